Context: an optimization exercise on an open-source flow, tuned for small area. The choices shown serve that exercise and are no tape-out recipe. In this exercise RTL edits were held to simulation tests only and were not proved equivalent to the original. Runs are listed by start time; runs that overlapped did not see each other's results, and the first one shown may already differ from the original design. Not every run is shown, and edits may drop behaviour that the tests do not exercise. Power figures rest on the tool's default switching activity, not on a simulated workload. The flow treats the clock pin as an ideal source, which a real chip does not have.

==> flow/design.v <==
module vec_dot_loader #(
  parameter int unsigned EXP_WIDTH = 8,
  parameter int unsigned MAN_WIDTH = 23,
  parameter int          BIAS      = -127,
  parameter int unsigned VEC_SIZE  = 17,
  localparam int unsigned FloatWidth = 1 + EXP_WIDTH + MAN_WIDTH,
  localparam int unsigned VecWidth   = VEC_SIZE * FloatWidth,
  localparam int unsigned CountWidth = $clog2(VEC_SIZE + 1),
  localparam int unsigned IdxWidth   = (VEC_SIZE > 1) ? $clog2(VEC_SIZE) : 1
) (
  input  logic                  clk_i,
  input  logic                  rst_ni,
  input  logic                  in_valid_i,
  output logic                  in_ready_o,
  input  logic [FloatWidth-1:0] in_lhs_i,
  input  logic [FloatWidth-1:0] in_rhs_i,
  input  logic                  in_last_i,
  output logic                  out_valid_o,
  input  logic                  out_ready_i,
  output logic [VecWidth-1:0]   out_lhs_o,
  output logic [VecWidth-1:0]   out_rhs_o,
  output logic [CountWidth-1:0] out_count_o
);
  if (BIAS > 0) begin : g_bias_positive
  end
  logic [VecWidth-1:0]   lhs0_q, lhs0_d, lhs1_q, lhs1_d;
  logic [VecWidth-1:0]   rhs0_q, rhs0_d, rhs1_q, rhs1_d;
  logic [CountWidth-1:0] cnt0_q, cnt0_d, cnt1_q, cnt1_d;
  logic [1:0]            full_q, full_d;
  logic                  wr_bank_q, wr_bank_d;
  logic                  rd_bank_q, rd_bank_d;
  logic [IdxWidth-1:0]   wr_idx_q, wr_idx_d;
  logic accept, release_bank;
  assign in_ready_o   = ~full_q[wr_bank_q];
  assign out_valid_o  = full_q[rd_bank_q];
  assign accept       = in_valid_i & in_ready_o;
  assign release_bank = out_valid_o & out_ready_i;
  assign out_lhs_o   = out_valid_o ? (rd_bank_q ? lhs1_q : lhs0_q) : '0;
  assign out_rhs_o   = out_valid_o ? (rd_bank_q ? rhs1_q : rhs0_q) : '0;
  assign out_count_o = out_valid_o ? (rd_bank_q ? cnt1_q : cnt0_q) : '0;
  always_comb begin
    lhs0_d    = lhs0_q;
    lhs1_d    = lhs1_q;
    rhs0_d    = rhs0_q;
    rhs1_d    = rhs1_q;
    cnt0_d    = cnt0_q;
    cnt1_d    = cnt1_q;
    full_d    = full_q;
    wr_bank_d = wr_bank_q;
    wr_idx_d  = wr_idx_q;
    rd_bank_d = rd_bank_q;
    if (accept) begin
      for (int i = 0; i < int'(VEC_SIZE); i++) begin
        if (wr_idx_q == IdxWidth'(i)) begin
          if (wr_bank_q) begin
            lhs1_d[i*FloatWidth +: FloatWidth] = in_lhs_i;
            rhs1_d[i*FloatWidth +: FloatWidth] = in_rhs_i;
          end else begin
            lhs0_d[i*FloatWidth +: FloatWidth] = in_lhs_i;
            rhs0_d[i*FloatWidth +: FloatWidth] = in_rhs_i;
          end
        end
      end
      if (wr_idx_q == IdxWidth'(VEC_SIZE - 1) || in_last_i) begin
        full_d[wr_bank_q] = 1'b1;
        if (wr_bank_q) cnt1_d = CountWidth'(wr_idx_q) + CountWidth'(1);
        else           cnt0_d = CountWidth'(wr_idx_q) + CountWidth'(1);
        wr_bank_d         = ~wr_bank_q;
        wr_idx_d          = '0;
      end else begin
        wr_idx_d = wr_idx_q + IdxWidth'(1);
      end
    end
    if (release_bank) begin
      if (rd_bank_q) begin
        lhs1_d = '0;
        rhs1_d = '0;
        cnt1_d = '0;
      end else begin
        lhs0_d = '0;
        rhs0_d = '0;
        cnt0_d = '0;
      end
      full_d[rd_bank_q] = 1'b0;
      rd_bank_d         = ~rd_bank_q;
    end
  end
  always_ff @(posedge clk_i or negedge rst_ni) begin
    if (!rst_ni) begin
      lhs0_q    <= '0;
      lhs1_q    <= '0;
      rhs0_q    <= '0;
      rhs1_q    <= '0;
      cnt0_q    <= '0;
      cnt1_q    <= '0;
      full_q    <= '0;
      wr_bank_q <= 1'b0;
      wr_idx_q  <= '0;
      rd_bank_q <= 1'b0;
    end else begin
      lhs0_q    <= lhs0_d;
      lhs1_q    <= lhs1_d;
      rhs0_q    <= rhs0_d;
      rhs1_q    <= rhs1_d;
      cnt0_q    <= cnt0_d;
      cnt1_q    <= cnt1_d;
      full_q    <= full_d;
      wr_bank_q <= wr_bank_d;
      wr_idx_q  <= wr_idx_d;
      rd_bank_q <= rd_bank_d;
    end
  end
endmodule
==> flow/run.sh <==
#!/bin/bash
# synth_recipe.tcl (not shown) runs the flow's synth.tcl, then flattens the netlist and writes it again
# the make line also repeats each setting of config.mk as NAME=value (left out here)
make -C /OpenROAD-flow-scripts/flow DESIGN_CONFIG=/design/flow/config.mk WORK_HOME=/design/flow/orfs CLKGATE_MAP_FILE= SYNTH_SCRIPT=/design/flow/synth_recipe.tcl finish
==> flow/config.mk <==
export PLATFORM = sky130hd
export DESIGN_NAME = vec_dot_loader
export DESIGN_NICKNAME = vec_dot_loader
export VERILOG_FILES = /design/flow/design.v
export SDC_FILE = /design/flow/constraint.sdc
export NUM_CORES = 4
export LEC_CHECK = 0
export CAP_MARGIN = 20
export CORE_MARGIN = 2
export CORE_UTILIZATION = 40
export SLEW_MARGIN = 20
==> flow/constraint.sdc <==
create_clock -name core_clock -period 6.0 [get_ports {clk_i}]
set_input_delay 1.2000 -clock core_clock [delete_from_list [all_inputs] [get_ports {clk_i}]]
set_output_delay 1.2000 -clock core_clock [all_outputs]
set_load 0.01 [all_outputs]
==> qor.txt, run 1 <==
Worst Path Required -> 4.80 ns
drt pass-1 iters -> 7
Remaining Overflow, GRT -> 0
H-tree Lvls -> 4
vias in the first global route -> 82.4k
share of post-route cells with drive strength above 1 -> 5.91%
final setup TNS -> 0 ns
via count -> 81.6k
Wirelength per Cell -> 28.9 microns
CTS root buffer -> clkbuf_16
I/O pin count -> 1,164
relative slew slack -> 11.9%
Finish-stage setup viols -> 0
Pwr Total -> 49.2 mW
Setup CP Type -> reg -> out
Cell Pwr Density -> 385 nW/um^2
status -> finished clean
Cell variety after synth -> 43
Post-CTS Setup Bufs -> 0
Post-synth top cells -> 3,023 x mux2i_1, 2,310 x nand2_1, 2,195 x dfrtp_1
Skew-Pair Late Insertion Delay -> 0.91 ns
final WL -> 421 mm
EDFF count, synth -> 0
DIE AREA -> 271,000 sq um
syn_area_per_cell -> 10.5 sq um
Leak -> 66.6 nW
min-delay worst type -> in -> async
largest net degree at the start of global routing -> 196
worst path arrival time -> 4.33 ns
GRT Overall Usage -> 30.2%
most frequent cell after synthesis -> mux2i_1
uppermost layer routed -> met5
Post-synth ARST share -> 100%
post-synthesis sequential area ratio -> 51.5%
met2 WL -> 194 mm
post-CTS sizing -> 0
MaxCap Viol Count -> 0
synthesized area -> 107,000 sq um
Most used DFF post-synth -> dfrtp_1
clock sinks -> 2,195
PortBufs -> 1,163
DRT iter0 DRCs -> 7,868
Synth Register Bits -> 2,195
endpoints failing hold -> 0
Site Rows -> 189
die width -> 520 microns
TritonCTS clock tree -> built
metal3 WL -> 29.1 mm
Ys Warns -> 1
maximum clock insertion buffer count -> 3
Synth area leader -> dfrtp_1
r2r worst-path depth -> 5
Tmin final -> 5.53 ns
die height -> 520 microns
Tcrit/Tclk final -> 92.2%
worst-path maximum fanout -> 123
Startpoint Class -> register
core area -> 265,000 sq um
RSZ-0062 raised after global routing -> false
Via-to-Cell Ratio -> 5.60
post-route ant nets -> 0
Mapped Cells -> 10.2k
Final GP Congestion -> 0.862
worst ir drop on vdd -> 0.400 mV
# DRC -> 0
Initial Util -> 40.2%
global-route wire length before repair -> 602 mm
Worst Clk Skew -> 0.0725 ns
WHS -> 0.129 ns
hpwl dp -> 272 mm
Num CTS Buffers -> 236
largest cells by area after synthesis -> dfrtp_1 51%, mux2i_1 28%, nand2_1 8.1%, nor2_1 3.9%, buf_2 2.1%
area delta synth->final -> 20.0%
Yosys top cell area share -> 51.5%
Max Slew Vio Count -> 0
fmax -> 0.181 GHz
clk slew on worst S/H paths -> 0.06 ns
wl on met1 -> 174 mm
Slew @ Worst Pin -> 1.32 ns
critical path endpoint category -> output pin
Mapped Nets -> 10.2k
antenna violations before repair -> 11
nets -> 10.9k
post-cts hold buffer count -> 0
==> through the flow <==
stage | setup WS (ns) | instance area, sq um | instances | util [%]
after detailed placement | 1.42 | 120000 | 14140 | 45.3
after global placement | 1.48 | 120000 | 14134 | 45.2
after CTS | 0.436 | 128000 | 14564 | 48.3
final | 0.465 | 128000 | 14572 | 48.3
after floorplan | 3.34 | 107000 | 10174 | -
after global routing | 0.334 | 128000 | 14571 | 48.3
==> where the power goes <==
part	leakage [nW]	internal [mW]	switching (mW)
Sequential	30.4	16.9	1.43
Combinational	32.3	5.18	10.8
Clock	3.88	8.49	6.40
Total	66.6	30.6	18.6
==> critical path, cell delays in order, from the launching register on <==
cell and delay [ns]:
dfrtp_4 0.90, buf_4 0.34, buf_12 0.49, mux2i_1 0.48
nor2_1 0.20, clkdlybuf4s50_1 0.56
==> flip-flops by register name, summed over array words and instances, names as in the netlist <==
name,flops
rhs0_q,544
rhs1_q,544
wr_idx_q,5
lhs0_q,544
wr_bank_q,1
cnt1_q,5
rd_bank_q,1
lhs1_q,544
full_q,2
cnt0_q,5
==> metal layers <==
metal	vias up	GRT usage [%]
li1	35093	-
met1	42288	40.1
met2	3435	47.4
met3	762	5.61
met4	6	15.1
met5	-	0
==> final timing paths <==
check / startpoint / slack (ns) / end
max in group asynchronous: rst_ni / 3.91 / rhs0_q[350]$_DFF_PN0_
worst max register to register: rd_bank_q$_DFFE_PN0P_ / 1.58 / lhs1_q[468]$_DFF_PN0_
worst min register to register: lhs0_q[511]$_DFF_PN0_ / 0.52 / lhs0_q[511]$_DFF_PN0_
worst min-delay path: rst_ni / 0.13 / lhs0_q[306]$_DFF_PN0_
min in group core_clock: lhs0_q[511]$_DFF_PN0_ / 0.52 / lhs0_q[511]$_DFF_PN0_
worst max-delay path: rd_bank_q$_DFFE_PN0P_ / 0.47 / out_rhs_o[9]
==> layout make-up <==
cell class | instances | area, sq um
fill | 24139 | 137000
sequential | 2195 | 54900
multi-input combinational | 7028 | 46700
timing repair buffer | 1371 | 14000
clock buffer | 349 | 6920
tap | 3533 | 4420
clock inverter | 75 | 946
inverter | 14 | 52.6
antenna | 7 | 17.5
==> kinds of logic (layout without fill, tap and decap cells) <==
family                     count (synthesis)  after routing  synth area share (%)
AOI/OAI and AO/OA                        402            402                  1.91
xor gates and xnor gates                   2              2                0.0164
adders and majority gates                  6              6                0.0704
buffers and inverters                    951           1809                  5.15
DFF                                     2195           2195                  51.5
muxes                                   3023           3023                  28.4
other                                      0              7                     0
and+or+nand+nor                         3595           3595                  13.0
==> cell usage in the layout, fill, tap and decap left out, types with 25 or more instances in the layout <==
cell type and count:
clkbuf_1 55, dfrtp_1 2194, nand3_1 129, a21oi_1 262, clkbuf_16 237, clkinv_2 41, nand3_4 25, clkdlybuf4s50_1 1162
buf_4 146, mux2i_1 3023, nor2_1 1095, clkbuf_8 57, buf_12 54, nand2_1 2287, o21ai_0 119
==> run 2, diff against run 1 <==
==> flow/design.v (replaced) <==
module vec_dot_loader #(
  parameter int unsigned EXP_WIDTH = 8,
  parameter int unsigned MAN_WIDTH = 23,
  parameter int          BIAS      = -127,
  parameter int unsigned VEC_SIZE  = 17,
  localparam int unsigned FloatWidth = 1 + EXP_WIDTH + MAN_WIDTH,
  localparam int unsigned VecWidth   = VEC_SIZE * FloatWidth,
  localparam int unsigned CountWidth = $clog2(VEC_SIZE + 1),
  localparam int unsigned IdxWidth   = (VEC_SIZE > 1) ? $clog2(VEC_SIZE) : 1
) (
  input  logic                  clk_i,
  input  logic                  rst_ni,
  input  logic                  in_valid_i,
  output logic                  in_ready_o,
  input  logic [FloatWidth-1:0] in_lhs_i,
  input  logic [FloatWidth-1:0] in_rhs_i,
  input  logic                  in_last_i,
  output logic                  out_valid_o,
  input  logic                  out_ready_i,
  output logic [VecWidth-1:0]   out_lhs_o,
  output logic [VecWidth-1:0]   out_rhs_o,
  output logic [CountWidth-1:0] out_count_o
);
  if (BIAS > 0) begin : g_bias_positive
  end
  logic [VecWidth-1:0]   lhs0_nq, lhs1_nq, rhs0_nq, rhs1_nq;
  logic [CountWidth-1:0] cnt0_q, cnt1_q, cnt0_d, cnt1_d;
  logic [1:0]            full_q, full_d;
  logic                  wr_bank_q, rd_bank_q, rd_bank_d;
  logic [IdxWidth-1:0]   wr_idx_q;
  logic [VEC_SIZE-1:0]   nm0_q, nm1_q, nm0_d, nm1_d;
  logic accept, release_bank, finish;
  logic sel0, sel1, sel0_d, sel1_d;
  assign in_ready_o   = ~full_q[wr_bank_q];
  assign out_valid_o  = full_q[rd_bank_q];
  assign accept       = in_valid_i & in_ready_o;
  assign release_bank = out_valid_o & out_ready_i;
  assign finish       = accept & (in_last_i | (wr_idx_q == IdxWidth'(VEC_SIZE - 1)));
  assign sel0 = full_q[0] & ~rd_bank_q;
  assign sel1 = full_q[1] &  rd_bank_q;
  assign out_count_o = ({CountWidth{sel0}} & cnt0_q) | ({CountWidth{sel1}} & cnt1_q);
  always_comb begin
    full_d = full_q;
    if (finish)       full_d[wr_bank_q] = 1'b1;
    if (release_bank) full_d[rd_bank_q] = 1'b0;
    rd_bank_d = rd_bank_q ^ release_bank;
    cnt0_d = (finish & ~wr_bank_q) ? CountWidth'(wr_idx_q) + CountWidth'(1) : cnt0_q;
    cnt1_d = (finish &  wr_bank_q) ? CountWidth'(wr_idx_q) + CountWidth'(1) : cnt1_q;
    sel0_d = full_d[0] & ~rd_bank_d;
    sel1_d = full_d[1] &  rd_bank_d;
    for (int i = 0; i < int'(VEC_SIZE); i++) begin
      nm0_d[i] = ~(sel0_d & (cnt0_d > CountWidth'(i)));
      nm1_d[i] = ~(sel1_d & (cnt1_d > CountWidth'(i)));
    end
  end
  for (genvar i = 0; i < int'(VEC_SIZE); i++) begin : g_elem
    logic we0, we1;
    assign we0 = accept & ~wr_bank_q & (wr_idx_q == IdxWidth'(i));
    assign we1 = accept &  wr_bank_q & (wr_idx_q == IdxWidth'(i));
    assign out_lhs_o[i*FloatWidth +: FloatWidth] =
        ~((lhs0_nq[i*FloatWidth +: FloatWidth] | {FloatWidth{nm0_q[i]}}) &
          (lhs1_nq[i*FloatWidth +: FloatWidth] | {FloatWidth{nm1_q[i]}}));
    assign out_rhs_o[i*FloatWidth +: FloatWidth] =
        ~((rhs0_nq[i*FloatWidth +: FloatWidth] | {FloatWidth{nm0_q[i]}}) &
          (rhs1_nq[i*FloatWidth +: FloatWidth] | {FloatWidth{nm1_q[i]}}));
    always_ff @(posedge clk_i) begin
      if (we0) begin
        lhs0_nq[i*FloatWidth +: FloatWidth] <= ~in_lhs_i;
        rhs0_nq[i*FloatWidth +: FloatWidth] <= ~in_rhs_i;
      end
      if (we1) begin
        lhs1_nq[i*FloatWidth +: FloatWidth] <= ~in_lhs_i;
        rhs1_nq[i*FloatWidth +: FloatWidth] <= ~in_rhs_i;
      end
    end
  end
  always_ff @(posedge clk_i) begin
    cnt0_q <= cnt0_d;
    cnt1_q <= cnt1_d;
  end
  always_ff @(posedge clk_i or negedge rst_ni) begin
    if (!rst_ni) begin
      full_q    <= '0;
      wr_bank_q <= 1'b0;
      rd_bank_q <= 1'b0;
      wr_idx_q  <= '0;
      nm0_q     <= '1;
      nm1_q     <= '1;
    end else begin
      full_q    <= full_d;
      rd_bank_q <= rd_bank_d;
      nm0_q     <= nm0_d;
      nm1_q     <= nm1_d;
      if (finish)       wr_bank_q <= ~wr_bank_q;
      if (finish)       wr_idx_q  <= '0;
      else if (accept)  wr_idx_q  <= wr_idx_q + IdxWidth'(1);
    end
  end
endmodule
--- a/flow/config.mk
+++ b/flow/config.mk
@@ -7,2 +7,3 @@
 export LEC_CHECK = 0
+export ABC_AREA = 1
 export CAP_MARGIN = 20
==> run 2 against run 1 <==
  * Still clean
  * Global-route usage down 2.9 points
  * Die area fell by 28%
  * Fmax up 23%
  * Sequential cell count increased by 34
  * Synthesized cell count decreased by 62%
  * Highest routed layer unchanged
==> qor.txt, run 2 <==
post-synthesis sequential area ratio -> 87.6% (+36 points)
largest net degree at the start of global routing -> 65 (-67%)
Sw Pwr -> 14.1 mW (-24%)
Finish-stage setup viols -> 0 (unchanged)
share of post-route cells with drive strength above 1 -> 10.3% (+4.4 points)
clk slew on worst S/H paths -> 0.06 ns (about the same)
Tcrit/Tclk final -> 75.2% (-17 points)
EDFF count, synth -> 2,176 (+2,176)
post-layout util -> 51.9% (+3.6 points)
# DRC -> 0 (unchanged)
Reg2Reg Capture Point -> lhs0_nq[419]$_DFFE_PP_
fmax -> 0.222 GHz (+23%)
Mapped Nets -> 3,980 (-61%)
DRT iter0 DRCs -> 5,049 (-36%)
Int Pwr -> 30.7 mW (+0.45%)
area delta synth->final -> 29.3%
Startpoint Class -> register
maximum clock insertion buffer count -> 3 (unchanged)
sequential power share -> 45.2% (+7.9 points)
via count -> 45.3k (-44%)
TritonCTS clock tree -> built
relative slew slack -> 18.1% (+6.3 points)
Leak -> 31.1 nW (-53%)
Setup CP Type -> reg -> out
die width -> 440 microns (-15%)
status -> finished clean
critical path endpoint category -> output pin
Num CTS Buffers -> 218 (-7.6%)
Worst Path Required -> 4.80 ns (about the same)
placed inst area -> 91,400 sq um (-24%)
post-route ant nets -> 0 (unchanged)
DIE AREA -> 194,000 sq um (-28%)
Slew @ Worst Pin -> 1.23 ns (-0.0938 ns)
endpoints failing hold -> 0 (unchanged)
worst-path maximum fanout -> 35 (-72%)
Post-synth ARST share -> 1.93% (-98 points)
Ys Warns -> 1 (unchanged)
Clock power frac -> 29.9% (-0.4 points)
drt pass-1 iters -> 5 (-2)
synthesized area -> 76,100 sq um (-29%)
most common cell after layout, fill and taps aside -> edfxtp_1
min-delay worst type -> in -> async
layout filler cell count -> 15.4k (-36%)
final WL -> 274 mm (-35%)
nets -> 5,247 (-52%)
PortBufs -> 1,163 (unchanged)
MaxCap Viol Count -> 0 (unchanged)
Initial Util -> 40.1% (-0.098 points)
GRT Overall Usage -> 27.3% (-2.9 points)
final std cells w/o fill -> 7,874 (-46%)
largest cells by area after synthesis -> edfxtp_1 86%, o22ai_1 9.0%, dfstp_2 1.2%, clkbuf_1 0.90%, inv_1 0.49%
H-tree Lvls -> 4 (unchanged)
worst path arrival time -> 3.31 ns (-1.02 ns)
Synth area leader -> edfxtp_1
final setup TNS -> 0 ns (unchanged)
Via-to-Cell Ratio -> 5.76 (+2.9%)
Post-synth top cells -> 2,176 x edfxtp_1, 1,096 x o22ai_1, 182 x clkbuf_1
most frequent cells in the layout -> 2,176 x edfxtp_1, 1,162 x clkdlybuf4s50_1, 1,096 x o22ai_1
Final Cell Area -> 98,400 sq um (-23%)
vias in the first global route -> 42.7k (-48%)
r2r worst-path depth -> 6 (+1)
hpwl dp -> 167 mm (-39%)
core area -> 190,000 sq um (-28%)
Worst Clk Skew -> 0.0302 ns (-0.0422 ns)
Max Slew Vio Count -> 0 (unchanged)
R2R Setup Slk -> 2.69 ns (+1.11 ns)
post-cts hold buffer count -> 0 (unchanged)
most frequent cell after synthesis -> edfxtp_1
Skew-Pair Late Insertion Delay -> 0.88 ns (-0.03 ns)
Synth Register Bits -> 2,229 (+1.5%)
post-CTS sizing -> 0 (unchanged)
RSZ-0062 raised after global routing -> false
Combinational Power Share -> 25.0% (-7.4 points)
Cell Pwr Density -> 456 nW/um^2 (+18%)
Pwr Total -> 44.9 mW (-8.9%)
Final GP Congestion -> 0.847 (-1.8%)
CTS root buffer -> clkbuf_16
Mapped Cells -> 3,906 (-62%)
Yosys top cell area share -> 85.9% (+34 points)
Post-CTS Setup Bufs -> 0 (unchanged)
WHS -> 0.493 ns (+0.364 ns)
Tmin final -> 4.51 ns (-1.02 ns)
Most used DFF post-synth -> edfxtp_1
Post-Place Setup Slack -> 1.34 ns (-0.0841 ns)
Site Rows -> 160 (-15%)
Cell variety after synth -> 33 (-23%)
worst ir drop on vdd -> 0.324 mV (-19%)
R2R Path Start -> full_q[0]$_DFF_PN0_
antenna violations before repair -> 11 (unchanged)
Remaining Overflow, GRT -> 0 (unchanged)
placed insts -> 7,463 (-47%)
global-route wire length before repair -> 360 mm (-40%)
Wirelength per Cell -> 34.8 microns (+20%)
Sw Ratio -> 31.5% (-6.4 points)
die height -> 440 microns (-15%)
clock sinks -> 2,229 (+1.5%)
syn_area_per_cell -> 19.5 sq um (+86%)
I/O pin count -> 1,164 (unchanged)
Final WS setup -> 1.49 ns (+1.02 ns)
[run 2: per-layer routing]
| metal | wire length (microns) | vias to the layer above | GRT usage (%) |
|---|---|---|---|
| li1 | - | 18714 | - |
| met1 | 102000 | 23807 | 34.2 |
| met2 | 135000 | 2371 | 45.6 |
| met3 | 23100 | 453 | 5.93 |
| met4 | 14000 | 2 | 12.2 |
| met5 | 10 | - | 0 |
[run 2: kinds of logic (layout without fill, tap and decap cells)]
family	Yosys count	after routing	share of synthesized area [%]
AOI/OAI and AO/OA	1111	1111	9.14
xor gates and xnor gates	1	1	0.0115
adders and majority gates	5	5	0.0822
buffers and inverters	355	1807	1.82
DFF	2229	2229	87.6
muxes	1	1	0.0132
other	0	5	0
and+or+nand+nor	204	204	1.33
[run 2: worst max-delay path, stage by stage (launching register included)]
cell and delay [ns]:
dfstp_2 1.07, buf_4 0.54, o22ai_1 0.26, clkdlybuf4s50_1 0.54
[run 2: area by class of cell]
type,instances,area (sq um),area share (%)
Sequential cell,2229,66800,67.9
Timing Repair Buffer,1292,12800,13.0
Antenna cell,5,12.5,0.0127
Multi-Input combinational cell,1322,8310,8.44
Clock inverter,138,1240,1.26
Tap cell,2511,3140,3.19
Inverter,110,415,0.422
Clock buffer,267,5730,5.82
[run 2: power by group through the flow]
stage	Clock (mW)	Combinational (mW)	Sequential, mW
after global routing	14.1	11.5	20.4
after global placement	0	11.1	20.6
after floorplan	0	5.09	18.2
final	13.4	11.2	20.3
after detailed placement	0	11.1	20.6
after CTS	13.6	11.2	20.3
[run 2: worst max-delay path by stage]
stage / from / to / slack (ns) / cells after the start
floorplan: in_valid_i / lhs1_nq[0]$_DFFE_PP_ / 0.84 / 5
global placement: in_valid_i / rhs0_nq[420]$_DFFE_PP_ / 1.37 / 7
detailed placement: in_valid_i / rhs0_nq[421]$_DFFE_PP_ / 1.34 / 7
CTS: nm1_q[16]$_DFF_PN1_ / out_lhs_o[527] / 1.39 / 3
global route: nm1_q[16]$_DFF_PN1_ / out_rhs_o[538] / 1.34 / 3
finish: nm1_q[16]$_DFF_PN1_ / out_rhs_o[538] / 1.49 / 3
==> run 3, diff against run 2 <==
==> flow/flow/run.sh (new file) <==
#!/bin/bash
# Standard ORFS layout, with the port buffers made of the smallest buffer and a
# clock tree of small clock buffers without dummy loads.
set -euo pipefail
export BUFFER_PORTS_ARGS="-buffer_cell sky130_fd_sc_hd__buf_1"
export CTS_ARGS="-sink_clustering_enable -repair_clock_nets -dont_use_dummy_load -buf_list {sky130_fd_sc_hd__clkbuf_4 sky130_fd_sc_hd__clkbuf_8} -sink_clustering_size 20"
bash standard.sh > standard.log 2>&1
==> flow/standard.sh (new file) <==
#!/bin/bash
# synth_recipe.tcl (not shown) runs the flow's synth.tcl, then flattens the netlist and writes it again
# the make line also repeats each setting of config.mk as NAME=value (left out here)
make -C /OpenROAD-flow-scripts/flow DESIGN_CONFIG=/design/flow/config.mk WORK_HOME=/design/flow/orfs CLKGATE_MAP_FILE= SYNTH_SCRIPT=/design/flow/synth_recipe.tcl "${@:-finish}"
removed: flow/run.sh
==> run 3 against run 2 <==
  * Synthesized area stayed put
  * Synthesized cell count stayed put
  * Sequential power hardly changed
  * Non-clock buffer count is 9 lower
  * Highest routed layer is now met4
  * Critical path type unchanged
  * Fmax is 4.6% higher
  * Critical endpoint is now out_lhs_o[137]
  * Combinational power is 29% lower
  * Power is 13% lower
  * Count of clock-buffer cells in the layout is 100 higher
  * Sequential share of layout area is 7.0 points higher
==> qor.txt, run 3 <==
DIE AREA -> 194,000 sq um (unchanged)
synthesized area -> 76,100 sq um (unchanged)
Cell Pwr Density -> 436 nW/um^2 (-4.4%)
post-CTS sizing -> 0 (unchanged)
nets -> 5,387 (+2.7%)
GRT Overall Usage -> 26.6% (-0.71 points)
fmax -> 0.232 GHz (+4.6%)
PortBufs -> 1,163 (unchanged)
# DRC -> 0 (unchanged)
Slew @ Worst Pin -> 1.13 ns (-0.102 ns)
final setup TNS -> 0 ns (unchanged)
Setup CP Type -> reg -> out
drt pass-1 iters -> 6 (+1)
DRT iter0 DRCs -> 4,394 (-13%)
area delta synth->final -> 17.2%
Cell variety after synth -> 33 (unchanged)
Site Rows -> 160 (unchanged)
EDFF count, synth -> 2,176 (unchanged)
Post-Place Setup Slack -> 1.77 ns (+0.431 ns)
MaxCap Viol Count -> 0 (unchanged)
post-route ant nets -> 0 (unchanged)
Synth area leader -> edfxtp_1
R2R Setup Slk -> 2.77 ns (+0.08 ns)
Post-synth ARST share -> 1.93% (unchanged)
Yosys top cell area share -> 85.9% (unchanged)
most frequent cell after synthesis -> edfxtp_1
relative slew slack -> 24.9% (+6.8 points)
hpwl dp -> 161 mm (-3.8%)
most common cell after layout, fill and taps aside -> edfxtp_1
I/O pin count -> 1,164 (unchanged)
min-delay worst type -> in -> async
Remaining Overflow, GRT -> 0 (unchanged)
CTS root buffer -> clkbuf_8
syn_area_per_cell -> 19.5 sq um (unchanged)
worst-path cell chain -> buf_4, o22ai_1, buf_1
share of post-route cells with drive strength above 1 -> 11.5% (+1.2 points)
worst path arrival time -> 3.11 ns (-0.20 ns)
Initial Util -> 40.1% (unchanged)
endpoints failing hold -> 0 (unchanged)
Worst Path Required -> 4.80 ns (about the same)
H-tree Lvls -> 5 (+1)
Num CTS Buffers -> 367 (+68%)
Leak -> 27.5 nW (-11%)
Tcrit/Tclk final -> 71.9% (-3.3 points)
critical path endpoint category -> output pin
RSZ-0062 raised after global routing -> false
Startpoint Class -> register
Post-CTS Setup Bufs -> 0 (unchanged)
worst-path maximum fanout -> 33 (-5.7%)
post-synthesis sequential area ratio -> 87.6% (unchanged)
clock sinks -> 2,229 (unchanged)
Mapped Nets -> 3,980 (unchanged)
post-cts hold buffer count -> 0 (unchanged)
largest cells by area after synthesis -> edfxtp_1 86%, o22ai_1 9.0%, dfstp_2 1.2%, clkbuf_1 0.90%, inv_1 0.49%
Skew-Pair Late Insertion Delay -> 1.11 ns (+0.23 ns)
most frequent cells in the layout -> 2,176 x edfxtp_1, 1,162 x buf_1, 1,096 x o22ai_1
Pwr Total -> 38.8 mW (-13%)
Most used DFF post-synth -> edfxtp_1
global-route wire length before repair -> 351 mm (-2.7%)
Synth Register Bits -> 2,229 (unchanged)
worst ir drop on vdd -> 0.359 mV (+11%)
status -> finished clean
layout filler cell count -> 16.2k (+4.9%)
Via-to-Cell Ratio -> 5.78 (+0.36%)
critical path's slowest cell -> dfstp_4
Ys Warns -> 1 (unchanged)
TritonCTS clock tree -> built
largest net degree at the start of global routing -> 65 (unchanged)
vias in the first global route -> 43.2k (+1.1%)
Wirelength per Cell -> 34.2 microns (-1.7%)
die height -> 440 microns (unchanged)
Post-synth top cells -> 2,176 x edfxtp_1, 1,096 x o22ai_1, 182 x clkbuf_1
final WL -> 268 mm (-2.3%)
Final WS setup -> 1.69 ns (+0.197 ns)
clk slew on worst S/H paths -> 0.06 ns (about the same)
via count -> 45.2k (-0.23%)
Mapped Cells -> 3,906 (unchanged)
die width -> 440 microns (unchanged)
largest stage delay on the critical path -> 0.95 ns (-0.12 ns)
Worst Clk Skew -> 0.135 ns (+0.105 ns)
antenna violations before repair -> 13 (+2)
Max Slew Vio Count -> 0 (unchanged)
Finish-stage setup viols -> 0 (unchanged)
Tmin final -> 4.31 ns (-0.197 ns)
Final GP Congestion -> 0.829 (-2.1%)
core area -> 190,000 sq um (unchanged)
maximum clock insertion buffer count -> 4 (+1)
## run 3: cell counts after synthesis
No cell type changed its count.
## run 3: cell type report
class | count | area [sq um] | share of cell area (%)
clock buffer | 367 | 5050 | 5.66
inverter | 110 | 415 | 0.466
tap | 2511 | 3140 | 3.52
timing repair buffer | 1283 | 5460 | 6.13
sequential | 2229 | 66800 | 74.9
multi-input combinational | 1322 | 8310 | 9.31
antenna | 6 | 15.0 | 0.0168
## run 3: power breakdown
part	internal (mW)	switching, mW	total (mW)
Clock	5.37	5.25	10.6
Combinational	2.35	5.61	7.96
Sequential	17.9	2.41	20.3
## run 3: routing by layer
metal / track usage [%] / vias to the layer above / part of all wire [%]
met5: 0 / - / 0
met4: 13.2 / 0 / 5.4
met3: 6.75 / 504 / 9.3
met2: 43.6 / 2458 / 49
met1: 32.8 / 23536 / 37
li1: - / 18745 / -
## run 3: worst max-delay path, delay by kind of cell (launching register included)
kind / cells / cell delay (ns)
flip-flops: 1 / 0.95
AO/OA/AOI/OAI: 1 / 0.24
buffers and inverters: 2 / 0.81
## run 3: cells by family (layout without fill, tap and decap cells)
logic type / after synthesis / in the layout / share of synthesized area [%]
compound gates: 1111 / 1111 / 9.14
xor+xnor: 1 / 1 / 0.0115
fa+ha+maj: 5 / 5 / 0.0822
buf+inv: 355 / 1760 / 1.82
flops: 2229 / 2229 / 87.6
mux: 1 / 1 / 0.0132
other cells: 0 / 6 / 0
simple gates: 204 / 204 / 1.33
## run 3: per-stage QoR
stage / area [sq um] / util, % / instances / hold slack (ns)
global route: 89200 / 47.0 / 7824 / 0.302
detailed placement: 84100 / 44.4 / 7455 / 0.490
floorplan: 76100 / - / 3906 / 0.459
CTS: 89200 / 47.0 / 7822 / 0.272
finish: 89200 / 47.0 / 7828 / 0.320
global placement: 84100 / 44.4 / 7455 / 0.482
## run 3: final timing paths
| path | to | from | cells after the start |
|---|---|---|---|
| worst max-delay path | out_lhs_o[137] | nm0_q[4]$_DFF_PN1_ | 3 |
| worst min-delay path | rd_bank_q$_DFF_PN0_ | rst_ni | 1 |
| worst max register to register | rhs1_nq[288]$_DFFE_PP_ | full_q[1]$_DFF_PN0_ | 7 |
| worst min register to register | wr_bank_q$_DFFE_PN0N_ | wr_bank_q$_DFFE_PN0N_ | 2 |
| max in group asynchronous | full_q[1]$_DFF_PN0_ | rst_ni | 1 |
| min in group core_clock | rhs1_nq[206]$_DFFE_PP_ | in_rhs_i[14] | 2 |
==> run 4, diff against run 3 <==
--- a/flow/config.mk
+++ b/flow/config.mk
@@ -10,3 +10,3 @@
 export CORE_MARGIN = 2
-export CORE_UTILIZATION = 40
+export CORE_UTILIZATION = 65
 export SLEW_MARGIN = 20
==> run 4 against run 3 <==
  * Clock skew shrank 0.040 ns
  * Combinational power up 8.9%
  * Wire length fell by 3.0%
  * Core utilization is 29 points higher
  * First-iteration DRC count is 54% higher
  * Sequential cell count stayed put
  * Largest cell class unchanged
==> qor.txt, run 4 <==
Setup CP Type -> reg -> out
post-route ant nets -> 0 (unchanged)
post-cts hold buffer count -> 0 (unchanged)
clk slew on worst S/H paths -> 0.06 ns (about the same)
drt pass-1 iters -> 6 (unchanged)
Wirelength per Cell -> 38.1 microns (+11%)
Crit path depth -> 2 (-1)
DRT iter0 DRCs -> 6,767 (+54%)
endpoints failing hold -> 0 (unchanged)
global-route wire length before repair -> 350 mm (about the same)
PortBufs -> 1,163 (unchanged)
Synth Register Bits -> 2,229 (unchanged)
DIE AREA -> 120,000 sq um (-38%)
Int Pwr -> 25.3 mW (-1.2%)
most frequent cells in the layout -> 2,176 x edfxtp_1, 1,162 x buf_1, 1,096 x o22ai_1
Clock power frac -> 26.0% (-1.3 points)
Final GP Congestion -> 0.914 (+10%)
Slew @ Worst Pin -> 1.10 ns (-0.0273 ns)
Top delay family on crit path -> flip-flops
relative slew slack -> 26.7% (+1.8 points)
min-delay worst type -> in -> async
worst path arrival time -> 3.07 ns (-0.04 ns)
via count -> 47.0k (+3.9%)
RSZ-0062 raised after global routing -> false
vias in the first global route -> 44.1k (+2.1%)
core area -> 116,000 sq um (-39%)
GR Layer Usage met3 -> 13.3% (+6.6 points)
critical path's slowest cell -> dfstp_4
Initial Util -> 65.5% (+25 points)
met2 Use GR -> 66.7% (+23 points)
Tcrit/Tclk final -> 71.1% (-0.82 points)
CTS root buffer -> clkbuf_8
TritonCTS clock tree -> built
Mapped Nets -> 3,980 (unchanged)
critical path endpoint category -> output pin
Finish-stage setup viols -> 0 (unchanged)
Mapped Cells -> 3,906 (unchanged)
worst-path maximum fanout -> 64 (+94%)
maximum clock insertion buffer count -> 4 (unchanged)
Worst Path Required -> 4.80 ns (about the same)
antenna violations before repair -> 7 (-6)
Sw Pwr -> 13.6 mW (+2.8%)
Max Slew Vio Count -> 0 (unchanged)
Sw Ratio -> 35.0% (+0.89 points)
worst ir drop on vdd -> 0.431 mV (+20%)
largest stage delay on the critical path -> 1.24 ns (+0.29 ns)
Buf/Inv on CP -> 1 (-1)
MaxCap Viol Count -> 0 (unchanged)
worst-path cell chain -> o22ai_1, buf_1
Leak -> 27.4 nW (-0.46%)
clock sinks -> 2,229 (unchanged)
GR peak layer -> met2
H-tree Lvls -> 5 (unchanged)
Worst Clk Skew -> 0.0950 ns (-0.0398 ns)
Cell Pwr Density -> 443 nW/um^2 (+1.7%)
Tmin final -> 4.27 ns (-0.0489 ns)
Post-Place Setup Slack -> 1.56 ns (-0.212 ns)
Remaining Overflow, GRT -> 0 (unchanged)
Post-CTS Setup Bufs -> 0 (unchanged)
Cell variety after synth -> 33 (unchanged)
Num CTS Buffers -> 346 (-5.7%)
Via-to-Cell Ratio -> 6.90 (+19%)
Post-synth ARST share -> 1.93% (unchanged)
nets -> 5,361 (-0.48%)
layout filler cell count -> 6,881 (-57%)
synthesized area -> 76,100 sq um (unchanged)
post-CTS sizing -> 0 (unchanged)
r2r worst-path depth -> 6 (-1)
Site Rows -> 125 (-22%)
grt met1 use -> 54.1% (+21 points)
FF+latch area -> 66,800 sq um (unchanged)
Ys Warns -> 1 (unchanged)
Pwr Total -> 38.9 mW (+0.15%)
die height -> 346 microns (-21%)
most frequent cell after synthesis -> edfxtp_1
hpwl dp -> 165 mm (+2.7%)
share of post-route cells with drive strength above 1 -> 11.1% (-0.40 points)
Combinational Power Share -> 22.3% (+1.8 points)
# DRC -> 0 (unchanged)
Yosys top cell area share -> 85.9% (unchanged)
area occupied by multi-input gates -> 8310 sq um (unchanged)
WHS -> 0.387 ns (+0.0667 ns)
Most used DFF post-synth -> edfxtp_1
GRT Overall Usage -> 43.1% (+16 points)
status -> finished clean
sequential power share -> 51.7% (-0.5 points)
final setup TNS -> 0 ns (unchanged)
final WL -> 260 mm (-3.0%)
largest cells by area after synthesis -> edfxtp_1 86%, o22ai_1 9.0%, dfstp_2 1.2%, clkbuf_1 0.90%, inv_1 0.49%
Skew-Pair Late Insertion Delay -> 1.01 ns (-0.10 ns)
die width -> 346 microns (-21%)
Post-synth top cells -> 2,176 x edfxtp_1, 1,096 x o22ai_1, 182 x clkbuf_1
fmax -> 0.234 GHz (+1.1%)
EDFF count, synth -> 2,176 (unchanged)
Final WS setup -> 1.73 ns (+0.0489 ns)
most common cell after layout, fill and taps aside -> edfxtp_1
largest net degree at the start of global routing -> 65 (unchanged)
area delta synth->final -> 15.4%
syn_area_per_cell -> 19.5 sq um (unchanged)
Startpoint Class -> register
Synth area leader -> edfxtp_1
post-synthesis sequential area ratio -> 87.6% (unchanged)
I/O pin count -> 1,164 (unchanged)
## run 4: cell counts after synthesis
No cell type changed its count.
## run 4: stage by stage
step | std cells | cell area, sq um | util [%]
floorplan | 3906 | 76100 | -
global placement | 6455 | 82800 | 71.3
detailed placement | 6459 | 82900 | 71.4
CTS | 6805 | 87700 | 75.5
global route | 6812 | 87800 | 75.5
finish | 6816 | 87800 | 75.6
## run 4: area by class of cell
type,count,area share [%]
sequential,2229,76.1
multi-input combinational,1322,9.46
timing repair buffer,1278,6.38
clock buffer,346,5.42
tap,1524,2.17
inverter,110,0.473
antenna,7,0.0200
## run 4: power groups by stage
stage / Combinational [mW] / Clock (mW) / Sequential, mW
floorplan: 5.09 / 0 / 18.2
global placement: 8.43 / 0 / 20.3
detailed placement: 8.43 / 0 / 20.4
CTS: 8.46 / 10.2 / 20.1
global route: 8.79 / 10.8 / 20.1
finish: 8.67 / 10.1 / 20.1
## run 4: cells by family (layout without fill, tap and decap cells)
group / count (synthesis) / in the layout / share of synthesized area (%)
xor gates and xnor gates: 1 / 1 / 0.0115
adders and majority gates: 5 / 5 / 0.0822
and+or+nand+nor: 204 / 204 / 1.33
DFF: 2229 / 2229 / 87.6
muxes: 1 / 1 / 0.0132
buffers and inverters: 355 / 1734 / 1.82
other: 0 / 7 / 0
AOI/OAI and AO/OA: 1111 / 1111 / 9.14
## run 4: final timing paths
kind                                           end  slack [ns]           startpoint
min in group core_clock     lhs1_nq[204]$_DFFE_PP_        0.47         in_lhs_i[12]
setup / recovery                    out_lhs_o[186]        1.73   nm1_q[5]$_DFF_PN1_
setup reg to reg            lhs1_nq[122]$_DFFE_PP_        2.46  full_q[1]$_DFF_PN0_
hold / removal                 rd_bank_q$_DFF_PN0_        0.39               rst_ni
hold reg to reg                  cnt1_q[2]$_DFF_P_        0.50    cnt1_q[2]$_DFF_P_
max in group asynchronous  wr_idx_q[2]$_DFFE_PN0P_        4.96               rst_ni
## run 4: routing by layer
metal	part of all wire, %	vias to the layer above
met2	47	3852
li1	-	18684
met1	32	23821
met4	7.3	0
met5	0	-
met3	14	655
## run 4: worst register-to-register path: cells and delay by family (launching register included)
kind	cells	cell delay, ns
buffers and inverters	3	1.21
AND/OR/NAND/NOR	3	1.45
flip-flops	1	0.40
==> run 5, diff against run 4 <==
==> flow/flow/run.sh (replaced) <==
#!/bin/bash
# Standard ORFS layout, with the port buffers made of the smallest buffer and a
# clock tree of small clock buffers without dummy loads.
set -euo pipefail
export BUFFER_PORTS_ARGS="-buffer_cell sky130_fd_sc_hd__buf_1"
export CTS_ARGS="-sink_clustering_enable -repair_clock_nets -dont_use_dummy_load -buf_list {sky130_fd_sc_hd__clkbuf_4 sky130_fd_sc_hd__clkbuf_8 sky130_fd_sc_hd__clkbuf_16} -sink_clustering_size 30 -sink_clustering_max_diameter 100"
bash standard.sh > standard.log 2>&1
==> run 5 against run 4 <==
  * Synthesized cell count unchanged
  * Count of clock-buffer cells in the layout down 262
  * Via count down 3.1%
  * Sequential share of layout area up 2.4 points
  * Still clean on timing, DRC and antenna
  * Global-route usage down 0.85 points
==> qor.txt, run 5 <==
status -> finished clean
Startpoint Class -> register
Cell Pwr Density -> 418 nW/um^2 (-5.7%)
Site Rows -> 125 (unchanged)
Via-to-Cell Ratio -> 6.95 (+0.82%)
area delta synth->final -> 11.9%
I/O pin count -> 1,164 (unchanged)
final WL -> 255 mm (-1.6%)
post-route ant nets -> 0 (unchanged)
most frequent cell after synthesis -> edfxtp_1
R2R Setup Slk -> 2.45 ns (about the same)
PortBufs -> 1,163 (unchanged)
Slew @ Worst Pin -> 1.09 ns (-0.00589 ns)
GR Layer Usage met3 -> 11.0% (-2.3 points)
Tmin final -> 4.05 ns (-0.218 ns)
WHS -> 0.508 ns (+0.122 ns)
Final Cell Area -> 85,100 sq um (-3.1%)
vias in the first global route -> 41.8k (-5.3%)
GR peak layer -> met2
end of the worst hold path -> cnt1_q[2]$_DFF_P_
Remaining Overflow, GRT -> 0 (unchanged)
met2 Use GR -> 66.6% (-0.094 points)
placed inst area -> 82,900 sq um (unchanged)
Post-synth ARST share -> 1.93% (unchanged)
Cell variety after synth -> 33 (unchanged)
Post-synth top cells -> 2,176 x edfxtp_1, 1,096 x o22ai_1, 182 x clkbuf_1
critical path endpoint category -> output pin
Leak -> 26.0 nW (-5.4%)
Mapped Nets -> 3,980 (unchanged)
synthesized area -> 76,100 sq um (unchanged)
R2R Path Start -> full_q[1]$_DFF_PN0_
Final WS setup -> 1.95 ns (+0.218 ns)
die height -> 346 microns (unchanged)
core area -> 116,000 sq um (unchanged)
Yosys top cell area share -> 85.9% (unchanged)
clk slew on worst S/H paths -> 0.11 ns (+0.05 ns)
final setup TNS -> 0 ns (unchanged)
most common cell after layout, fill and taps aside -> edfxtp_1
share of post-route cells with drive strength above 1 -> 6.43% (-4.7 points)
Synth Register Bits -> 2,229 (unchanged)
final std cells w/o fill -> 6,551 (-3.9%)
global-route wire length before repair -> 343 mm (-2.2%)
drt pass-1 iters -> 5 (-1)
Finish-stage setup viols -> 0 (unchanged)
die width -> 346 microns (unchanged)
Post-Place Setup Slack -> 1.56 ns (unchanged)
DIE AREA -> 120,000 sq um (unchanged)
Initial Util -> 65.5% (unchanged)
TritonCTS clock tree -> built
nets -> 5,098 (-4.9%)
Post-CTS Setup Bufs -> 0 (unchanged)
CTS root buffer -> clkbuf_16
post-layout util -> 73.2% (-2.3 points)
# DRC -> 0 (unchanged)
Worst Clk Skew -> 0.0655 ns (-0.0295 ns)
hpwl dp -> 165 mm (unchanged)
Tcrit/Tclk final -> 67.5% (-3.6 points)
Pwr Total -> 35.6 mW (-8.6%)
largest net degree at the start of global routing -> 65 (unchanged)
r2r worst-path depth -> 6 (unchanged)
GRT Overall Usage -> 42.2% (-0.85 points)
EDFF count, synth -> 2,176 (unchanged)
clock sinks -> 2,229 (unchanged)
MaxCap Viol Count -> 0 (unchanged)
post-cts hold buffer count -> 0 (unchanged)
DRT iter0 DRCs -> 6,665 (-1.5%)
placed insts -> 6,459 (unchanged)
fmax -> 0.247 GHz (+5.4%)
worst ir drop on vdd -> 0.403 mV (-6.5%)
Synth area leader -> edfxtp_1
hold-critical path depth -> 2
largest cells by area after synthesis -> edfxtp_1 86%, o22ai_1 9.0%, dfstp_2 1.2%, clkbuf_1 0.90%, inv_1 0.49%
Most used DFF post-synth -> edfxtp_1
min-delay worst type -> reg -> reg
H-tree Lvls -> 3 (-2)
Num CTS Buffers -> 84 (-76%)
maximum clock insertion buffer count -> 3 (-1)
hold path startpoint -> cnt1_q[2]$_DFF_P_
worst-path maximum fanout -> 64 (unchanged)
Reg2Reg Capture Point -> lhs1_nq[123]$_DFFE_PP_
Ys Warns -> 1 (unchanged)
grt met1 use -> 54.4% (+0.25 points)
Final GP Congestion -> 0.914 (unchanged)
Mapped Cells -> 3,906 (unchanged)
antenna violations before repair -> 4 (-3)
Skew-Pair Late Insertion Delay -> 0.73 ns (-0.28 ns)
post-synthesis sequential area ratio -> 87.6% (unchanged)
Worst Path Required -> 4.80 ns (about the same)
via count -> 45.6k (-3.1%)
endpoints failing hold -> 0 (unchanged)
RSZ-0062 raised after global routing -> false
post-CTS sizing -> 0 (unchanged)
most frequent cells in the layout -> 2,176 x edfxtp_1, 1,162 x buf_1, 1,096 x o22ai_1
Setup CP Type -> reg -> out
Max Slew Vio Count -> 0 (unchanged)
relative slew slack -> 27.1% (+0.39 points)
syn_area_per_cell -> 19.5 sq um (unchanged)
worst path arrival time -> 2.85 ns (-0.22 ns)
Wirelength per Cell -> 39.0 microns (+2.4%)
run 5: changes by cell type in the layout (fill, tap and decap cells not counted), sizes merged:
cell	previous run	this run
inv	100	99
clkinv	10	11
clkbuf	346	84
buf	1278	1277
diode	7	5
run 5: cell families after synthesis:
kind of cell / share of synthesized area [%]
compound gates: 9.14
fa+ha+maj: 0.0822
simple gates: 1.33
xor+xnor: 0.0115
mux: 0.0132
flops: 87.6
buf+inv: 1.82
run 5: worst max path at each step:
stage                       start                     end  slack, ns  cells past startpoint
3_3_place_gp           in_valid_i  rhs1_nq[392]$_DFFE_PP_       1.40                      6
2_1_floorplan          in_valid_i    lhs1_nq[0]$_DFFE_PP_       0.84                      5
5_1_grt        nm1_q[5]$_DFF_PN1_          out_lhs_o[186]       1.98                      2
3_5_place_dp           in_valid_i  lhs1_nq[494]$_DFFE_PP_       1.56                      6
6_report       nm1_q[5]$_DFF_PN1_          out_lhs_o[186]       1.95                      2
4_1_cts        nm1_q[5]$_DFF_PN1_          out_lhs_o[186]       2.03                      2
run 5: critical path: stages, from the launching register on:
cell     delay (ns)
dfstp_4        1.27
o22ai_1        0.54
buf_1          0.26
run 5: area by class of cell:
class	instances	area, sq um
sequential	2229	66800
fill	7171	31100
multi-input combinational	1322	8310
timing repair buffer	1277	5580
clock buffer	84	2100
tap	1524	1910
inverter	110	415
antenna	5	12.5
run 5: per-layer routing:
layer | part of all wire [%] | routed length, microns
met2 | 47 | 121000
met5 | 0 | 0
met4 | 7.0 | 18000
met1 | 33 | 83100
met3 | 13 | 33400
run 5: report_power, final:
part / switching, mW / internal [mW]
Clock: 4.30 / 2.54
Sequential: 2.26 / 17.8
Combinational: 6.31 / 2.35
Total: 12.9 / 22.7
==> run 6, diff against run 5 <==
==> flow/flow/run.sh (replaced) <==
#!/bin/bash
# Standard ORFS layout, with the port buffers made of the smallest buffer and a
# clock tree of small clock buffers without dummy loads.
set -euo pipefail
export BUFFER_PORTS_ARGS="-buffer_cell sky130_fd_sc_hd__buf_1"
export CTS_ARGS="-sink_clustering_enable -repair_clock_nets -dont_use_dummy_load -buf_list {sky130_fd_sc_hd__clkbuf_8} -sink_clustering_size 20 -sink_clustering_max_diameter 60"
bash standard.sh > standard.log 2>&1
==> run 6 against run 5 <==
  * Wire length grew 0.30%
  * Largest power group unchanged
  * Via count grew 0.71%
  * Critical endpoint unchanged
  * Worst hold slack lost 0.0069 ns
  * Global-route usage grew 0.19 points
  * Critical path type unchanged
  * Critical path depth is the same
==> qor.txt, run 6 <==
most frequent cell after synthesis -> edfxtp_1
Yosys top cell area share -> 85.9% (unchanged)
area occupied by multi-input gates -> 8310 sq um (unchanged)
Finish-stage setup viols -> 0 (unchanged)
Worst Path Required -> 4.80 ns (about the same)
worst path arrival time -> 2.94 ns (+0.09 ns)
Skew-Pair Late Insertion Delay -> 0.87 ns (+0.14 ns)
clock sinks -> 2,229 (unchanged)
CTS root buffer -> clkbuf_8
maximum clock insertion buffer count -> 3 (unchanged)
die height -> 346 microns (unchanged)
final setup TNS -> 0 ns (unchanged)
fmax -> 0.241 GHz (-2.3%)
MaxCap Viol Count -> 0 (unchanged)
final WL -> 256 mm (+0.30%)
post-synthesis sequential area ratio -> 87.6% (unchanged)
global-route wire length before repair -> 344 mm (+0.31%)
Combinational Power Share -> 24.6% (+0.3 points)
Crit. Startpoint -> nm1_q[5]$_DFF_PN1_
Post-Place Setup Slack -> 1.56 ns (unchanged)
post-route ant nets -> 0 (unchanged)
Tcrit/Tclk final -> 69.0% (+1.6 points)
hpwl dp -> 165 mm (unchanged)
most frequent cells in the layout -> 2,176 x edfxtp_1, 1,162 x buf_1, 1,096 x o22ai_1
area delta synth->final -> 11.7%
Top delay family on crit path -> flip-flops
worst ir drop on vdd -> 0.419 mV (+4.1%)
Most used DFF post-synth -> edfxtp_1
largest stage delay on the critical path -> 1.25 ns (-0.02 ns)
placed inst area -> 82,900 sq um (unchanged)
die width -> 346 microns (unchanged)
Synth Register Bits -> 2,229 (unchanged)
DRT iter0 DRCs -> 6,308 (-5.4%)
Synth area leader -> edfxtp_1
Max Slew Vio Count -> 0 (unchanged)
FF+latch area -> 66,800 sq um (unchanged)
antenna violations before repair -> 6 (+2)
largest net degree at the start of global routing -> 65 (unchanged)
clk slew on worst S/H paths -> 0.09 ns (-0.02 ns)
post-CTS sizing -> 0 (unchanged)
critical path's slowest cell -> dfstp_4
Post-synth ARST share -> 1.93% (unchanged)
Setup CP Type -> reg -> out
synthesized area -> 76,100 sq um (unchanged)
Via-to-Cell Ratio -> 6.94 (-0.19%)
most common cell after layout, fill and taps aside -> edfxtp_1
Wirelength per Cell -> 38.8 microns (-0.59%)
nets -> 5,157 (+1.2%)
Clock power frac -> 18.3% (-0.9 points)
largest cells by area after synthesis -> edfxtp_1 86%, o22ai_1 9.0%, dfstp_2 1.2%, clkbuf_1 0.90%, inv_1 0.49%
R2R Path Start -> full_q[1]$_DFF_PN0_
Final WS setup -> 1.86 ns (-0.0942 ns)
Tmin final -> 4.14 ns (+0.0942 ns)
Final Cell Area -> 85,000 sq um (-0.16%)
via count -> 45.9k (+0.71%)
Cell variety after synth -> 33 (unchanged)
Post-synth top cells -> 2,176 x edfxtp_1, 1,096 x o22ai_1, 182 x clkbuf_1
worst-path cell chain -> o22ai_1, buf_1
Remaining Overflow, GRT -> 0 (unchanged)
share of post-route cells with drive strength above 1 -> 7.52% (+1.1 points)
post-cts hold buffer count -> 0 (unchanged)
Startpoint Class -> register
PortBufs -> 1,163 (unchanged)
critical path endpoint category -> output pin
Worst Clk Skew -> 0.0678 ns (+0.00235 ns)
Final GP Congestion -> 0.914 (unchanged)
TritonCTS clock tree -> built
core area -> 116,000 sq um (unchanged)
EDFF count, synth -> 2,176 (unchanged)
Leak -> 25.9 nW (about the same)
Post-CTS Setup Bufs -> 0 (unchanged)
drt pass-1 iters -> 6 (+1)
Buf/Inv on CP -> 1 (unchanged)
worst-path maximum fanout -> 64 (unchanged)
min-delay worst type -> reg -> reg
Cell Pwr Density -> 414 nW/um^2 (-0.95%)
status -> finished clean
# DRC -> 0 (unchanged)
endpoints failing hold -> 0 (unchanged)
syn_area_per_cell -> 19.5 sq um (unchanged)
post-layout util -> 73.1% (-0.12 points)
hold path startpoint -> cnt1_q[2]$_DFF_P_
DIE AREA -> 120,000 sq um (unchanged)
H-tree Lvls -> 4 (+1)
Initial Util -> 65.5% (unchanged)
Num CTS Buffers -> 142 (+69%)
layout filler cell count -> 7,209 (+0.53%)
GRT Overall Usage -> 42.4% (+0.19 points)
Mapped Cells -> 3,906 (unchanged)
Mapped Nets -> 3,980 (unchanged)
Slew @ Worst Pin -> 1.12 ns (+0.0302 ns)
relative slew slack -> 25.1% (-2.0 points)
Int Pwr -> 22.3 mW (-1.7%)
Ys Warns -> 1 (unchanged)
vias in the first global route -> 42.4k (+1.5%)
RSZ-0062 raised after global routing -> false
I/O pin count -> 1,164 (unchanged)
sequential power share -> 57.1% (+0.7 points)
Site Rows -> 125 (unchanged)
Sw Ratio -> 36.6% (+0.41 points)
Sw Pwr -> 12.9 mW (about the same)
-- run 6: cell counts after synthesis --
Identical to the previous run, type by type.
-- run 6: worst min-delay path, delay by kind of cell (launching register included) --
kind / cells / cell delay [ns]
flip-flops: 1 / 0.32
AND/OR/NAND/NOR: 2 / 0.13
-- run 6: cell type report --
class,count,share of cell area (%)
antenna,5,0.0147
clock buffer,142,2.30
inverter,110,0.489
multi-input combinational,1322,9.77
sequential,2229,78.6
tap,1524,2.24
timing repair buffer,1278,6.58
-- run 6: per-layer routing --
layer  vias up  wire length, microns  global-route usage (%)
met4         0                 18400                    25.0
met3       587                 33700                    12.0
met1     23554                 83200                    53.9
met2      3460                121000                    66.3
met5         -                     0                       0
li1      18278                     -                       -
-- run 6: worst paths after layout --
kind | cells after the start | end | slack [ns]
max in group asynchronous | 1 | full_q[1]$_DFF_PN0_ | 4.84
hold / removal | 2 | cnt1_q[2]$_DFF_P_ | 0.50
hold reg to reg | 2 | cnt1_q[2]$_DFF_P_ | 0.50
setup / recovery | 2 | out_lhs_o[186] | 1.86
setup reg to reg | 6 | lhs1_nq[97]$_DFFE_PP_ | 2.52
min in group asynchronous | 1 | wr_bank_q$_DFFE_PN0N_ | 0.52
-- run 6: power groups by stage --
stage          registers, mW  logic (mW)  clock network, mW
6_report                20.1        8.66               6.44
5_1_grt                 20.1        8.78               6.94
4_1_cts                 20.0        8.46               6.42
3_5_place_dp            20.4        8.43                  0
3_3_place_gp            20.3        8.43                  0
2_1_floorplan           18.2        5.09                  0
-- run 6: metrics by stage --
step / cells / hold slack, ns / power (mW)
2_1_floorplan: 3906 / 0.459 / 23.3
3_3_place_gp: 6455 / 0.480 / 28.7
3_5_place_dp: 6459 / 0.491 / 28.8
4_1_cts: 6601 / 0.504 / 34.9
5_1_grt: 6608 / 0.526 / 35.8
6_report: 6610 / 0.502 / 35.2
-- run 6: cell families (layout without fill, tap and decap cells) --
family,after synthesis,in the layout,synth area share (%)
AOI/OAI and AO/OA,1111,1111,9.14
xor gates and xnor gates,1,1,0.0115
adders and majority gates,5,5,0.0822
buffers and inverters,355,1530,1.82
DFF,2229,2229,87.6
muxes,1,1,0.0132
other,0,5,0
and+or+nand+nor,204,204,1.33
==> run 7, diff against run 6 <==
==> flow/flow/run.sh (replaced) <==
#!/bin/bash
# Standard ORFS layout, with the port buffers made of the smallest buffer and a
# clock tree of small clock buffers without dummy loads.
set -euo pipefail
export BUFFER_PORTS_ARGS="-buffer_cell sky130_fd_sc_hd__buf_1"
export CTS_ARGS="-sink_clustering_enable -repair_clock_nets -dont_use_dummy_load -buf_list {sky130_fd_sc_hd__clkbuf_4 sky130_fd_sc_hd__clkbuf_8 sky130_fd_sc_hd__clkbuf_16} -sink_clustering_size 30 -sink_clustering_max_diameter 100"
bash standard.sh > standard.log 2>&1
--- a/flow/config.mk
+++ b/flow/config.mk
@@ -8,5 +8,5 @@
 export ABC_AREA = 1
-export CAP_MARGIN = 20
+export CAP_MARGIN = 0
 export CORE_MARGIN = 2
 export CORE_UTILIZATION = 65
-export SLEW_MARGIN = 20
+export SLEW_MARGIN = 0
==> run 7 against run 6 <==
  * Sequential cell count did not move
  * Design area barely moved
  * Die area did not move
  * Largest cell class unchanged
  * Highest routed layer is now met5
==> qor.txt, run 7 <==
antenna violations before repair -> 6 (unchanged)
Num CTS Buffers -> 84 (-41%)
xor/xnor share of the synthesized area -> 0.0115% (unchanged)
Setup CP Type -> reg -> out
Site Rows -> 125 (unchanged)
Remaining Overflow, GRT -> 0 (unchanged)
share of post-route cells with drive strength above 1 -> 6.28% (-1.2 points)
syn_area_per_cell -> 19.5 sq um (unchanged)
Worst Clk Skew -> 0.0610 ns (-0.00681 ns)
post-route ant nets -> 0 (unchanged)
DRT iter0 DRCs -> 6,486 (+2.8%)
WHS -> 0.512 ns (+0.0109 ns)
TritonCTS clock tree -> built
Via-to-Cell Ratio -> 6.94 (about the same)
synthesized area -> 76,100 sq um (unchanged)
CTS root buffer -> clkbuf_16
vias in the first global route -> 41.7k (-1.6%)
final WL -> 255 mm (-0.34%)
layout filler cell count -> 7,217 (+0.11%)
most frequent cell after synthesis -> edfxtp_1
final setup TNS -> 0 ns (unchanged)
Max Slew Vio Count -> 0 (unchanged)
clock sinks -> 2,229 (unchanged)
post-layout util -> 73.1% (about the same)
H-tree Lvls -> 3 (-1)
clk slew on worst S/H paths -> 0.11 ns (+0.02 ns)
Final WS setup -> 2.00 ns (+0.142 ns)
worst ir drop on vdd -> 0.363 mV (-13%)
Initial Util -> 65.5% (unchanged)
Skew-Pair Late Insertion Delay -> 0.72 ns (-0.15 ns)
RSZ-0062 raised after global routing -> false
Post-CTS Setup Bufs -> 0 (unchanged)
simple-gate share of the synthesized area -> 1.33% (unchanged)
DIE AREA -> 120,000 sq um (unchanged)
drt pass-1 iters -> 5 (-1)
R2R Setup Slk -> 2.36 ns (-0.16 ns)
Reg2Reg Capture Point -> rhs1_nq[273]$_DFFE_PP_
placed insts -> 6,455 (-0.062%)
post-cts hold buffer count -> 0 (unchanged)
MaxCap Viol Count -> 0 (unchanged)
Final Cell Area -> 85,000 sq um (about the same)
Mapped Cells -> 3,906 (unchanged)
global-route wire length before repair -> 342 mm (-0.66%)
Startpoint Class -> register
Yosys top cell area share -> 85.9% (unchanged)
multiplexer share of the synthesized area -> 0.0132% (unchanged)
adder-cell share of the synthesized area -> 0.0822% (unchanged)
largest cells by area after synthesis -> edfxtp_1 86%, o22ai_1 9.0%, dfstp_2 1.2%, clkbuf_1 0.90%, inv_1 0.49%
worst path arrival time -> 2.80 ns (-0.14 ns)
Leak -> 25.9 nW (-0.21%)
PortBufs -> 1,163 (unchanged)
Slew @ Worst Pin -> 1.29 ns (+0.170 ns)
status -> finished clean
Post-synth top cells -> 2,176 x edfxtp_1, 1,096 x o22ai_1, 182 x clkbuf_1
compound-gate portion of the synthesized area -> 9.14% (unchanged)
Pwr Total -> 35.5 mW (+1.0%)
min-delay worst type -> reg -> reg
Tcrit/Tclk final -> 66.7% (-2.4 points)
I/O pin count -> 1,164 (unchanged)
Wirelength per Cell -> 39.0 microns (+0.65%)
placed inst area -> 82,800 sq um (-0.11%)
worst-path maximum fanout -> 64 (unchanged)
R2R Path Start -> full_q[1]$_DFF_PN0_
via count -> 45.4k (-1.0%)
Cell variety after synth -> 33 (unchanged)
GRT Overall Usage -> 42.1% (-0.30 points)
largest net degree at the start of global routing -> 65 (unchanged)
r2r worst-path depth -> 6 (unchanged)
area delta synth->final -> 11.7% (about the same)
Final GP Congestion -> 0.914 (unchanged)
die height -> 346 microns (unchanged)
Tmin final -> 4.00 ns (-0.142 ns)
relative slew slack -> 13.8% (-11 points)
Post-synth ARST share -> 1.93% (unchanged)
# DRC -> 0 (unchanged)
post-synthesis sequential area ratio -> 87.6% (unchanged)
Worst Path Required -> 4.80 ns (about the same)
post-CTS sizing -> 0 (unchanged)
endpoints failing hold -> 0 (unchanged)
Finish-stage setup viols -> 0 (unchanged)
Crit. Startpoint -> nm1_q[5]$_DFF_PN1_
Critical Path End -> out_lhs_o[186]
final std cells w/o fill -> 6,545 (-0.98%)
EDFF count, synth -> 2,176 (unchanged)
Most used DFF post-synth -> edfxtp_1
largest family of logic cells by synthesized area -> compound AO/OA/AOI/OAI gates
most common cell after layout, fill and taps aside -> edfxtp_1
Post-Place Setup Slack -> 1.40 ns (-0.154 ns)
maximum clock insertion buffer count -> 3 (unchanged)
most frequent cells in the layout -> 2,176 x edfxtp_1, 1,162 x buf_1, 1,096 x o22ai_1
core area -> 116,000 sq um (unchanged)
critical path endpoint category -> output pin
Synth area leader -> edfxtp_1
Mapped Nets -> 3,980 (unchanged)
Ys Warns -> 1 (unchanged)
hpwl dp -> 165 mm (-0.22%)
Cell Pwr Density -> 418 nW/um^2 (+1.0%)
die width -> 346 microns (unchanged)
Synth Register Bits -> 2,229 (unchanged)
fmax -> 0.250 GHz (+3.5%)
nets -> 5,091 (-1.3%)
[run 7: cell families (layout without fill, tap and decap cells)]
group / after synthesis / in the layout
AOI/OAI and AO/OA: 1111 / 1111
xor gates and xnor gates: 1 / 1
adders and majority gates: 5 / 5
buffers and inverters: 355 / 1464
DFF: 2229 / 2229
muxes: 1 / 1
other: 0 / 6
and+or+nand+nor: 204 / 204
[run 7: critical path: stages, from the launching register on]
cell     delay (ns)
dfstp_4        1.25
o22ai_1        0.52
buf_1          0.25
[run 7: worst min-delay path by stage]
stage / startpoint / end / slack (ns) / cells after the start
floorplan: cnt1_q[2]$_DFF_P_ / cnt1_q[2]$_DFF_P_ / 0.46 / 2
CTS: cnt1_q[2]$_DFF_P_ / cnt1_q[2]$_DFF_P_ / 0.51 / 2
finish: cnt1_q[2]$_DFF_P_ / cnt1_q[2]$_DFF_P_ / 0.51 / 2
global route: cnt1_q[2]$_DFF_P_ / cnt1_q[2]$_DFF_P_ / 0.53 / 2
global placement: wr_bank_q$_DFFE_PN0N_ / wr_bank_q$_DFFE_PN0N_ / 0.48 / 2
detailed placement: cnt1_q[2]$_DFF_P_ / cnt1_q[2]$_DFF_P_ / 0.49 / 2
[run 7: per-layer routing]
metal	wire length [microns]	vias to the layer above	GRT usage, %
li1	-	18149	-
met1	83200	23275	53.9
met2	121000	3463	66.6
met3	33200	529	10.9
met4	18100	2	23.9
met5	7	-	0
[run 7: final cells by class]
class | count | area [sq um] | area share (%)
flip-flops and latches | 2229 | 66800 | 78.6
multi-input cells | 1322 | 8310 | 9.77
repair buffers | 1270 | 5430 | 6.39
clock buffers | 84 | 2100 | 2.47
well taps | 1524 | 1910 | 2.24
inverters | 110 | 415 | 0.489
diodes | 6 | 15.0 | 0.0177
[run 7: power breakdown]
group / internal (mW) / switching, mW
Clock: 2.54 / 4.28
Sequential: 17.8 / 2.25
Combinational: 2.35 / 6.31
Total: 22.7 / 12.8
==> run 8, diff against run 7 <==
--- a/flow/config.mk
+++ b/flow/config.mk
@@ -10,3 +10,4 @@
 export CORE_MARGIN = 2
-export CORE_UTILIZATION = 65
+export CORE_UTILIZATION = 80
+export PLACE_DENSITY = 0.85
 export SLEW_MARGIN = 0
==> run 8 against run 7 <==
  * The run now fails in I/O pin placement (3_2_place_iop)
  * Synthesized cell count unchanged
  * Synthesized area unchanged
==> qor.txt, run 8 <==
Mapped Cells -> 3,906 (unchanged)
Yosys top cell area share -> 85.9% (unchanged)
Post-synth top cells -> 2,176 x edfxtp_1, 1,096 x o22ai_1, 182 x clkbuf_1
Synth area leader -> edfxtp_1
Halt Stage -> I/O pin placement (3_2_place_iop)
synthesized area -> 76,100 sq um (unchanged)
Site Rows -> 113 (-9.6%)
largest cells by area after synthesis -> edfxtp_1 86%, o22ai_1 9.0%, dfstp_2 1.2%, clkbuf_1 0.90%, inv_1 0.49%
EDFF count, synth -> 2,176 (unchanged)
Initial Util -> 80.4% (+15 points)
Cell variety after synth -> 33 (unchanged)
Synth Register Bits -> 2,229 (unchanged)
Log Error -> [ERROR PPL-0024] Number of IO pins (1164) exceeds maximum number of available positions (1128). Increase the die perimeter from 1249.64um to 1583.04um.
syn_area_per_cell -> 19.5 sq um (unchanged)
status -> aborted with a tool error
die height -> 312 microns (-9.7%)
Most used DFF post-synth -> edfxtp_1
die width -> 312 microns (-9.7%)
Post-synth ARST share -> 1.93% (unchanged)
Ys Warns -> 1 (unchanged)
most frequent cell after synthesis -> edfxtp_1
Mapped Nets -> 3,980 (unchanged)
post-synthesis sequential area ratio -> 87.6% (unchanged)
-- run 8: cell counts after synthesis --
Identical to the previous run, type by type.
-- run 8: cells by family after synthesis --
family                   count (synthesis)  share of synthesized area [%]
AO/OA/AOI/OAI                         1111                           9.14
XOR/XNOR                                 1                         0.0115
adder cells (fa/ha/maj)                  5                         0.0822
buffers and inverters                  355                           1.82
flip-flops                            2229                           87.6
multiplexers                             1                         0.0132
AND/OR/NAND/NOR                        204                           1.33
==> run 9, diff against run 8 <==
==> flow/flow/run.sh (replaced) <==
#!/bin/bash
# Standard ORFS layout, with the port buffers made of the smallest buffer and a
# clock tree of small clock buffers without dummy loads.
set -euo pipefail
export BUFFER_PORTS_ARGS="-buffer_cell sky130_fd_sc_hd__buf_1"
export CTS_ARGS="-sink_clustering_enable -repair_clock_nets -dont_use_dummy_load -buf_list {sky130_fd_sc_hd__clkbuf_16} -sink_clustering_size 50 -sink_clustering_max_diameter 50"
bash standard.sh > standard.log 2>&1
--- a/flow/config.mk
+++ b/flow/config.mk
@@ -10,4 +10,3 @@
 export CORE_MARGIN = 2
-export CORE_UTILIZATION = 80
-export PLACE_DENSITY = 0.85
+export CORE_UTILIZATION = 65
 export SLEW_MARGIN = 0
==> run 9 against run 8 <==
  * The run now finishes clean
  * Synthesized area unchanged
  * Synthesized cell count unchanged
==> qor.txt, run 9 <==
status -> finished clean
wl on met1 -> 83.4 mm
most frequent cell after synthesis -> edfxtp_1
DRT iter0 DRCs -> 6,448
I/O pin count -> 1,164
share of post-route cells with drive strength above 1 -> 7.52%
uppermost layer routed -> met5
Initial Util -> 65.5% (-15 points)
drt pass-1 iters -> 7
WHS -> 0.505 ns
Synth Register Bits -> 2,229 (unchanged)
Setup CP Type -> reg -> out
die width -> 346 microns (+11%)
Wirelength per Cell -> 38.8 microns
final std cells w/o fill -> 6,610
Mapped Cells -> 3,906 (unchanged)
Yosys top cell area share -> 85.9% (unchanged)
min-delay worst type -> reg -> reg
synthesized area -> 76,100 sq um (unchanged)
endpoints failing hold -> 0
TritonCTS clock tree -> built
area delta synth->final -> 13.9%
DIE AREA -> 120,000 sq um
Final GP Congestion -> 0.914
Leak -> 26.7 nW
Via-to-Cell Ratio -> 6.95
critical path endpoint category -> output pin
die height -> 346 microns (+11%)
metal3 WL -> 33.1 mm
hpwl dp -> 165 mm
Worst Path Required -> 4.80 ns
Max Slew Vio Count -> 0
most frequent cells in the layout -> 2,176 x edfxtp_1, 1,162 x buf_1, 1,096 x o22ai_1
post-route ant nets -> 0
clock sinks -> 2,229
Synth area leader -> edfxtp_1
# DRC -> 0
Slew @ Worst Pin -> 1.27 ns
Ys Warns -> 1 (unchanged)
Post-Place Setup Slack -> 1.40 ns
final WL -> 257 mm
post-cts hold buffer count -> 0
global-route wire length before repair -> 344 mm
GRT Overall Usage -> 42.4%
largest cells by area after synthesis -> edfxtp_1 86%, o22ai_1 9.0%, dfstp_2 1.2%, clkbuf_1 0.90%, inv_1 0.49%
maximum clock insertion buffer count -> 3
Tmin final -> 4.05 ns
placed insts -> 6,455
Finish-stage setup viols -> 0
Num CTS Buffers -> 151
Remaining Overflow, GRT -> 0
core area -> 116,000 sq um
Post-CTS Setup Bufs -> 0
met2 WL -> 122 mm
final setup TNS -> 0 ns
Cell Pwr Density -> 437 nW/um^2
MaxCap Viol Count -> 0
largest net degree at the start of global routing -> 65
H-tree Lvls -> 4
syn_area_per_cell -> 19.5 sq um (unchanged)
RSZ-0062 raised after global routing -> false
clk slew on worst S/H paths -> 0.06 ns
PortBufs -> 1,163
Final WS setup -> 1.95 ns
fmax -> 0.247 GHz
CTS root buffer -> clkbuf_16
via count -> 45.9k
Pwr Total -> 37.8 mW
Post-synth ARST share -> 1.93% (unchanged)
worst-path maximum fanout -> 64
vias in the first global route -> 42.3k
nets -> 5,158
Worst Clk Skew -> 0.0696 ns
Mapped Nets -> 3,980 (unchanged)
relative slew slack -> 15.3%
Cell variety after synth -> 33 (unchanged)
Startpoint Class -> register
Site Rows -> 125 (+11%)
Post-synth top cells -> 2,176 x edfxtp_1, 1,096 x o22ai_1, 182 x clkbuf_1
worst ir drop on vdd -> 0.393 mV
EDFF count, synth -> 2,176 (unchanged)
antenna violations before repair -> 8
worst path arrival time -> 2.85 ns
post-CTS sizing -> 0
Skew-Pair Late Insertion Delay -> 0.79 ns
most common cell after layout, fill and taps aside -> edfxtp_1
Tcrit/Tclk final -> 67.5%
post-synthesis sequential area ratio -> 87.6% (unchanged)
Most used DFF post-synth -> edfxtp_1
[run 9: cell counts after synthesis]
No cell type changed its count.
[run 9: worst paths after layout]
path	depth (start not counted)	slack (ns)	from	endpoint
max	2	1.95	nm1_q[5]$_DFF_PN1_	out_lhs_o[186]
min	2	0.51	cnt1_q[2]$_DFF_P_	cnt1_q[2]$_DFF_P_
max reg2reg	6	2.45	full_q[1]$_DFF_PN0_	rhs1_nq[270]$_DFFE_PP_
min reg2reg	2	0.51	cnt1_q[2]$_DFF_P_	cnt1_q[2]$_DFF_P_
max in group asynchronous	1	4.67	rst_ni	full_q[1]$_DFF_PN0_
min in group asynchronous	1	0.63	rst_ni	wr_idx_q[4]$_DFFE_PN0P_
[run 9: power breakdown]
group | switching (mW) | total, mW | leakage [nW] | internal [mW]
logic | 6.31 | 8.66 | 4.73 | 2.35
registers | 2.26 | 20.1 | 20.1 | 17.8
clock network | 4.65 | 9.09 | 1.86 | 4.44
[run 9: logic make-up (layout without fill, tap and decap cells)]
logic type                 after synthesis  in the layout  synth area share [%]
AOI/OAI and AO/OA                     1111           1111                  9.14
buffers and inverters                  355           1531                  1.82
muxes                                    1              1                0.0132
other                                    0              4                     0
adders and majority gates                5              5                0.0822
xor gates and xnor gates                 1              1                0.0115
DFF                                   2229           2229                  87.6
and+or+nand+nor                        204            204                  1.33
[run 9: area by class of cell]
class                      count  area, sq um
clock buffer                 151         3780
multi-input combinational   1322         8310
timing repair buffer        1270         5430
fill                        7014        29600
tap                         1524         1910
antenna                        4         10.0
sequential                  2229        66800
inverter                     110          415
[run 9: metrics by stage]
stage	util [%]	cell area, sq um
final	74.6	86600
after global routing	74.6	86600
after CTS	74.5	86600
after detailed placement	71.3	82800
after global placement	71.3	82800
after floorplan	-	76100
[run 9: metal layers]
| metal | up-vias | global-route usage (%) |
|---|---|---|
| met3 | 580 | 11.3 |
| met1 | 23579 | 54.1 |
| met5 | - | 0 |
| li1 | 18325 | - |
| met2 | 3463 | 66.7 |
| met4 | 2 | 25.0 |
[run 9: worst max-delay path, stage by stage, from the launching register on]
cell	delay [ns]
dfstp_4	1.25
o22ai_1	0.52
buf_1	0.25
==> run 10, diff against run 9 <==
==> flow/flow/run.sh (replaced) <==
#!/bin/bash
# Standard ORFS layout, with the port buffers made of the smallest buffer and a
# clock tree of small clock buffers without dummy loads.
set -euo pipefail
export BUFFER_PORTS_ARGS="-buffer_cell sky130_fd_sc_hd__buf_1"
export CTS_ARGS="-sink_clustering_enable -repair_clock_nets -dont_use_dummy_load -buf_list {sky130_fd_sc_hd__clkbuf_4 sky130_fd_sc_hd__clkbuf_8 sky130_fd_sc_hd__clkbuf_16} -sink_clustering_size 30 -sink_clustering_max_diameter 100"
bash standard.sh > standard.log 2>&1
--- a/flow/config.mk
+++ b/flow/config.mk
@@ -11,2 +11,4 @@
 export CORE_UTILIZATION = 65
+export GPL_ROUTABILITY_DRIVEN = 0
+export GPL_TIMING_DRIVEN = 0
 export SLEW_MARGIN = 0
==> run 10 against run 9 <==
  * The layout now fails its checks (max-capacitance violations, max-slew violations)
  * Fmax fell by 11%
  * Clock skew is 0.0081 ns lower
  * Core utilization rose by 0.32 points
  * Combinational power is 29% higher
==> qor.txt, run 10 <==
Cell Pwr Density -> 413 nW/um^2 (-5.5%)
Startpoint Class -> register
drt pass-1 iters -> 6 (-1)
Post-CTS Setup Bufs -> 0 (unchanged)
worst path arrival time -> 3.34 ns (+0.49 ns)
GRT Overall Usage -> 42.1% (-0.35 points)
largest stage delay on the critical path -> 1.13 ns (-0.12 ns)
Yosys top cell area share -> 85.9% (unchanged)
Via-to-Cell Ratio -> 6.78 (-2.5%)
DRT iter0 DRCs -> 6,707 (+4.0%)
Wirelength per Cell -> 37.6 microns (-3.2%)
global-route wire length before repair -> 342 mm (-0.76%)
R2R Setup Slk -> 2.32 ns (-0.13 ns)
hpwl dp -> 176 mm (+6.7%)
post-CTS sizing -> 0 (unchanged)
vias in the first global route -> 42.5k (+0.37%)
Max Slew Vio Count -> 11 (+11)
Reg2Reg Capture Point -> lhs1_nq[178]$_DFFE_PP_
Skew-Pair Late Insertion Delay -> 0.72 ns (-0.07 ns)
PortBufs -> 1,163 (unchanged)
H-tree Lvls -> 3 (-1)
endpoints failing hold -> 0 (unchanged)
post-synthesis sequential area ratio -> 87.6% (unchanged)
core area -> 116,000 sq um (unchanged)
r2r worst-path depth -> 7 (+1)
Most used DFF post-synth -> edfxtp_1
Tmin final -> 4.54 ns (+0.494 ns)
most common cell after layout, fill and taps aside -> edfxtp_1
placed inst area -> 84,700 sq um (+2.3%)
Mapped Nets -> 3,980 (unchanged)
Ys Warns -> 1 (unchanged)
clk slew on worst S/H paths -> 0.12 ns (+0.06 ns)
Leak -> 26.6 nW (-0.28%)
TritonCTS clock tree -> built
relative slew slack -> -5.41% (-21 points)
fmax -> 0.220 GHz (-11%)
die width -> 346 microns (unchanged)
worst ir drop on vdd -> 0.297 mV (-24%)
maximum clock insertion buffer count -> 3 (unchanged)
most used cell, CP -> clkbuf_1
Synth Register Bits -> 2,229 (unchanged)
critical path endpoint category -> output pin
Post-Place Setup Slack -> 1.62 ns (+0.217 ns)
Tcrit/Tclk final -> 75.7% (+8.2 points)
Remaining Overflow, GRT -> 0 (unchanged)
die height -> 346 microns (unchanged)
Top delay family on crit path -> buffers and inverters
final WL -> 255 mm (-0.73%)
Cell variety after synth -> 33 (unchanged)
# DRC -> 0 (unchanged)
DIE AREA -> 120,000 sq um (unchanged)
Finish-stage setup viols -> 0 (unchanged)
synthesized area -> 76,100 sq um (unchanged)
largest cells by area after synthesis -> edfxtp_1 86%, o22ai_1 9.0%, dfstp_2 1.2%, clkbuf_1 0.90%, inv_1 0.49%
RSZ-0062 raised after global routing -> false
Worst Path Required -> 4.80 ns (about the same)
critical path's slowest cell -> clkbuf_1
Worst Clk Skew -> 0.0616 ns (-0.00806 ns)
R2R Path Start -> full_q[1]$_DFF_PN0_
syn_area_per_cell -> 19.5 sq um (unchanged)
post-cts hold buffer count -> 0 (unchanged)
Final WS setup -> 1.46 ns (-0.494 ns)
I/O pin count -> 1,164 (unchanged)
final setup TNS -> 0 ns (unchanged)
worst-path cell chain -> clkbuf_1, clkbuf_1, o22ai_1, buf_1
placed insts -> 6,682 (+3.5%)
Post-synth top cells -> 2,176 x edfxtp_1, 1,096 x o22ai_1, 182 x clkbuf_1
Site Rows -> 125 (unchanged)
Mapped Cells -> 3,906 (unchanged)
post-route ant nets -> 0 (unchanged)
Failed Checks -> max-capacitance violations, max-slew violations
Post-synth ARST share -> 1.93% (unchanged)
clock sinks -> 2,229 (unchanged)
area delta synth->final -> 14.3%
CTS root buffer -> clkbuf_16
min-delay worst type -> in -> async
Setup CP Type -> reg -> out
status -> failed layout checks
MaxCap Viol Count -> 1 (+1)
Synth area leader -> edfxtp_1
final std cells w/o fill -> 6,777 (+2.5%)
via count -> 45.9k (-0.059%)
post-layout util -> 74.9% (+0.32 points)
Initial Util -> 65.5% (unchanged)
layout filler cell count -> 6,941 (-1.0%)
Buf/Inv on CP -> 3 (+2)
most frequent cells in the layout -> 2,176 x edfxtp_1, 1,220 x buf_1, 1,096 x o22ai_1
largest net degree at the start of global routing -> 44 (-32%)
antenna violations before repair -> 16 (+8)
EDFF count, synth -> 2,176 (unchanged)
worst-path maximum fanout -> 10 (-84%)
share of post-route cells with drive strength above 1 -> 6.38% (-1.1 points)
most frequent cell after synthesis -> edfxtp_1
Num CTS Buffers -> 84 (-44%)
Final Cell Area -> 87,000 sq um (+0.43%)
Slew @ Worst Pin -> 1.58 ns (+0.310 ns)
nets -> 5,325 (+3.2%)
==> run 10: cell count changes in the layout (fill, tap and decap cells not counted), sizes merged <==
cell    previous run  this run
clkbuf           152       266
inv              100       105
buf             1269      1322
clkinv            10         5
==> run 10: through the flow <==
| stage | power (mW) | hold WS (ns) |
|---|---|---|
| CTS | 35.6 | 0.413 |
| floorplan | 23.3 | 0.459 |
| global route | 36.6 | 0.427 |
| global placement | 28.9 | 0.479 |
| detailed placement | 29.1 | 0.502 |
| finish | 35.9 | 0.427 |
==> run 10: final cells by class <==
class | instances | area, sq um | area share [%]
Antenna cell | 4 | 10.0 | 0.0115
Buffer | 245 | 1000 | 1.15
Clock buffer | 84 | 2100 | 2.42
Inverter | 110 | 415 | 0.477
Multi-Input combinational cell | 1322 | 8310 | 9.55
Sequential cell | 2229 | 66700 | 76.6
Tap cell | 1524 | 1910 | 2.19
Timing Repair Buffer | 1259 | 6610 | 7.60
==> run 10: worst max-delay path by stage <==
| stage | from | endpoint | slack, ns | cells after the start |
|---|---|---|---|---|
| after global placement | in_valid_i | lhs1_nq[204]$_DFFE_PP_ | -2.42 | 6 |
| final | nm0_q[2]$_DFF_PN1_ | out_rhs_o[78] | 1.46 | 4 |
| after floorplan | in_valid_i | lhs1_nq[0]$_DFFE_PP_ | 0.84 | 5 |
| after detailed placement | in_valid_i | rhs1_nq[214]$_DFFE_PP_ | 1.62 | 8 |
| after CTS | nm0_q[2]$_DFF_PN1_ | out_rhs_o[77] | 1.51 | 4 |
| after global routing | nm0_q[2]$_DFF_PN1_ | out_rhs_o[77] | 1.51 | 4 |
==> run 10: per-layer routing <==
metal	global-route usage, %	vias up	wire length, microns
li1	-	18629	-
met1	51.4	23467	80700
met2	66.8	3238	121000
met3	13.4	584	34200
met4	24.6	4	18600
met5	0.600	-	113
==> run 10: logic make-up after synthesis <==
| kind of cell | share of synthesized area (%) |
|---|---|
| flip-flops | 87.6 |
| AO/OA/AOI/OAI | 9.14 |
| buffers and inverters | 1.82 |
| AND/OR/NAND/NOR | 1.33 |
| adder cells (fa/ha/maj) | 0.0822 |
| XOR/XNOR | 0.0115 |
| multiplexers | 0.0132 |
==> run 10: where the power goes <==
group,internal (mW),switching [mW]
clock,2.54,4.32
combinational,2.68,8.52
sequential,17.7,0.149
total,22.9,13.0
==> run 11, diff against run 10 <==
--- a/flow/config.mk
+++ b/flow/config.mk
@@ -8,7 +8,6 @@
 export ABC_AREA = 1
-export CAP_MARGIN = 0
+export CAP_MARGIN = 10
 export CORE_MARGIN = 2
 export CORE_UTILIZATION = 65
-export GPL_ROUTABILITY_DRIVEN = 0
-export GPL_TIMING_DRIVEN = 0
-export SLEW_MARGIN = 0
+export PLACE_DENSITY = 0.85
+export SLEW_MARGIN = 10
==> run 11 against run 10 <==
  * Fmax up 10%
  * Worst setup slack better by 0.43 ns
  * Largest power group unchanged
  * Non-clock buffer count is 241 lower
  * Synthesized area is the same
  * Critical path type is now in -> reg
  * Synthesized cell count is the same
  * Power fell by 2.1%
  * The layout fails its checks (antenna violations)
  * Count of clock-buffer cells in the layout up 1
  * Die area stayed put
  * Via count is 3.6% higher
==> qor.txt, run 11 <==
global-route wire length before repair -> 346 mm (+1.3%)
clock sinks -> 2,229 (unchanged)
largest net degree at the start of global routing -> 65 (+48%)
share of post-route cells with drive strength above 1 -> 6.29% (-0.093 points)
Leak -> 25.8 nW (-3.0%)
Initial Util -> 65.5% (unchanged)
Final GP Congestion -> 0.905
Cell Pwr Density -> 414 nW/um^2 (+0.35%)
Ys Warns -> 1 (unchanged)
FF+latch area -> 66,800 sq um (+0.19%)
die width -> 346 microns (unchanged)
Failed Checks -> antenna violations
status -> failed layout checks
Skew-Pair Late Insertion Delay -> 0.72 ns (about the same)
Mapped Cells -> 3,906 (unchanged)
hpwl dp -> 158 mm (-10%)
post-CTS sizing -> 0 (unchanged)
Startpoint Class -> input pin
DIE AREA -> 120,000 sq um (unchanged)
worst-path maximum fanout -> 25 (+15)
worst path arrival time -> 4.46 ns (+1.12 ns)
most frequent cells in the layout -> 2,176 x edfxtp_1, 1,162 x buf_1, 1,096 x o22ai_1
final WL -> 256 mm (+0.56%)
WHS -> 0.522 ns (+0.0944 ns)
most frequent cell after synthesis -> edfxtp_1
Post-synth ARST share -> 1.93% (unchanged)
fmax -> 0.243 GHz (+10%)
antenna violations before repair -> 4 (-12)
area occupied by multi-input gates -> 8310 sq um (unchanged)
Worst Clk Skew -> 0.0708 ns (+0.00928 ns)
MaxCap Viol Count -> 0 (-1)
Most used DFF post-synth -> edfxtp_1
Yosys top cell area share -> 85.9% (unchanged)
I/O pin count -> 1,164 (unchanged)
Slew @ Worst Pin -> 1.30 ns (-0.279 ns)
Worst Path Required -> 6.34 ns (+1.54 ns)
synthesized area -> 76,100 sq um (unchanged)
critical path endpoint category -> register
Mapped Nets -> 3,980 (unchanged)
Finish-stage setup viols -> 0 (unchanged)
post-synthesis sequential area ratio -> 87.6% (unchanged)
nets -> 5,085 (-4.5%)
RSZ-0062 raised after global routing -> false
Tmin final -> 4.12 ns (-0.426 ns)
Num CTS Buffers -> 85 (+1.2%)
die height -> 346 microns (unchanged)
core area -> 116,000 sq um (unchanged)
drt pass-1 iters -> 7 (+1)
Cell variety after synth -> 33 (unchanged)
EDFF count, synth -> 2,176 (unchanged)
Via-to-Cell Ratio -> 7.27 (+7.2%)
maximum clock insertion buffer count -> 3 (unchanged)
Tcrit/Tclk final -> 68.6% (-7.1 points)
Synth Register Bits -> 2,229 (unchanged)
DRT iter0 DRCs -> 9,139 (+36%)
Site Rows -> 125 (unchanged)
post-cts hold buffer count -> 0 (unchanged)
largest cells by area after synthesis -> edfxtp_1 86%, o22ai_1 9.0%, dfstp_2 1.2%, clkbuf_1 0.90%, inv_1 0.49%
endpoints failing hold -> 0 (unchanged)
most common cell after layout, fill and taps aside -> edfxtp_1
final setup TNS -> 0 ns (unchanged)
H-tree Lvls -> 3 (unchanged)
clk slew on worst S/H paths -> 0.11 ns (about the same)
Max Slew Vio Count -> 0 (-11)
Post-synth top cells -> 2,176 x edfxtp_1, 1,096 x o22ai_1, 182 x clkbuf_1
Wirelength per Cell -> 39.1 microns (+4.1%)
TritonCTS clock tree -> built
GRT Overall Usage -> 42.1% (+0.047 points)
syn_area_per_cell -> 19.5 sq um (unchanged)
Synth area leader -> edfxtp_1
min-delay worst type -> reg -> reg
PortBufs -> 1,163 (unchanged)
worst ir drop on vdd -> 0.391 mV (+32%)
area delta synth->final -> 11.5%
post-route ant nets -> 1 (+1)
layout filler cell count -> 6,310 (-9.1%)
vias in the first global route -> 44.4k (+4.5%)
Remaining Overflow, GRT -> 0 (unchanged)
CTS root buffer -> clkbuf_16
# DRC -> 0 (unchanged)
via count -> 47.6k (+3.6%)
relative slew slack -> 12.6% (+18 points)
Setup CP Type -> in -> reg
Post-CTS Setup Bufs -> 0 (unchanged)
## run 11: kinds of logic after synthesis
kind of cell,count (synthesis),share of synthesized area [%]
flip-flops,2229,87.6
AO/OA/AOI/OAI,1111,9.14
buffers and inverters,355,1.82
AND/OR/NAND/NOR,204,1.33
adder cells (fa/ha/maj),5,0.0822
XOR/XNOR,1,0.0115
multiplexers,1,0.0132
## run 11: stage by stage
step	utilization (%)	instance area, sq um	cells	power [mW]	setup WS, ns
3_5_place_dp	71.1	82700	6446	28.3	1.22
5_1_grt	73.0	84800	6533	35.7	1.79
3_3_place_gp	71.1	82700	6446	28.0	1.30
4_1_cts	73.0	84800	6531	34.7	1.96
2_1_floorplan	-	76100	3906	23.3	0.843
6_report	73.0	84900	6545	35.1	1.88
## run 11: worst max-delay path, stage by stage
cell and delay (ns):
buf_1 0.19, inv_1 0.20, nor2_4 0.28, clkinv_1 0.76, nor2_4 1.27, buf_4 0.50
## run 11: final cells by class
cell class | count | area share [%]
Antenna cell | 12 | 0.0354
Tap cell | 1524 | 2.25
Clock buffer | 85 | 2.51
Multi-Input combinational cell | 1322 | 9.79
Timing Repair Buffer | 1263 | 6.25
Inverter | 110 | 0.489
Sequential cell | 2229 | 78.7
## run 11: path summary, 6_finish.rpt
| check | to | start | cells past startpoint | slack (ns) |
|---|---|---|---|---|
| max | rhs1_nq[486]$_DFFE_PP_ | in_valid_i | 6 | 1.88 |
| min | cnt1_q[2]$_DFF_P_ | cnt1_q[2]$_DFF_P_ | 2 | 0.52 |
| max reg2reg | rhs1_nq[486]$_DFFE_PP_ | full_q[1]$_DFF_PN0_ | 6 | 2.15 |
| min reg2reg | cnt1_q[2]$_DFF_P_ | cnt1_q[2]$_DFF_P_ | 2 | 0.52 |
| max in group asynchronous | wr_idx_q[3]$_DFFE_PN0P_ | rst_ni | 1 | 4.64 |
| min in group asynchronous | full_q[1]$_DFF_PN0_ | rst_ni | 1 | 0.65 |
## run 11: power breakdown
part           internal [mW]  total, mW  switching [mW]
Combinational           2.35       8.21            5.86
Clock                   2.56       6.77            4.21
Sequential              17.8       20.2            2.36
Total                   22.7       35.1            12.4
## run 11: metal layers
layer / vias to the layer above / track usage, % / share of wire (%)
met5: - / 0 / 0.0051
met4: 2 / 27.8 / 8.8
met3: 1062 / 12.8 / 16
met2: 5174 / 66.2 / 46
met1: 23172 / 51.1 / 29
li1: 18154 / - / -
==> run 12, diff against run 11 <==
--- a/flow/config.mk
+++ b/flow/config.mk
@@ -8,3 +8,3 @@
 export ABC_AREA = 1
-export CAP_MARGIN = 10
+export CAP_MARGIN = 20
 export CORE_MARGIN = 2
@@ -12,2 +12,2 @@
 export PLACE_DENSITY = 0.85
-export SLEW_MARGIN = 10
+export SLEW_MARGIN = 20
==> run 12 against run 11 <==
  * Global-route usage increased by 0.066 points
  * Final cell count about the same
  * Core utilization increased by 0.13 points
  * Sequential share of layout area decreased by 0.14 points
  * Non-clock buffer count increased by 6
  * Now clean on timing, DRC and antenna
  * First-iteration DRC count decreased by 0.55%
  * Register-to-register slack improved by 0.08 ns
  * Sequential power about the same
  * Worst hold slack got worse by 0.0027 ns
  * Die area unchanged
  * Combinational power about the same
  * Power increased by 0.12%
  * Highest routed layer is now met4
==> qor.txt, run 12 <==
min-delay worst type -> reg -> reg
final setup TNS -> 0 ns (unchanged)
Wirelength per Cell -> 39.2 microns (+0.15%)
largest cells by area after synthesis -> edfxtp_1 86%, o22ai_1 9.0%, dfstp_2 1.2%, clkbuf_1 0.90%, inv_1 0.49%
metal3 WL -> 41.6 mm (+0.73%)
Num CTS Buffers -> 85 (unchanged)
die width -> 346 microns (unchanged)
most frequent cell after synthesis -> edfxtp_1
GRT Overall Usage -> 42.2% (+0.066 points)
uppermost layer routed -> met4
met2 WL -> 119 mm (+0.38%)
drt pass-1 iters -> 8 (+1)
antenna violations before repair -> 9 (+5)
final WL -> 257 mm (+0.18%)
via count -> 47.6k (+0.076%)
Slew @ Worst Pin -> 1.16 ns (-0.143 ns)
Post-CTS Setup Bufs -> 0 (unchanged)
DIE AREA -> 120,000 sq um (unchanged)
CTS root buffer -> clkbuf_16
Worst Path Required -> 4.80 ns (-1.54 ns)
PortBufs -> 1,163 (unchanged)
Cell variety after synth -> 33 (unchanged)
Ys Warns -> 1 (unchanged)
fmax -> 0.244 GHz (+0.56%)
I/O pin count -> 1,164 (unchanged)
most frequent cells in the layout -> 2,176 x edfxtp_1, 1,162 x buf_1, 1,096 x o22ai_1
Post-synth top cells -> 2,176 x edfxtp_1, 1,096 x o22ai_1, 182 x clkbuf_1
Synth area leader -> edfxtp_1
Startpoint Class -> register
worst-path maximum fanout -> 39 (+56%)
Tcrit/Tclk final -> 68.2% (-0.38 points)
Most used DFF post-synth -> edfxtp_1
worst ir drop on vdd -> 0.399 mV (+2.0%)
share of post-route cells with drive strength above 1 -> 6.50% (+0.21 points)
# DRC -> 0 (unchanged)
post-layout util -> 73.2% (+0.13 points)
Tmin final -> 4.09 ns (-0.0229 ns)
post-route ant nets -> 0 (-1)
largest net degree at the start of global routing -> 65 (unchanged)
relative slew slack -> 22.7% (+10 points)
Setup CP Type -> reg -> out
die height -> 346 microns (unchanged)
nets -> 5,091 (+0.12%)
Post-synth ARST share -> 1.93% (unchanged)
critical path endpoint category -> output pin
DRT iter0 DRCs -> 9,089 (-0.55%)
Skew-Pair Late Insertion Delay -> 0.73 ns (about the same)
Finish-stage setup viols -> 0 (unchanged)
status -> finished clean
EDFF count, synth -> 2,176 (unchanged)
Synth Register Bits -> 2,229 (unchanged)
global-route wire length before repair -> 346 mm (about the same)
clk slew on worst S/H paths -> 0.11 ns (about the same)
post-cts hold buffer count -> 0 (unchanged)
Leak -> 25.9 nW (+0.29%)
Worst Clk Skew -> 0.0671 ns (-0.00379 ns)
Cell Pwr Density -> 414 nW/um^2 (about the same)
wl on met1 -> 74.0 mm (about the same)
MaxCap Viol Count -> 0 (unchanged)
Site Rows -> 125 (unchanged)
vias in the first global route -> 44.3k (-0.37%)
RSZ-0062 raised after global routing -> false
syn_area_per_cell -> 19.5 sq um (unchanged)
Yosys top cell area share -> 85.9% (unchanged)
Mapped Cells -> 3,906 (unchanged)
H-tree Lvls -> 3 (unchanged)
worst path arrival time -> 2.89 ns (-1.57 ns)
Mapped Nets -> 3,980 (unchanged)
Via-to-Cell Ratio -> 7.27 (about the same)
Final GP Congestion -> 0.905 (unchanged)
post-synthesis sequential area ratio -> 87.6% (unchanged)
Max Slew Vio Count -> 0 (unchanged)
maximum clock insertion buffer count -> 3 (unchanged)
synthesized area -> 76,100 sq um (unchanged)
area delta synth->final -> 11.7%
hpwl dp -> 158 mm (about the same)
Remaining Overflow, GRT -> 0 (unchanged)
endpoints failing hold -> 0 (unchanged)
core area -> 116,000 sq um (unchanged)
Initial Util -> 65.5% (unchanged)
TritonCTS clock tree -> built
clock sinks -> 2,229 (unchanged)
post-CTS sizing -> 0 (unchanged)
most common cell after layout, fill and taps aside -> edfxtp_1
run 12: cell counts after synthesis:
Identical to the previous run, type by type.
run 12: kinds of logic after synthesis:
logic type	share of synthesized area, %
and+or+nand+nor	1.33
buffers and inverters	1.82
adders and majority gates	0.0822
AOI/OAI and AO/OA	9.14
xor gates and xnor gates	0.0115
DFF	87.6
muxes	0.0132
run 12: report_power, final:
| part | internal, mW | leakage, nW | switching [mW] |
|---|---|---|---|
| registers | 17.8 | 20.1 | 2.35 |
| logic | 2.36 | 4.73 | 5.88 |
| clock network | 2.56 | 1.05 | 4.24 |
| total | 22.7 | 25.9 | 12.5 |
run 12: routing by layer:
layer | track usage, % | up-vias
met5 | 0 | -
met4 | 27.5 | 0
met3 | 12.7 | 1048
met2 | 66.3 | 5320
met1 | 51.5 | 23086
li1 | - | 18146
run 12: area by class of cell:
cell class	instances	area (sq um)
diodes	8	20.0
clock buffers	85	2130
fillers	6283	31200
inverters	110	415
multi-input cells	1322	8310
flip-flops and latches	2229	66800
well taps	1524	1910
repair buffers	1269	5470
run 12: path summary, 6_finish.rpt:
check	start	end	slack, ns	depth (start not counted)
setup / recovery	nm1_q[0]$_DFF_PN1_	out_lhs_o[16]	1.91	3
hold / removal	cnt1_q[2]$_DFF_P_	cnt1_q[2]$_DFF_P_	0.52	2
setup reg to reg	full_q[1]$_DFF_PN0_	rhs1_nq[405]$_DFFE_PP_	2.23	6
hold reg to reg	cnt1_q[2]$_DFF_P_	cnt1_q[2]$_DFF_P_	0.52	2
max in group asynchronous	rst_ni	wr_idx_q[3]$_DFFE_PN0P_	4.74	1
min in group asynchronous	rst_ni	rd_bank_q$_DFF_PN0_	0.61	1
run 12: per-stage QoR:
stage	setup slack, ns	power, mW	area, sq um	hold WS, ns	cells
floorplan	0.843	23.3	76100	0.459	3906
global placement	1.30	28.0	82700	0.482	6446
detailed placement	1.21	28.3	82700	0.493	6446
CTS	1.95	34.7	84800	0.509	6531
global route	1.87	35.7	85000	0.557	6541
finish	1.91	35.2	85000	0.519	6547
run 12: critical path: stages (launching register included):
cell and delay [ns]:
dfstp_4 0.97, buf_4 0.64, o22ai_1 0.26, buf_1 0.22

[re-timing with driven ports]
The flow's constraints put no driver on any port. The routed layouts listed below were extracted and timed again, unchanged, in two steps.
Step 1 sets driving cells, clkbuf_16 on the clock port and buf_2 on the other inputs (assumed; they add their load-dependent delay and slew).
Step 2 times the ports against the registers' clock, not the clock port: input delays grow and output delays shrink by t, the midpoint of the rising clock arrivals with the driver on.
Three values: no drivers, after step 1, after step 2; two values: the first two.
run	t, ns	slack for setup (ns)	hold WS [ns]	clock arrival spread, ns	worst slew at a driven data input, ns
run 1	0.977	0.465 / 0.362 / 1.339	0.129 / 0.112 / 0.518	0.082 / 0.082	0.14
run 2	0.937	1.488 / 1.408 / 1.319	0.493 / 0.518 / 0.518	0.038 / 0.038	0.13
run 3	1.118	1.685 / 1.601 / 1.767	0.320 / 0.339 / 0.500	0.144 / 0.144	0.09
run 4	1.038	1.734 / 1.655 / 1.491	0.387 / 0.416 / 0.497	0.108 / 0.108	0.11
run 5	0.779	1.951 / 1.868 / 1.523	0.508 / 0.508 / 0.508	0.067 / 0.066	0.11
run 6	0.919	1.857 / 1.777 / 1.509	0.502 / 0.502 / 0.502	0.069 / 0.069	0.11
run 7	0.780	1.999 / 1.910 / 1.432	0.512 / 0.512 / 0.512	0.064 / 0.064	0.13
run 9	0.841	1.951 / 1.862 / 1.449	0.505 / 0.505 / 0.505	0.070 / 0.070	0.11
run 10	0.776	1.456 / 1.372 / 1.455	0.427 / 0.458 / 0.530	0.064 / 0.064	0.19
run 11	0.764	1.882 / 1.833 / 1.164	0.522 / 0.522 / 0.522	0.081 / 0.081	0.10
run 12	0.770	1.905 / 1.826 / 1.232	0.519 / 0.519 / 0.519	0.078 / 0.078	0.10
The setup slack of run 11, which loses most, moves by -0.049 ns with the drivers and by -0.718 ns with both steps.
